Background: an optimization exercise with open tools, aiming at small area. Do not read the settings as production practice.
Where RTL was checked, it was by simulation tests only, not by an equivalence proof against the original.
Order is by start time. A run may have started before the one above it ended, and the first run may already hold edits.
The series may have gaps, and a smaller design here may also do less where the tests do not look.
Only the layout flow was run in run 3; the RTL was not checked for function there.
Power figures rest on the tool's default switching activity, not on a simulated workload.

## config.mk

```make
export PLATFORM = sky130hd
export DESIGN_NAME = jump_trajectory_profiler_top
export DESIGN_NICKNAME = jump_trajectory_profiler_top
export VERILOG_FILES = /design/flow/design.v
export SDC_FILE = /design/flow/constraint.sdc
export NUM_CORES = 4
export LEC_CHECK = 0
export CAP_MARGIN = 20
export CORE_MARGIN = 2
export CORE_UTILIZATION = 40
export SLEW_MARGIN = 20
```

## constraint.sdc

```tcl
create_clock -name core_clock -period 10.0 [get_ports {i_clk}]
set_input_delay 2.0000 -clock core_clock [delete_from_list [all_inputs] [get_ports {i_clk}]]
set_output_delay 2.0000 -clock core_clock [all_outputs]
set_load 0.01 [all_outputs]
```

## design.v

```verilog
package jtp_pkg;
    localparam int POS_BITS_DEF  = 18;
    localparam int FRAC_BITS_DEF = 16;
    localparam int TICK_W        = 16;
endpackage
module jump_trajectory_profiler_top #(
    parameter int POS_BITS  = 18,
    parameter int FRAC_BITS = 16,
    localparam int CFG_W    = (POS_BITS > 16) ? POS_BITS : 16
) (
    input  logic                       i_clk,
    input  logic                       i_rst_n,
    input  logic                       i_cfg_wr_en,
    input  logic [2:0]                 i_cfg_addr,
    input  logic [CFG_W-1:0]           i_cfg_wr_data,
    input  logic                       i_in_valid,
    output logic                       o_in_stall,
    input  logic                       i_command,
    input  logic signed [POS_BITS-1:0] i_start_height,
    output logic                       o_out_valid,
    input  logic                       i_out_stall,
    output logic signed [POS_BITS-1:0] o_target_x,
    output logic signed [POS_BITS-1:0] o_target_z,
    output logic [2:0]                 o_phase
);
    localparam logic [2:0] PH_CROUCH = 3'd0;
    localparam logic [2:0] PH_LIFT   = 3'd1;
    localparam logic [2:0] PH_HOLD   = 3'd2;
    localparam logic [2:0] PH_LAND   = 3'd3;
    localparam logic [2:0] PH_RISE   = 3'd4;
    localparam logic [2:0] PH_IDLE   = 3'd5;
    logic [15:0] r_c, r_l, r_d, r_f;
    logic [17:0] r_ch, r_fh, r_rh, r_bd;
    logic [17:0] r_tick, r_entry, r_hx, r_hz;
    logic [19:0] r_a;
    logic [7:0]  r_pc;
    logic [2:0]  r_ph;
    logic        r_ov;
    logic st_idle, st_sk0, st_sk1, st_sk3, st_chk, st_inc;
    logic st_cl0, st_cl1, st_cl2, st_cl3, st_cl4, st_div;
    logic st_sq, st_cp, st_gq, st_mx, st_fx, st_mz, st_fz;
    assign st_idle = (r_pc == 8'd0);
    assign st_sk0  = (r_pc == 8'd3);
    assign st_sk1  = (r_pc == 8'd4) || (r_pc == 8'd5);
    assign st_sk3  = (r_pc == 8'd6);
    assign st_chk  = (r_pc == 8'd7);
    assign st_inc  = (r_pc == 8'd8);
    assign st_cl0  = (r_pc == 8'd9);
    assign st_cl1  = (r_pc == 8'd10);
    assign st_cl2  = (r_pc == 8'd11);
    assign st_cl3  = (r_pc == 8'd12);
    assign st_cl4  = (r_pc == 8'd13);
    assign st_div  = (r_pc >= 8'd14) && (r_pc <= 8'd30);
    assign st_sq   = (r_pc[7:4] == 4'h2);
    assign st_cp   = (r_pc == 8'd48) || (r_pc == 8'd80);
    assign st_gq   = (r_pc[7:4] == 4'h4);
    assign st_mx   = (r_pc[7:5] == 3'd3);
    assign st_fx   = (r_pc == 8'd128);
    assign st_mz   = (r_pc[7:5] == 3'd5);
    assign st_fz   = (r_pc == 8'd192);
    logic w_bit, w_odd, w_sat, w_mul;
    assign w_bit = r_hz[0];
    assign w_odd = r_pc[0];
    assign w_sat = r_hz[16];
    assign w_mul = w_bit && !w_sat;
    logic ph_cr, ph_li, ph_ho, ph_la, ph_ri;
    assign ph_cr = (r_ph == PH_CROUCH);
    assign ph_li = (r_ph == PH_LIFT);
    assign ph_ho = (r_ph == PH_HOLD);
    assign ph_la = (r_ph == PH_LAND);
    assign ph_ri = !(ph_cr || ph_li || ph_ho || ph_la);
    logic use_b, use_a;
    assign use_b = (st_mx && !w_odd && w_mul) || ((st_fx || st_fz) && w_sat);
    assign use_a = (st_mx && w_odd && w_mul) || ((st_fx || st_fz) && !w_sat);
    logic use_bz, use_az;
    assign use_bz = (st_mz && !w_odd && w_mul) || (st_fz && w_sat);
    assign use_az = (st_mz && w_odd && w_mul) || (st_fz && !w_sat);
    logic use_bx, use_ax;
    assign use_bx = (st_mx && !w_odd && w_mul) || (st_fx && w_sat);
    assign use_ax = (st_mx && w_odd && w_mul) || (st_fx && !w_sat);
    logic s_c, s_l, s_d, s_f, s_tick, s_bd, s_en, s_ch, s_fh, s_rh, s_p, s_g;
    assign s_tick = st_sk0 || st_inc;
    assign s_c    = st_sk1 || st_cl0 || (st_div && (ph_cr || ph_ri));
    assign s_l    = st_cl1 || (st_div && ph_li);
    assign s_d    = st_cl2 || st_cl4 || (st_div && ph_la);
    assign s_f    = st_sk3 || st_cl3;
    assign s_p    = st_sq && w_bit;
    assign s_g    = st_gq && w_bit;
    assign s_bd   = (use_bx && (ph_li || ph_ho)) || (use_ax && (ph_ho || ph_la));
    assign s_en   = use_az && ph_cr;
    assign s_ch   = (use_bz && (ph_cr || ph_la)) || (use_az && (ph_li || ph_ri));
    assign s_fh   = (use_bz && (ph_li || ph_ho)) || (use_az && (ph_ho || ph_la));
    assign s_rh   = use_bz && ph_ri;
    logic w_inv, w_cin;
    assign w_inv = st_sk1 || st_sk3 || st_cl0 || st_cl1 || st_cl3 || st_cl4 ||
                   (st_div && !r_a[19]) || ((st_mx || st_mz) && w_odd && w_mul);
    assign w_cin = w_inv || st_inc || s_g;
    logic [19:0] w_y;
    assign w_y = ({20{s_c}}    & {4'b0, r_c})
               | ({20{s_l}}    & {4'b0, r_l})
               | ({20{s_d}}    & {4'b0, r_d})
               | ({20{s_f}}    & {4'b0, r_f})
               | ({20{s_tick}} & {2'b0, r_tick})
               | ({20{s_p}}    & {4'b0, r_hx[15:0]})
               | ({20{s_g}}    & {2'b0, ~r_hx[15], r_hx[15], ~r_hx[14:0], 1'b1})
               | ({20{s_bd}}   & {{2{r_bd[17]}}, r_bd})
               | ({20{s_en}}   & {{2{r_entry[17]}}, r_entry})
               | ({20{s_ch}}   & {{2{r_ch[17]}}, r_ch})
               | ({20{s_fh}}   & {{2{r_fh[17]}}, r_fh})
               | ({20{s_rh}}   & {{2{r_rh[17]}}, r_rh});
    logic [19:0] w_yi, w_sum;
    logic [20:0] w_cy;
    assign w_yi  = w_y ^ {20{w_inv}};
    assign w_cy[0] = w_cin;
    genvar gi;
    generate
        for (gi = 0; gi < 20; gi++) begin : g_add
            assign w_sum[gi]  = r_a[gi] ^ w_yi[gi] ^ w_cy[gi];
            assign w_cy[gi+1] = (r_a[gi] & w_yi[gi]) | (r_a[gi] & w_cy[gi]) | (w_yi[gi] & w_cy[gi]);
        end
    endgenerate
    logic w_neg;
    assign w_neg = w_sum[19];
    logic w_start, w_go, w_skip, w_accept, w_jump0, w_jumpd;
    assign w_start  = st_idle && i_in_valid && !r_ov && !i_command;
    assign w_go     = st_idle && i_in_valid && !r_ov && i_command;
    assign w_skip   = st_chk && !r_a[19];
    assign w_accept = w_start || w_skip || st_fz;
    assign w_jump0  = (st_idle && !w_go) || w_skip || st_fz;
    assign w_jumpd  = (st_cl0 || st_cl1 || st_cl3) && w_neg;
    assign o_in_stall  = !w_accept;
    assign o_out_valid = r_ov;
    assign o_target_x  = r_hx;
    assign o_target_z  = r_hz;
    assign o_phase     = r_ph;
    always_ff @(posedge i_clk) begin
        if (!i_rst_n) begin
            r_pc <= 8'd0;
            r_ov <= 1'b0;
        end else begin
            r_pc <= w_jump0 ? 8'd0 : (w_jumpd ? 8'd14 : r_pc + 8'd1);
            r_ov <= w_accept || (r_ov && i_out_stall);
        end
    end
    logic a_sum, a_shl, a_shr, a_hold;
    assign a_shl  = st_div;
    assign a_shr  = st_sq || st_gq || ((st_mx || st_mz) && w_odd);
    assign a_hold = st_cl1 || ((st_cl0 || st_cl3 || st_cl4) && w_neg);
    assign a_sum  = st_sk0 || st_sk1 || st_sk3 || st_inc || st_cl0 || st_cl2 || st_cl3 || st_cl4 ||
                    st_cp || ((st_mx || st_mz) && !w_odd);
    always_ff @(posedge i_clk) begin
        r_a <= ({20{a_sum && !a_hold}} & w_sum)
             | ({20{a_shl}}            & {w_sum[18:0], 1'b0})
             | ({20{a_shr}}            & {w_sum[19], w_sum[19:1]})
             | ({20{a_hold}}           & r_a);
        if (w_start || w_skip) begin
            r_ph <= PH_IDLE;
        end else if (st_cl0 && w_neg) begin
            r_ph <= PH_CROUCH;
        end else if (st_cl1 && w_neg) begin
            r_ph <= PH_LIFT;
        end else if (st_cl3 && w_neg) begin
            r_ph <= PH_HOLD;
        end else if (st_cl4) begin
            r_ph <= w_neg ? PH_LAND : PH_RISE;
        end
    end
    logic [17:0] w_wd0, w_wd1;
    assign w_wd0 = i_rst_n ? i_cfg_wr_data[17:0] : 18'd0;
    assign w_wd1 = i_rst_n ? i_cfg_wr_data[17:0] : 18'h3ffff;
    logic [7:0] w_we;
    always_comb begin
        for (int k = 0; k < 8; k++) begin
            w_we[k] = !i_rst_n || (i_cfg_wr_en && (i_cfg_addr == 3'(k)));
        end
    end
    localparam logic [15:0] RV_C  = 16'd300;
    localparam logic [15:0] RV_L  = 16'd100;
    localparam logic [15:0] RV_D  = 16'd100;
    localparam logic [15:0] RV_F  = 16'd300;
    localparam logic [17:0] RV_CH = 18'(-9830);
    localparam logic [17:0] RV_FH = 18'(-16384);
    localparam logic [17:0] RV_RH = 18'(-13107);
    localparam logic [17:0] RV_BD = 18'd3277;
    logic [17:0] w_nc, w_nl, w_nd, w_nf;
    assign w_nc = ({2'b0, RV_C} & w_wd1) | (~{2'b0, RV_C} & w_wd0);
    assign w_nl = ({2'b0, RV_L} & w_wd1) | (~{2'b0, RV_L} & w_wd0);
    assign w_nd = ({2'b0, RV_D} & w_wd1) | (~{2'b0, RV_D} & w_wd0);
    assign w_nf = ({2'b0, RV_F} & w_wd1) | (~{2'b0, RV_F} & w_wd0);
    always_ff @(posedge i_clk) begin
        if (w_we[0]) r_c  <= w_nc[15:0];
        if (w_we[1]) r_l  <= w_nl[15:0];
        if (w_we[2]) r_d  <= w_nd[15:0];
        if (w_we[3]) r_f  <= w_nf[15:0];
        if (w_we[4]) r_ch <= (RV_CH & w_wd1) | (~RV_CH & w_wd0);
        if (w_we[5]) r_fh <= (RV_FH & w_wd1) | (~RV_FH & w_wd0);
        if (w_we[6]) r_rh <= (RV_RH & w_wd1) | (~RV_RH & w_wd0);
        if (w_we[7]) r_bd <= (RV_BD & w_wd1) | (~RV_BD & w_wd0);
    end
    logic t_new, t_hold, e_new, e_hold;
    assign t_new  = i_rst_n && st_inc;
    assign t_hold = i_rst_n && !st_inc && !w_start;
    assign e_new  = i_rst_n && w_start;
    assign e_hold = i_rst_n && !w_start;
    logic x_shl, x_sum, x_hold;
    assign x_shl  = i_rst_n && st_div;
    assign x_sum  = i_rst_n && st_fx;
    assign x_hold = i_rst_n && !st_div && !st_fx;
    logic z_shl, z_rot, z_sum, z_sumh, z_hold, z_holdh;
    assign z_shl   = i_rst_n && st_div;
    assign z_rot   = i_rst_n && a_shr;
    assign z_sum   = i_rst_n && (st_cp || st_fz);
    assign z_sumh  = i_rst_n && st_fz;
    assign z_hold  = i_rst_n && !st_div && !a_shr && !st_cp && !st_fz;
    assign z_holdh = i_rst_n && !st_div && !st_fz;
    always_ff @(posedge i_clk) begin
        r_tick  <= ({18{t_new}} & w_sum[17:0]) | ({18{t_hold}} & r_tick);
        r_entry <= ({18{e_new}} & i_start_height) | ({18{e_hold}} & r_entry);
        r_hx    <= ({18{x_shl}} & {r_hx[16:0], !w_neg}) | ({18{x_sum}} & w_sum[17:0])
                 | ({18{x_hold}} & r_hx);
        r_hz[15:0]  <= ({16{z_shl}} & {r_hz[14:0], !w_neg}) | ({16{z_rot}} & {r_hz[0], r_hz[15:1]})
                     | ({16{z_sum}} & w_sum[15:0]) | ({16{z_hold}} & r_hz[15:0]);
        r_hz[17:16] <= ({2{z_shl}} & r_hz[16:15]) | ({2{z_sumh}} & w_sum[17:16])
                     | ({2{z_holdh}} & r_hz[17:16]);
    end
endmodule
```

## run.sh

```bash
#!/bin/bash
# synth_recipe.tcl (not shown) runs the flow's synth.tcl, then flattens the netlist and writes it again
# the make line also repeats each setting of config.mk as NAME=value (left out here)
make -C /OpenROAD-flow-scripts/flow DESIGN_CONFIG=/design/flow/config.mk WORK_HOME=/design/flow/orfs CLKGATE_MAP_FILE= SYNTH_SCRIPT=/design/flow/synth_recipe.tcl finish
```

==> results of run 1 <==
## cell families (layout without fill, tap and decap cells)
group	count (synthesis)	after routing	synth area share [%]
xor+xnor	26	26	1.97
compound gates	298	298	20.2
fa+ha+maj	23	23	3.73
mux	20	20	1.76
simple gates	345	345	14.9
flops	240	240	53.5
buf+inv	104	224	4.01
## worst max-delay path: cells and delay by family, from the launching register on
kind,cells,cell delay (ns)
simple gates,2,0.41
fa+ha+maj,20,6.22
xor+xnor,2,0.27
buf+inv,5,0.55
compound gates,6,1.39
flops,1,0.33
mux,2,0.37
## layout by cell type (no fill, tap or decap), types with 25 or more instances in the layout
cell type | Yosys | final
a21oi_1 | 27 | 26
a221o_1 | 29 | 29
inv_1 | 28 | 28
nor2_1 | 66 | 66
a221oi_1 | 37 | 37
nand2_1 | 121 | 120
nand2b_1 | 25 | 25
a22oi_1 | 28 | 28
dfxtp_1 | 104 | 101
clkbuf_16 | 0 | 28
buf_4 | 4 | 61
a22o_1 | 27 | 27
clkdlybuf4s50_1 | 0 | 84
a21boi_0 | 30 | 30
o21ai_0 | 48 | 42
edfxtp_1 | 136 | 136
## through the flow
stage	setup slack, ns	total power [mW]	hold WS [ns]	setup TNS, ns	utilization, %
floorplan	0.219	1.19	0.426	0	-
global placement	0.172	1.24	0.437	0	45.5
detailed placement	0.0443	1.24	0.448	0	45.5
CTS	0.0220	2.35	0.461	0	49.1
global route	-0.0255	2.41	0.484	-0.0341	49.6
finish	0.374	2.34	0.461	0	49.6
## power breakdown
part           internal (mW)  switching, mW  leakage, nW  total, mW
Clock                  0.714          0.401        0.493       1.11
Sequential              1.10         0.0173         2.17       1.12
Combinational         0.0386         0.0614         2.15      0.100
Total                   1.86          0.480         4.82       2.34
## repair_timing
item,CTS,global route
hold endpoints to repair,0,0
cloned,0,1
setup endpoints to repair,8,33
pin swaps,0,5
resized for setup,1,27
setup buffers,0,2
## cells in the mapped netlist, drive strengths merged, types with 9 or more instances
library cell	number	share of area (%)
a21boi	32	2.1
a21oi	29	1.3
a221o	29	2.5
a221oi	37	2.8
a222oi	12	1.0
a22o	27	2.1
a22oi	29	1.9
and2	24	1.3
and3	9	0.49
buf	26	1.5
clkbuf	50	1.6
dfxtp	104	18
edfxtp	136	35
fa	19	3.3
inv	28	0.91
mux2i	18	1.6
nand2	122	4.0
nand2b	25	1.4
nand3	19	0.82
nand4	15	0.87
nor2	66	2.1
nor2b	19	1.0
nor3	16	0.74
o21ai	51	2.2
o221ai	9	0.68
xnor2	17	1.3
xor2	9	0.68
## area by class of cell
class	instances	area, sq um	share of cell area, %
Clock buffer	30	707	4.99
Clock inverter	17	309	2.18
Inverter	28	105	0.742
Multi-Input combinational cell	712	5040	35.6
Sequential cell	240	6170	43.5
Tap cell	384	480	3.39
Timing Repair Buffer	149	1360	9.60
## final timing paths
kind,endpoint,start,depth (start not counted),slack [ns]
worst max-delay path,r_a[2],r_pc[0],37,0.37
worst min-delay path,r_tick[9],r_tick[9],2,0.46
worst max register to register,r_a[2],r_pc[0],37,0.37
worst min register to register,r_tick[9],r_tick[9],2,0.46
## registers in the layout, summed over array words and instances (netlist names)
name	count
r_a	20
r_bd	18
r_c	16
r_ch	18
r_d	16
r_entry	18
r_f	16
r_fh	18
r_hx	18
r_hz	18
r_l	16
r_ov	1
r_pc	8
r_ph	3
r_rh	18
r_tick	18
## metal layers
metal,track usage (%),wire length [um],share of wire [%],vias to the layer above
li1,-,-,-,4172
met1,31.2,15100,45,4456
met2,35.1,15600,46,331
met3,3.77,2380,7.1,45
met4,5.57,573,1.7,0
met5,0,0,0,-
==> results.json, run 1 <==
{
  "overflow": 0,
  "netlist-cell-type-count": 80,
  "fp.dieArea_sq_mm": 0.0302,
  "core_area_sq_mm": 0.0285,
  "fillCellCount": 2635,
  "synth_warnings": 1,
  "syn_inst": 1056,
  "pin_count": 86,
  "die_y_um": 174,
  "htree_levels": 1,
  "crit_fanout": 6,
  "report.final.slew_viol_count": 0,
  "start_util_pct": 40.4,
  "cts.path.max_buffers": 3,
  "status": "complete, no violations",
  "grt_pass1_wl_um": 51900,
  "path_class": "register to register",
  "globalplace.congestion": 0.888,
  "cts_hold_buffers": 0,
  "cts_made_buffers": 26,
  "postRouteAntennaNets": 0,
  "crit_top_cell": "fa_2",
  "max-vdd-ir-drop_mv": 0.113,
  "crit_path_end_kind": "register",
  "insertion_delay_ns": 0.55,
  "setup_viol": 0,
  "synth_ff_type": "edfxtp_1",
  "root_buffer": "clkbuf_16",
  "hold_viol": 0,
  "layout_min_cycle_time_ns": 9.63,
  "power_leakage_nw": 4.82,
  "ys_ff_latch": 240,
  "placed_area_sq_mm": 0.0130,
  "worstPathArrival_ns": 10.09,
  "slowest_delay_ns": 0.42,
  "hold_class": "register to register",
  "synth_edf_count": 136,
  "fin_cells": 1560,
  "grt_start_max_net_pins": 91,
  "nets": 1225,
  "seq_area_frac_synth_pct": 53.5,
  "syn_to_final_growth_pct": 22.8,
  "drt-initial-drc-count": 903,
  "dp_cells": 1510,
  "cts_sinks": 240,
  "critPathRequiredTime_ns": 10.46,
  "fin_crit_sh_pct": 96.3,
  "die_w_um": 174,
  "io_buffer_count": 85,
  "p_per_area_mw_per_mm2": 165,
  "grt_usage_pct": 22.0,
  "via_count": 9004,
  "cts_tree": "built",
  "worstMarginPinSlew_ns": 1.07,
  "clk_pin_slew_ns": 0.06,
  "synth_nets": 1124,
  "drive_gt1_share_pct": 13.8,
  "vias_per_cell": 5.77,
  "fin_area_sq_mm": 0.0142,
  "syn_avg_cell_area_sq_um": 10.9,
  "num_antenna_cells": 0,
  "cp-start-kind": "register",
  "hpwlAfterDp_um": 22800,
  "drc": 0,
  "firstDrtPassIters": 6,
  "synthArstFlopShare_pct": 0,
  "antenna_found_initial": 0,
  "routed_wl_um": 33700,
  "maxCapViolCount": 0,
  "grt_pass1_vias": 8706,
  "max_slew_margin_pct": 28.8,
  "cpMaxStageDelayCell": "fa_1",
  "skew_ns": 0.0187,
  "placementRows": 62,
  "routedWlPerCell_um": 21.6,
  "fmax_ghz": 0.104,
  "netlist_area_sq_mm": 0.0115
}
==> inputs of run 2 (changes only) <==
--- a/design.v
+++ b/design.v
@@ -38,5 +38,5 @@
     logic        r_ov;
     logic st_idle, st_sk0, st_sk1, st_sk3, st_chk, st_inc;
-    logic st_cl0, st_cl1, st_cl2, st_cl3, st_cl4, st_div;
+    logic st_c0, st_c1, st_c2, st_c3, st_c4, st_c5, st_c6, st_div;
     logic st_sq, st_cp, st_gq, st_mx, st_fx, st_mz, st_fz;
     assign st_idle = (r_pc == 8'd0);
@@ -46,22 +46,25 @@
     assign st_chk  = (r_pc == 8'd7);
     assign st_inc  = (r_pc == 8'd8);
-    assign st_cl0  = (r_pc == 8'd9);
-    assign st_cl1  = (r_pc == 8'd10);
-    assign st_cl2  = (r_pc == 8'd11);
-    assign st_cl3  = (r_pc == 8'd12);
-    assign st_cl4  = (r_pc == 8'd13);
-    assign st_div  = (r_pc >= 8'd14) && (r_pc <= 8'd30);
-    assign st_sq   = (r_pc[7:4] == 4'h2);
-    assign st_cp   = (r_pc == 8'd48) || (r_pc == 8'd80);
-    assign st_gq   = (r_pc[7:4] == 4'h4);
-    assign st_mx   = (r_pc[7:5] == 3'd3);
-    assign st_fx   = (r_pc == 8'd128);
-    assign st_mz   = (r_pc[7:5] == 3'd5);
-    assign st_fz   = (r_pc == 8'd192);
-    logic w_bit, w_odd, w_sat, w_mul;
+    assign st_c0   = (r_pc == 8'd9);
+    assign st_c1   = (r_pc == 8'd10);
+    assign st_c2   = (r_pc == 8'd11);
+    assign st_c3   = (r_pc == 8'd12);
+    assign st_c4   = (r_pc == 8'd13);
+    assign st_c5   = (r_pc == 8'd14);
+    assign st_c6   = (r_pc == 8'd15);
+    assign st_div  = (r_pc[7:4] == 4'h1) || (r_pc == 8'd32);
+    assign st_sq   = (r_pc[7:4] == 4'h3);
+    assign st_cp   = (r_pc == 8'd64) || (r_pc == 8'd96);
+    assign st_gq   = (r_pc[7:4] == 4'h5);
+    assign st_mx   = (r_pc[7:5] == 3'd4);
+    assign st_fx   = (r_pc == 8'd160);
+    assign st_mz   = (r_pc[7:5] == 3'd6);
+    assign st_fz   = (r_pc == 8'd224);
+    logic w_bit, w_odd, w_sat, w_mul, w_an;
     assign w_bit = r_hz[0];
     assign w_odd = r_pc[0];
     assign w_sat = r_hz[16];
     assign w_mul = w_bit && !w_sat;
+    assign w_an  = r_a[19];
     logic ph_cr, ph_li, ph_ho, ph_la, ph_ri;
     assign ph_cr = (r_ph == PH_CROUCH);
@@ -70,19 +73,15 @@
     assign ph_la = (r_ph == PH_LAND);
     assign ph_ri = !(ph_cr || ph_li || ph_ho || ph_la);
-    logic use_b, use_a;
-    assign use_b = (st_mx && !w_odd && w_mul) || ((st_fx || st_fz) && w_sat);
-    assign use_a = (st_mx && w_odd && w_mul) || ((st_fx || st_fz) && !w_sat);
-    logic use_bz, use_az;
+    logic use_bz, use_az, use_bx, use_ax;
     assign use_bz = (st_mz && !w_odd && w_mul) || (st_fz && w_sat);
     assign use_az = (st_mz && w_odd && w_mul) || (st_fz && !w_sat);
-    logic use_bx, use_ax;
     assign use_bx = (st_mx && !w_odd && w_mul) || (st_fx && w_sat);
     assign use_ax = (st_mx && w_odd && w_mul) || (st_fx && !w_sat);
-    logic s_c, s_l, s_d, s_f, s_tick, s_bd, s_en, s_ch, s_fh, s_rh, s_p, s_g;
+    logic s_c, s_l, s_d, s_f, s_tick, s_bd, s_en, s_ch, s_fh, s_rh, s_p, s_g, s_h;
     assign s_tick = st_sk0 || st_inc;
-    assign s_c    = st_sk1 || st_cl0 || (st_div && (ph_cr || ph_ri));
-    assign s_l    = st_cl1 || (st_div && ph_li);
-    assign s_d    = st_cl2 || st_cl4 || (st_div && ph_la);
-    assign s_f    = st_sk3 || st_cl3;
+    assign s_c    = st_sk1 || st_c0 || (st_c1 && w_an) || (st_div && (ph_cr || ph_ri));
+    assign s_l    = (st_c1 && !w_an) || st_c2 || (st_div && ph_li);
+    assign s_d    = st_c3 || (st_c5 && !w_an) || (st_c6 && w_an) || (st_div && ph_la);
+    assign s_f    = st_sk3 || st_c4 || (st_c5 && w_an);
     assign s_p    = st_sq && w_bit;
     assign s_g    = st_gq && w_bit;
@@ -92,32 +91,47 @@
     assign s_fh   = (use_bz && (ph_li || ph_ho)) || (use_az && (ph_ho || ph_la));
     assign s_rh   = use_bz && ph_ri;
+    assign s_h    = s_bd || s_en || s_ch || s_fh || s_rh;
     logic w_inv, w_cin;
-    assign w_inv = st_sk1 || st_sk3 || st_cl0 || st_cl1 || st_cl3 || st_cl4 ||
-                   (st_div && !r_a[19]) || ((st_mx || st_mz) && w_odd && w_mul);
+    assign w_inv = st_sk1 || st_sk3 || st_c0 || (st_c1 && !w_an) || st_c4 || (st_c5 && !w_an) ||
+                   (st_div && !w_an) || ((st_mx || st_mz) && w_odd && w_mul);
     assign w_cin = w_inv || st_inc || s_g;
+    logic [17:0] w_y18;
     logic [19:0] w_y;
-    assign w_y = ({20{s_c}}    & {4'b0, r_c})
-               | ({20{s_l}}    & {4'b0, r_l})
-               | ({20{s_d}}    & {4'b0, r_d})
-               | ({20{s_f}}    & {4'b0, r_f})
-               | ({20{s_tick}} & {2'b0, r_tick})
-               | ({20{s_p}}    & {4'b0, r_hx[15:0]})
-               | ({20{s_g}}    & {2'b0, ~r_hx[15], r_hx[15], ~r_hx[14:0], 1'b1})
-               | ({20{s_bd}}   & {{2{r_bd[17]}}, r_bd})
-               | ({20{s_en}}   & {{2{r_entry[17]}}, r_entry})
-               | ({20{s_ch}}   & {{2{r_ch[17]}}, r_ch})
-               | ({20{s_fh}}   & {{2{r_fh[17]}}, r_fh})
-               | ({20{s_rh}}   & {{2{r_rh[17]}}, r_rh});
+    assign w_y18 = ({18{s_c}}    & {2'b0, r_c})
+                 | ({18{s_l}}    & {2'b0, r_l})
+                 | ({18{s_d}}    & {2'b0, r_d})
+                 | ({18{s_f}}    & {2'b0, r_f})
+                 | ({18{s_tick}} & r_tick)
+                 | ({18{s_p}}    & {2'b0, r_hx[15:0]})
+                 | ({18{s_g}}    & {~r_hx[15], r_hx[15], ~r_hx[14:0], 1'b1})
+                 | ({18{s_bd}}   & r_bd)
+                 | ({18{s_en}}   & r_entry)
+                 | ({18{s_ch}}   & r_ch)
+                 | ({18{s_fh}}   & r_fh)
+                 | ({18{s_rh}}   & r_rh);
+    assign w_y = {{2{w_y18[17] && s_h}}, w_y18};
+    localparam int CS = 13;
     logic [19:0] w_yi, w_sum;
-    logic [20:0] w_cy;
+    logic [CS:0] w_cy;
+    logic [20:CS] w_c0, w_c1;
+    logic [19:CS] w_s0, w_s1;
     assign w_yi  = w_y ^ {20{w_inv}};
     assign w_cy[0] = w_cin;
+    assign w_c0[CS] = 1'b0;
+    assign w_c1[CS] = 1'b1;
     genvar gi;
     generate
-        for (gi = 0; gi < 20; gi++) begin : g_add
+        for (gi = 0; gi < CS; gi++) begin : g_add
             assign w_sum[gi]  = r_a[gi] ^ w_yi[gi] ^ w_cy[gi];
             assign w_cy[gi+1] = (r_a[gi] & w_yi[gi]) | (r_a[gi] & w_cy[gi]) | (w_yi[gi] & w_cy[gi]);
         end
+        for (gi = CS; gi < 20; gi++) begin : g_sel
+            assign w_s0[gi]   = r_a[gi] ^ w_yi[gi] ^ w_c0[gi];
+            assign w_c0[gi+1] = (r_a[gi] & w_yi[gi]) | (r_a[gi] & w_c0[gi]) | (w_yi[gi] & w_c0[gi]);
+            assign w_s1[gi]   = r_a[gi] ^ w_yi[gi] ^ w_c1[gi];
+            assign w_c1[gi+1] = (r_a[gi] & w_yi[gi]) | (r_a[gi] & w_c1[gi]) | (w_yi[gi] & w_c1[gi]);
+        end
     endgenerate
+    assign w_sum[19:CS] = w_cy[CS] ? w_s1 : w_s0;
     logic w_neg;
     assign w_neg = w_sum[19];
@@ -125,8 +139,8 @@
     assign w_start  = st_idle && i_in_valid && !r_ov && !i_command;
     assign w_go     = st_idle && i_in_valid && !r_ov && i_command;
-    assign w_skip   = st_chk && !r_a[19];
+    assign w_skip   = st_chk && !w_an;
     assign w_accept = w_start || w_skip || st_fz;
     assign w_jump0  = (st_idle && !w_go) || w_skip || st_fz;
-    assign w_jumpd  = (st_cl0 || st_cl1 || st_cl3) && w_neg;
+    assign w_jumpd  = (st_c1 || st_c2 || st_c5) && w_an;
     assign o_in_stall  = !w_accept;
     assign o_out_valid = r_ov;
@@ -139,29 +153,27 @@
             r_ov <= 1'b0;
         end else begin
-            r_pc <= w_jump0 ? 8'd0 : (w_jumpd ? 8'd14 : r_pc + 8'd1);
+            r_pc <= w_jump0 ? 8'd0 : (w_jumpd ? 8'd16 : r_pc + 8'd1);
             r_ov <= w_accept || (r_ov && i_out_stall);
         end
     end
-    logic a_sum, a_shl, a_shr, a_hold;
-    assign a_shl  = st_div;
-    assign a_shr  = st_sq || st_gq || ((st_mx || st_mz) && w_odd);
-    assign a_hold = st_cl1 || ((st_cl0 || st_cl3 || st_cl4) && w_neg);
-    assign a_sum  = st_sk0 || st_sk1 || st_sk3 || st_inc || st_cl0 || st_cl2 || st_cl3 || st_cl4 ||
-                    st_cp || ((st_mx || st_mz) && !w_odd);
-    always_ff @(posedge i_clk) begin
-        r_a <= ({20{a_sum && !a_hold}} & w_sum)
-             | ({20{a_shl}}            & {w_sum[18:0], 1'b0})
-             | ({20{a_shr}}            & {w_sum[19], w_sum[19:1]})
-             | ({20{a_hold}}           & r_a);
+    logic a_sum, a_shl, a_shr;
+    assign a_shl = st_div;
+    assign a_shr = st_sq || st_gq || ((st_mx || st_mz) && w_odd);
+    assign a_sum = st_sk0 || st_sk1 || st_sk3 || st_inc || st_c0 || st_c1 || st_c2 || st_c3 ||
+                   st_c4 || st_c5 || st_c6 || st_cp || ((st_mx || st_mz) && !w_odd);
+    always_ff @(posedge i_clk) begin
+        r_a <= ({20{a_sum}} & w_sum)
+             | ({20{a_shl}} & {w_sum[18:0], 1'b0})
+             | ({20{a_shr}} & {w_sum[19], w_sum[19:1]});
         if (w_start || w_skip) begin
             r_ph <= PH_IDLE;
-        end else if (st_cl0 && w_neg) begin
+        end else if (st_c1 && w_an) begin
             r_ph <= PH_CROUCH;
-        end else if (st_cl1 && w_neg) begin
+        end else if (st_c2 && w_an) begin
             r_ph <= PH_LIFT;
-        end else if (st_cl3 && w_neg) begin
+        end else if (st_c5 && w_an) begin
             r_ph <= PH_HOLD;
-        end else if (st_cl4) begin
-            r_ph <= w_neg ? PH_LAND : PH_RISE;
+        end else if (st_c6) begin
+            r_ph <= w_an ? PH_LAND : PH_RISE;
         end
     end
==> flow/run.sh (new file) <==
#!/bin/bash
# Standard ORFS layout with three changes that only affect cell sizing:
#  - synthesis maps logic with an area-oriented ABC script (the Yosys steps,
#    and so the registers, are those of the standard synthesis);
#  - port buffers use buf_1;
#  - CTS inserts no dummy loads.
set -euo pipefail
here=$(pwd)
rm -rf "$here/scripts_area"
cp -r "$FLOW_HOME/scripts" "$here/scripts_area"
cp "$here/flow/abc_area.script" "$here/scripts_area/abc_speed.script"
bash standard.sh SCRIPTS_DIR="$here/scripts_area" synth > "$here/flow_synth.log" 2>&1
bash standard.sh \
  BUFFER_PORTS_ARGS="-buffer_cell sky130_fd_sc_hd__buf_1" \
  CTS_ARGS="-sink_clustering_enable -repair_clock_nets -dont_use_dummy_load -sink_clustering_size 30 -sink_clustering_max_diameter 100 -buf_list sky130_fd_sc_hd__clkbuf_16" \
  finish > "$here/flow_finish.log" 2>&1
==> flow/abc_area.script (new file) <==
strash
&get -n
&dch
&nf -R 1000
&put
topo
==> standard.sh (new file) <==
#!/bin/bash
# synth_recipe.tcl (not shown) runs the flow's synth.tcl, then flattens the netlist and writes it again
# the make line also repeats each setting of config.mk as NAME=value (left out here)
make -C /OpenROAD-flow-scripts/flow DESIGN_CONFIG=/design/flow/config.mk WORK_HOME=/design/flow/orfs CLKGATE_MAP_FILE= SYNTH_SCRIPT=/design/flow/synth_recipe.tcl "${@:-finish}"
removed: run.sh
==> run 2 against run 1 <==
  * Still clean on timing, DRC and antenna
  * Sequential share of layout area rose by 10 points
  * Via count decreased by 15%
  * Worst setup slack better by 0.14 ns
  * First-iteration DRC count increased by 24%
  * Fmax increased by 1.5%
  * Global-route usage down 0.75 points
  * Critical path type unchanged
  * Highest routed layer unchanged
==> results.json, run 2 <==
{
  "via_count": 7671,
  "p_per_area_mw_per_mm2": 149,
  "synth_edf_count": 136,
  "holdWs_ns": 0.471,
  "worstPathArrival_ns": 9.81,
  "layout_common_cells": "nand2_1 (149), edfxtp_1 (136), dfxtp_1 (103), buf_1 (84), a222oi_1 (47)",
  "yosysMostFrequentCell": "nand2_1",
  "setup_viol": 0,
  "largest_reg_flops": 20,
  "cts.path.max_buffers": 3,
  "crit_fanout": 9,
  "vias_per_cell": 5.87,
  "overflow": 0,
  "root_buffer": "clkbuf_16",
  "syn_to_final_growth_pct": 12.9,
  "synth_nets": 919,
  "cpMaxStageDelayCell": "fa_2",
  "antenna_found_initial": 0,
  "grt_usage_pct": 21.3,
  "synth_commonest_cells": "nand2_1 (149), edfxtp_1 (136), dfxtp_1 (104), a222oi_1 (47)",
  "rsz0062_at_grt": "false",
  "io_buffer_count": 85,
  "netlist-cell-type-count": 48,
  "drive_gt1_share_pct": 5.63,
  "synth_warnings": 1,
  "drt-initial-drc-count": 1117,
  "htree_levels": 1,
  "worstMarginPinSlew_ns": 0.974,
  "layout_commonest_cell": "nand2_1",
  "seq_area_frac_synth_pct": 60.6,
  "skew_ns": 0.0683,
  "r2r_cells": 34,
  "globalplace.congestion": 0.930,
  "routedWlPerCell_um": 21.6,
  "start_util_pct": 40.5,
  "power_leakage_nw": 4.09,
  "hold_depth": 2,
  "cts_tree": "built",
  "slowest_delay_ns": 0.48,
  "synth_ff_type": "edfxtp_1",
  "max-vdd-ir-drop_mv": 0.101,
  "cts_sinks": 240,
  "fmax_ghz": 0.105,
  "hold_class": "register to register",
  "synthArstFlopShare_pct": 0,
  "crit_path_end_kind": "register",
  "netlist_area_sq_mm": 0.0102,
  "regMostFlops": "r_a",
  "netlist.area_leader.share_pct": 40.2,
  "ys_ff_latch": 240,
  "drc": 0,
  "nets": 1048,
  "tns_ns": 0,
  "synth_top_area_cell": "edfxtp_1",
  "cts_made_buffers": 12,
  "syn_avg_cell_area_sq_um": 12.0,
  "max_slew_margin_pct": 35.0,
  "firstDrtPassIters": 7,
  "grt_pass1_vias": 7407,
  "die_y_um": 163,
  "grt_start_max_net_pins": 60,
  "layout_min_cycle_time_ns": 9.48,
  "core_area_sq_mm": 0.0251,
  "syn_inst": 850,
  "status": "complete, no violations",
  "hpwlAfterDp_um": 18900,
  "report.final.slew_viol_count": 0,
  "postCtsSetupBuffers": 0,
  "clk_pin_slew_ns": 0.11,
  "pin_count": 86,
  "critPathRequiredTime_ns": 10.32,
  "fp.dieArea_sq_mm": 0.0267,
  "grt_pass1_wl_um": 43900,
  "cp-start-kind": "register",
  "maxCapViolCount": 0,
  "num_antenna_cells": 0,
  "routed_wl_um": 28300,
  "postRouteAntennaNets": 0,
  "hold_viol": 0,
  "die_w_um": 163,
  "crit_top_cell": "fa_1",
  "path_class": "register to register",
  "synth_area_leaders": "edfxtp_1 (40%), dfxtp_1 (20%), nand2_1 (5.5%)",
  "fin_crit_sh_pct": 94.8,
  "placementRows": 58,
  "insertion_delay_ns": 0.50
}
## run 2: cell types whose count changed after synthesis, moves of 23 or more
cell,delta
clkbuf_1,-50
inv_1,-28
and2_0,+23
a222oi_1,+35
nand2_1,+28
a21boi_0,-29
clkinv_1,+25
nor2_1,-35
## run 2: cell type report
cell class                      instances  area (sq um)
Clock buffer                           12           300
Fill cell                            2356         13600
Inverter                               25          93.8
Multi-Input combinational cell        583          3940
Sequential cell                       240          6170
Tap cell                              330           413
Timing Repair Buffer                  117           561
## run 2: critical path: cells and delay by family, from the launching register on
family | cells | cell delay (ns)
flops | 1 | 0.41
buf+inv | 3 | 0.37
simple gates | 7 | 0.74
compound gates | 8 | 1.92
xor+xnor | 2 | 0.39
fa+ha+maj | 14 | 5.54
## run 2: power breakdown
group          switching, mW  internal [mW]  total, mW
clock network          0.297          0.218      0.515
logic                 0.0505         0.0204     0.0709
registers             0.0179           1.10       1.12
## run 2: cells by family after synthesis
kind of cell,Yosys count,synth area share (%)
buf+inv,27,1.07
xor+xnor,31,2.67
compound gates,229,17.9
mux,2,0.197
fa+ha+maj,24,3.91
simple gates,297,13.6
flops,240,60.6
## run 2: what timing repair did
action | 4_1_cts | 5_1_grt
endpoints found under the setup margin | 0 | 14
hold buffers | 0 | 0
gates resized for setup | 0 | 3
## run 2: metrics by stage
stage               instance area (sq um)  total power, mW  setup slack (ns)  cells  utilization, %
finish                              11500             1.71             0.515   1307            45.7
global route                        11500             1.77            0.0210   1307            45.7
CTS                                 11500             1.72             0.272   1307            45.7
detailed placement                  11200             1.22             0.351   1295            44.5
global placement                    11200             1.21             0.511   1295            44.5
floorplan                           10200             1.17             0.275    850               -
## run 2: final timing paths
kind	start	slack, ns	end
setup / recovery	r_pc[0]	0.52	r_hz[0]
hold / removal	r_tick[15]	0.47	r_tick[15]
setup reg to reg	r_pc[0]	0.52	r_hz[0]
hold reg to reg	r_tick[15]	0.47	r_tick[15]
## run 2: layer usage
metal	GRT usage, %	share of wire, %	vias up
met4	4.59	1.6	0
met2	32.9	44	294
met5	0	0	-
li1	-	-	3574
met3	3.20	6.8	30
met1	31.8	48	3773
==> inputs of run 3 (changes only) <==
--- a/design.v
+++ b/design.v
@@ -111,27 +111,15 @@
                  | ({18{s_rh}}   & r_rh);
     assign w_y = {{2{w_y18[17] && s_h}}, w_y18};
-    localparam int CS = 13;
     logic [19:0] w_yi, w_sum;
-    logic [CS:0] w_cy;
-    logic [20:CS] w_c0, w_c1;
-    logic [19:CS] w_s0, w_s1;
+    logic [20:0] w_cy;
     assign w_yi  = w_y ^ {20{w_inv}};
     assign w_cy[0] = w_cin;
-    assign w_c0[CS] = 1'b0;
-    assign w_c1[CS] = 1'b1;
     genvar gi;
     generate
-        for (gi = 0; gi < CS; gi++) begin : g_add
+        for (gi = 0; gi < 20; gi++) begin : g_add
             assign w_sum[gi]  = r_a[gi] ^ w_yi[gi] ^ w_cy[gi];
             assign w_cy[gi+1] = (r_a[gi] & w_yi[gi]) | (r_a[gi] & w_cy[gi]) | (w_yi[gi] & w_cy[gi]);
         end
-        for (gi = CS; gi < 20; gi++) begin : g_sel
-            assign w_s0[gi]   = r_a[gi] ^ w_yi[gi] ^ w_c0[gi];
-            assign w_c0[gi+1] = (r_a[gi] & w_yi[gi]) | (r_a[gi] & w_c0[gi]) | (w_yi[gi] & w_c0[gi]);
-            assign w_s1[gi]   = r_a[gi] ^ w_yi[gi] ^ w_c1[gi];
-            assign w_c1[gi+1] = (r_a[gi] & w_yi[gi]) | (r_a[gi] & w_c1[gi]) | (w_yi[gi] & w_c1[gi]);
-        end
     endgenerate
-    assign w_sum[19:CS] = w_cy[CS] ? w_s1 : w_s0;
     logic w_neg;
     assign w_neg = w_sum[19];
==> run 3 against run 2 <==
  * The layout now fails its checks (setup timing)
  * Largest power group unchanged
  * Synthesized area is 1.9% lower
  * Critical path type unchanged
  * Cell count is 0.92% lower
  * Die area is 1.8% lower
  * Routed wire length is 4.3% higher
  * Total power is 1.9% higher
==> results.json, run 3 <==
{
  "via_count": 7692,
  "overflow": 0,
  "cts.path.max_buffers": 3,
  "crit_fanout": 4,
  "synth_ff_type": "edfxtp_1",
  "crit_top_cell": "fa_2",
  "die_w_um": 162,
  "cpMaxStageDelayCell": "dfxtp_4",
  "hold_viol": 0,
  "syn_to_final_growth_pct": 18.8,
  "grt_pass1_wl_um": 44800,
  "placementRows": 57,
  "skew_ns": 0.0696,
  "max_slew_margin_pct": 29.1,
  "critPathRequiredTime_ns": 10.37,
  "synth_nets": 863,
  "finalCoreUtilization_pct": 48.6,
  "crit_path_end_kind": "register",
  "worstPathArrival_ns": 10.51,
  "max-vdd-ir-drop_mv": 0.132,
  "num_antenna_cells": 0,
  "hpwlAfterDp_um": 20400,
  "internal_power_mw": 1.36,
  "synth_edf_count": 136,
  "path_class": "register to register",
  "syn_avg_cell_area_sq_um": 12.6,
  "netlist.area_leader.share_pct": 40.9,
  "synth_area_leaders": "edfxtp_1 (41%), dfxtp_1 (21%), a222oi_1 (7.7%)",
  "postRouteAntennaNets": 0,
  "routedWlPerCell_um": 22.8,
  "vias_per_cell": 5.94,
  "cts_sinks": 240,
  "combPwrFrac_pct": 4.8,
  "drc": 0,
  "seq_area_frac_synth_pct": 61.8,
  "p_switching_mw": 0.376,
  "crit_buf_inv": 2,
  "cts_hold_buffers": 0,
  "syn_inst": 795,
  "root_buffer": "clkbuf_16",
  "regMostFlops": "r_a",
  "p_clk_share_pct": 30.8,
  "antenna_found_initial": 0,
  "p_per_area_mw_per_mm2": 147,
  "grt_start_max_net_pins": 38,
  "p_seq_share_pct": 64.5,
  "netlist_area_sq_mm": 0.00998,
  "critPathTopFamily": "adder cells",
  "fmax_ghz": 0.0986,
  "pre_cts_slack_ns": -0.305,
  "pin_count": 86,
  "layout_min_cycle_time_ns": 10.14,
  "worstMarginPinSlew_ns": 1.06,
  "drive_gt1_share_pct": 15.1,
  "insertion_delay_ns": 0.49,
  "nets": 1041,
  "grt_usage_pct": 22.3,
  "globalplace.congestion": 0.919,
  "start_util_pct": 40.9,
  "layout_common_cells": "edfxtp_1 (136), dfxtp_1 (102), nand2_1 (90), buf_1 (84), buf_4 (80)",
  "io_buffer_count": 85,
  "cts_tree": "built",
  "routed_wl_um": 29500,
  "maxCapViolCount": 0,
  "slowest_delay_ns": 0.39,
  "synthArstFlopShare_pct": 0,
  "report.final.slew_viol_count": 0,
  "htree_levels": 1,
  "synth_warnings": 1,
  "layout_commonest_cell": "edfxtp_1",
  "largest_reg_flops": 20,
  "core_area_sq_mm": 0.0244,
  "synth_top_area_cell": "edfxtp_1",
  "switching_share_pct": 21.6,
  "hold_class": "register to register",
  "grt_pass1_vias": 7388,
  "cp-start-kind": "register",
  "cts_made_buffers": 13,
  "status": "finished with violations",
  "drt-initial-drc-count": 1061,
  "yosysMostFrequentCell": "edfxtp_1",
  "clk_pin_slew_ns": 0.11,
  "violations": "setup timing",
  "power_leakage_nw": 4.17,
  "firstDrtPassIters": 9,
  "ys_ff_latch": 240,
  "die_y_um": 162,
  "synth_commonest_cells": "edfxtp_1 (136), dfxtp_1 (104), nand2_1 (92), a222oi_1 (77), nor2_1 (44)",
  "setup_viol": 4,
  "netlist-cell-type-count": 38,
  "rsz0062_at_grt": "true",
  "fp.dieArea_sq_mm": 0.0262,
  "holdWs_ns": 0.448,
  "fin_ws_ns": -0.144,
  "fin_crit_sh_pct": 101
}
==> run 3: what timing repair did <==
item	in CTS	in global routing
resized for setup	10	2
pin swaps	8	1
setup buffers	2	2
endpoints found under the setup margin	5	7
==> run 3: final cells by class <==
| cell class | count | area [sq um] |
|---|---|---|
| fillers | 2227 | 12500 |
| well taps | 324 | 405 |
| repair buffers | 165 | 921 |
| flip-flops and latches | 240 | 6170 |
| clock buffers | 13 | 325 |
| inverters | 43 | 178 |
| multi-input cells | 510 | 3860 |
==> run 3: cells by family (layout without fill, tap and decap cells) <==
logic type	count (synthesis)	after routing	synth area share (%)
AOI/OAI and AO/OA	217	217	18.2
xor gates and xnor gates	25	25	2.19
buffers and inverters	45	221	1.77
DFF	240	240	61.8
adders and majority gates	23	23	4.31
and+or+nand+nor	245	245	11.7
==> run 3: power groups by stage <==
stage               clock network, mW  registers (mW)  logic (mW)
global route                    0.578            1.13      0.0907
floorplan                           0            1.14      0.0378
global placement                    0            1.14      0.0783
CTS                             0.545            1.12      0.0840
finish                          0.535            1.12      0.0830
detailed placement                  0            1.14      0.0808
==> run 3: worst reg2reg max path: cells and delay by family, from the launching register on <==
kind	cells	cell delay (ns)
fa+ha+maj	20	7.00
flops	1	0.39
compound gates	8	1.52
buf+inv	2	0.12
simple gates	5	0.52
xor+xnor	3	0.52
==> run 3: metrics by stage <==
stage               setup TNS (ns)  power (mW)  instances  area (sq um)
floorplan                   -0.591        1.18        795         10100
global placement            -0.460        1.22       1278         11400
detailed placement           -1.14        1.22       1278         11400
CTS                         -0.384        1.75       1293         11800
global route                 -2.35        1.80       1295         11900
finish                      -0.305        1.74       1295         11900
==> run 3: worst paths after layout <==
path                                from        to  slack, ns  depth (start not counted)
worst min-delay path            r_hz[12]  r_hz[11]       0.45                          2
worst max register to register   r_pc[0]   r_a[18]      -0.14                         38
worst min register to register  r_hz[12]  r_hz[11]       0.45                          2
worst max-delay path             r_pc[0]   r_a[18]      -0.14                         38
==> run 3: per-layer routing <==
layer / vias up / track usage [%] / wire (um)
met5: - / 0 / 0
li1: 3517 / - / -
met4: 0 / 5.67 / 811
met3: 36 / 3.58 / 2270
met1: 3812 / 33.1 / 13600
met2: 327 / 34.2 / 12800
==> inputs of run 4 (changes only) <==
--- a/design.v
+++ b/design.v
@@ -111,15 +111,27 @@
                  | ({18{s_rh}}   & r_rh);
     assign w_y = {{2{w_y18[17] && s_h}}, w_y18};
+    localparam int CS = 13;
     logic [19:0] w_yi, w_sum;
-    logic [20:0] w_cy;
+    logic [CS:0] w_cy;
+    logic [20:CS] w_c0, w_c1;
+    logic [19:CS] w_s0, w_s1;
     assign w_yi  = w_y ^ {20{w_inv}};
     assign w_cy[0] = w_cin;
+    assign w_c0[CS] = 1'b0;
+    assign w_c1[CS] = 1'b1;
     genvar gi;
     generate
-        for (gi = 0; gi < 20; gi++) begin : g_add
+        for (gi = 0; gi < CS; gi++) begin : g_add
             assign w_sum[gi]  = r_a[gi] ^ w_yi[gi] ^ w_cy[gi];
             assign w_cy[gi+1] = (r_a[gi] & w_yi[gi]) | (r_a[gi] & w_cy[gi]) | (w_yi[gi] & w_cy[gi]);
         end
+        for (gi = CS; gi < 20; gi++) begin : g_sel
+            assign w_s0[gi]   = r_a[gi] ^ w_yi[gi] ^ w_c0[gi];
+            assign w_c0[gi+1] = (r_a[gi] & w_yi[gi]) | (r_a[gi] & w_c0[gi]) | (w_yi[gi] & w_c0[gi]);
+            assign w_s1[gi]   = r_a[gi] ^ w_yi[gi] ^ w_c1[gi];
+            assign w_c1[gi+1] = (r_a[gi] & w_yi[gi]) | (r_a[gi] & w_c1[gi]) | (w_yi[gi] & w_c1[gi]);
+        end
     endgenerate
+    assign w_sum[19:CS] = w_cy[CS] ? w_s1 : w_s0;
     logic w_neg;
     assign w_neg = w_sum[19];
--- a/flow/run.sh
+++ b/flow/run.sh
@@ -13,4 +13,5 @@
 bash standard.sh \
   BUFFER_PORTS_ARGS="-buffer_cell sky130_fd_sc_hd__buf_1" \
-  CTS_ARGS="-sink_clustering_enable -repair_clock_nets -dont_use_dummy_load -sink_clustering_size 30 -sink_clustering_max_diameter 100 -buf_list sky130_fd_sc_hd__clkbuf_16" \
+  CTS_ARGS="-sink_clustering_enable -repair_clock_nets -dont_use_dummy_load -sink_clustering_size 14 -sink_clustering_max_diameter 60 -buf_list sky130_fd_sc_hd__clkbuf_8" \
+  RECOVER_POWER=100 \
   finish > "$here/flow_finish.log" 2>&1
==> run 4 against run 3 <==
  * The layout fails its checks (capacitance limit, slew limit)
  * Register-to-register slack better by 0.65 ns
  * First-iteration DRC count up 1.2%
  * Clock-buffer cell count rose by 9
  * Routed wire length is 3.7% lower
  * Non-clock buffer count fell by 48
  * Core utilization is 3.1 points lower
  * Total power shrank 2.6%
  * Largest cell class unchanged
==> results.json, run 4 <==
{
  "wl_met3_um": 2120,
  "regMostFlops": "r_a",
  "cts_tree": "built",
  "htree_levels": 1,
  "fin_area_sq_mm": 0.0114,
  "root_buffer": "clkbuf_8",
  "p_per_area_mw_per_mm2": 148,
  "critPathTopFamily": "adder cells",
  "slowest_delay_ns": 0.50,
  "worstPathArrival_ns": 9.96,
  "power_leakage_nw": 4.06,
  "syn_to_final_growth_pct": 12.4,
  "largest_reg_flops": 20,
  "crit_fanout": 9,
  "placed_area_sq_mm": 0.0112,
  "layout_common_cells": "nand2_1 (149), edfxtp_1 (136), dfxtp_1 (103), buf_1 (84), a222oi_1 (47)",
  "die_w_um": 163,
  "wl_met2_um": 12500,
  "fin_crit_sh_pct": 94.9,
  "core_area_sq_mm": 0.0251,
  "insertion_delay_ns": 0.55,
  "grt_pass1_wl_um": 44100,
  "overflow": 0,
  "synth_top_area_cell": "edfxtp_1",
  "tns_ns": 0,
  "setup_viol": 0,
  "firstDrtPassIters": 8,
  "synth-compound-area-share_pct": 17.9,
  "syn_inst": 850,
  "seq_area_frac_synth_pct": 60.6,
  "drc": 0,
  "synth_warnings": 1,
  "report.final.slew_viol_count": 60,
  "vias_per_cell": 5.89,
  "postRouteAntennaNets": 0,
  "globalplace.congestion": 0.930,
  "netlist.area_leader.share_pct": 40.2,
  "die_y_um": 163,
  "cts_made_buffers": 22,
  "netlist_area_sq_mm": 0.0102,
  "cts_sinks": 240,
  "fin_ws_ns": 0.508,
  "routedWlPerCell_um": 21.6,
  "layout_commonest_cell": "nand2_1",
  "syn_avg_cell_area_sq_um": 12.0,
  "netlist-cell-type-count": 48,
  "hold_viol": 0,
  "synth_fa_ha_area_share_pct": 3.91,
  "hold_depth": 2,
  "start_util_pct": 40.5,
  "postCtsSetupBuffers": 0,
  "max_slew_margin_pct": -79.2,
  "r2r_cells": 31,
  "cpMaxStageDelayCell": "xor2_1",
  "violations": "capacitance limit, slew limit",
  "yosysMostFrequentCell": "nand2_1",
  "cts.path.max_buffers": 3,
  "placementRows": 58,
  "path_class": "register to register",
  "synth_commonest_cells": "nand2_1 (149), edfxtp_1 (136), dfxtp_1 (104), a222oi_1 (47)",
  "pre_cts_slack_ns": 0.351,
  "drt-initial-drc-count": 1074,
  "num_antenna_cells": 0,
  "hold_class": "register to register",
  "clk_pin_slew_ns": 0.09,
  "synth_nets": 919,
  "hpwlAfterDp_um": 18900,
  "skew_ns": 0.0548,
  "grt_start_max_net_pins": 60,
  "layout_min_cycle_time_ns": 9.49,
  "synth_ff_type": "edfxtp_1",
  "ys_ff_latch": 240,
  "antenna_found_initial": 0,
  "grt_pass1_vias": 7482,
  "synth_edf_count": 136,
  "fp.dieArea_sq_mm": 0.0267,
  "io_buffer_count": 85,
  "crit_top_cell": "fa_1",
  "rsz0062_at_grt": "false",
  "synth_xor_xnor_area_share_pct": 2.67,
  "status": "finished with violations",
  "drive_gt1_share_pct": 5.17,
  "synth_comb_area_leader": "compound AO/OA/AOI/OAI gates",
  "muxShareOfSynthArea_pct": 0.197,
  "cp-start-kind": "register",
  "synthArstFlopShare_pct": 0,
  "path_depth": 31,
  "met1_length_um": 13300,
  "nets": 1058,
  "fmax_ghz": 0.105,
  "routed_wl_um": 28400,
  "finalCoreUtilization_pct": 45.5,
  "top_layer": "met4",
  "via_count": 7761,
  "critPathRequiredTime_ns": 10.47,
  "grt_usage_pct": 21.3,
  "crit_path_end_kind": "register",
  "worstMarginPinSlew_ns": 2.69,
  "synth_area_leaders": "edfxtp_1 (40%), dfxtp_1 (20%), nand2_1 (5.5%)",
  "crit_buf_inv": 2,
  "maxCapViolCount": 1,
  "pin_count": 86,
  "max-vdd-ir-drop_mv": 0.132,
  "synthSimpleGateAreaFrac_pct": 13.6
}
==> run 4: cell count changes after synthesis, moves of 7 or more <==
cell	change
a22oi_1	+11
clkinv_1	-18
nor2_1	-13
ha_1	+7
a222oi_1	-30
o21ai_0	+10
nand2_1	+57
xnor2_1	+8
nand3_1	+11
a221oi_1	+13
==> run 4: cell families after synthesis <==
| kind of cell | Yosys count |
|---|---|
| compound gates | 229 |
| xor+xnor | 31 |
| fa+ha+maj | 24 |
| buf+inv | 27 |
| flops | 240 |
| mux | 2 |
| simple gates | 297 |
==> run 4: area by class of cell <==
class                   instances  area (sq um)
inverters                      25          93.8
flip-flops and latches        240          6170
fillers                      2368         13700
well taps                     330           413
clock buffers                  22           303
repair buffers                117           519
multi-input cells             583          3930
==> run 4: power by group <==
group | internal (mW) | leakage, nW | switching (mW) | total (mW)
Sequential | 1.10 | 2.17 | 0.0181 | 1.12
Clock | 0.197 | 0.158 | 0.306 | 0.503
Combinational | 0.0182 | 1.72 | 0.0501 | 0.0683
Total | 1.32 | 4.06 | 0.375 | 1.69
==> run 4: through the flow <==
stage          std cells  hold slack, ns  total power [mW]
2_1_floorplan        850           0.425              1.17
3_3_place_gp        1295           0.441              1.21
3_5_place_dp        1295           0.449              1.22
4_1_cts             1317           0.464              1.71
5_1_grt             1317           0.496              1.76
6_report            1317           0.464              1.69
==> run 4: tightest hold or removal path, stage by stage, from the launching register on <==
cell	delay, ns
dfxtp_1	0.34
nand2_1	0.04
o21ai_0	0.05
==> run 4: what timing repair did <==
action | 4_1_cts | 5_1_grt
endpoints found under the setup margin | 0 | 12
hold buffers | 0 | 0
gates resized for setup | 0 | 3
endpoints found under the hold margin | 0 | 0
==> run 4: worst paths after layout <==
path                   start    endpoint  slack (ns)
setup / recovery     r_pc[0]    r_hz[17]        0.51
setup reg to reg     r_pc[0]    r_hz[17]        0.51
hold / removal    r_tick[15]  r_tick[15]        0.46
hold reg to reg   r_tick[15]  r_tick[15]        0.46
==> run 4: routing by layer <==
metal | vias up | GRT usage [%]
met3 | 36 | 3.48
met2 | 310 | 32.9
met4 | 0 | 4.11
met1 | 3818 | 31.9
met5 | - | 0
li1 | 3597 | -
==> inputs of run 5 (changes only) <==
--- a/design.v
+++ b/design.v
@@ -61,9 +61,8 @@
     assign st_mz   = (r_pc[7:5] == 3'd6);
     assign st_fz   = (r_pc == 8'd224);
-    logic w_bit, w_odd, w_sat, w_mul, w_an;
+    logic w_bit, w_odd, w_sat, w_an;
     assign w_bit = r_hz[0];
     assign w_odd = r_pc[0];
     assign w_sat = r_hz[16];
-    assign w_mul = w_bit && !w_sat;
     assign w_an  = r_a[19];
     logic ph_cr, ph_li, ph_ho, ph_la, ph_ri;
@@ -74,8 +73,8 @@
     assign ph_ri = !(ph_cr || ph_li || ph_ho || ph_la);
     logic use_bz, use_az, use_bx, use_ax;
-    assign use_bz = (st_mz && !w_odd && w_mul) || (st_fz && w_sat);
-    assign use_az = (st_mz && w_odd && w_mul) || (st_fz && !w_sat);
-    assign use_bx = (st_mx && !w_odd && w_mul) || (st_fx && w_sat);
-    assign use_ax = (st_mx && w_odd && w_mul) || (st_fx && !w_sat);
+    assign use_bz = (st_mz && !w_odd && w_bit) || (st_fz && w_sat);
+    assign use_az = (st_mz && w_odd && w_bit) || (st_fz && !w_sat);
+    assign use_bx = (st_mx && !w_odd && w_bit) || (st_fx && w_sat);
+    assign use_ax = (st_mx && w_odd && w_bit) || (st_fx && !w_sat);
     logic s_c, s_l, s_d, s_f, s_tick, s_bd, s_en, s_ch, s_fh, s_rh, s_p, s_g, s_h;
     assign s_tick = st_sk0 || st_inc;
@@ -84,5 +83,5 @@
     assign s_d    = st_c3 || (st_c5 && !w_an) || (st_c6 && w_an) || (st_div && ph_la);
     assign s_f    = st_sk3 || st_c4 || (st_c5 && w_an);
-    assign s_p    = st_sq && w_bit;
+    assign s_p    = st_sq && w_bit && !w_sat;    
     assign s_g    = st_gq && w_bit;
     assign s_bd   = (use_bx && (ph_li || ph_ho)) || (use_ax && (ph_ho || ph_la));
@@ -94,5 +93,5 @@
     logic w_inv, w_cin;
     assign w_inv = st_sk1 || st_sk3 || st_c0 || (st_c1 && !w_an) || st_c4 || (st_c5 && !w_an) ||
-                   (st_div && !w_an) || ((st_mx || st_mz) && w_odd && w_mul);
+                   (st_div && !w_an) || ((st_mx || st_mz) && w_odd && w_bit);
     assign w_cin = w_inv || st_inc || s_g;
     logic [17:0] w_y18;
--- a/flow/run.sh
+++ b/flow/run.sh
@@ -13,5 +13,4 @@
 bash standard.sh \
   BUFFER_PORTS_ARGS="-buffer_cell sky130_fd_sc_hd__buf_1" \
-  CTS_ARGS="-sink_clustering_enable -repair_clock_nets -dont_use_dummy_load -sink_clustering_size 14 -sink_clustering_max_diameter 60 -buf_list sky130_fd_sc_hd__clkbuf_8" \
-  RECOVER_POWER=100 \
+  CTS_ARGS="-sink_clustering_enable -repair_clock_nets -dont_use_dummy_load -sink_clustering_size 30 -sink_clustering_max_diameter 100 -buf_list sky130_fd_sc_hd__clkbuf_16" \
   finish > "$here/flow_finish.log" 2>&1
--- a/config.mk
+++ b/config.mk
@@ -6,6 +6,6 @@
 export NUM_CORES = 4
 export LEC_CHECK = 0
-export CAP_MARGIN = 20
+export CAP_MARGIN = 0
 export CORE_MARGIN = 2
 export CORE_UTILIZATION = 40
-export SLEW_MARGIN = 20
+export SLEW_MARGIN = 0
==> run 5 against run 4 <==
  * Now clean on timing, DRC and antenna
  * Synthesized area hardly changed
  * Register-to-register slack improved by 0.14 ns
  * Clock power up 6.4%
  * Fmax rose by 1.5%
==> results.json, run 5 <==
{
  "ys_ff_latch": 240,
  "fin_crit_sh_pct": 93.5,
  "layout_commonest_cell": "nand2_1",
  "synth_area_leaders": "edfxtp_1 (40%), dfxtp_1 (20%), nand2_1 (5.1%)",
  "p_per_area_mw_per_mm2": 150,
  "worstPathArrival_ns": 9.70,
  "tns_ns": 0,
  "yosysMostFrequentCell": "nand2_1",
  "via_count": 7644,
  "dp_cells": 1293,
  "globalplace.congestion": 0.840,
  "crit_path_end_kind": "register",
  "cts_tree": "built",
  "htree_levels": 1,
  "overflow": 0,
  "cpMaxStageDelayCell": "fa_1",
  "fin_cells": 1307,
  "core_area_sq_mm": 0.0250,
  "layout_common_cells": "nand2_1 (137), edfxtp_1 (136), dfxtp_1 (104), buf_1 (84), a222oi_1 (48)",
  "drc": 0,
  "placementRows": 58,
  "die_y_um": 163,
  "regMostFlops": "r_a",
  "synth_top_area_cell": "edfxtp_1",
  "firstDrtPassIters": 6,
  "netlist_area_sq_mm": 0.0102,
  "cts_sinks": 240,
  "io_buffer_count": 85,
  "cts_resized": 0,
  "syn_avg_cell_area_sq_um": 12.0,
  "synthArstFlopShare_pct": 0,
  "synth_commonest_cells": "nand2_1 (137), edfxtp_1 (136), dfxtp_1 (104), a222oi_1 (48)",
  "nets": 1047,
  "max_slew_margin_pct": 23.8,
  "seq_area_frac_synth_pct": 60.6,
  "grt_pass1_vias": 7383,
  "critPathRequiredTime_ns": 10.35,
  "cts_made_buffers": 13,
  "syn_to_final_growth_pct": 13.0,
  "root_buffer": "clkbuf_16",
  "netlist.area_leader.share_pct": 40.2,
  "fmax_ghz": 0.107,
  "top_layer": "met4",
  "clk_pin_slew_ns": 0.12,
  "die_w_um": 163,
  "p_seq_share_pct": 64.9,
  "max-vdd-ir-drop_mv": 0.117,
  "wl_met3_um": 2110,
  "synth_nets": 917,
  "skew_ns": 0.0687,
  "worstMarginPinSlew_ns": 1.14,
  "cts.path.max_buffers": 3,
  "internal_power_mw": 1.36,
  "postRouteAntennaNets": 0,
  "synth_warnings": 1,
  "wl_met2_um": 12900,
  "status": "complete, no violations",
  "power_leakage_nw": 4.15,
  "p_switching_mw": 0.371,
  "synth_edf_count": 136,
  "switching_share_pct": 21.4,
  "crit_fanout": 18,
  "cts_hold_buffers": 0,
  "pre_cts_slack_ns": 0.719,
  "drt-initial-drc-count": 947,
  "combPwrFrac_pct": 4.1,
  "slowest_delay_ns": 0.59,
  "path_class": "register to register",
  "synth_ff_type": "edfxtp_1",
  "cp-start-kind": "register",
  "maxCapViolCount": 0,
  "hold_class": "register to register",
  "holdWs_ns": 0.408,
  "largest_reg_flops": 20,
  "insertion_delay_ns": 0.51,
  "hold_viol": 0,
  "pin_count": 86,
  "setup_viol": 0,
  "finalCoreUtilization_pct": 45.9,
  "antenna_found_initial": 1,
  "vias_per_cell": 5.85,
  "routed_wl_um": 28600,
  "p_clk_share_pct": 31.0,
  "routedWlPerCell_um": 21.9,
  "met1_length_um": 13200,
  "fin_ws_ns": 0.650,
  "crit_top_cell": "fa_1",
  "report.final.slew_viol_count": 0,
  "grt_pass1_wl_um": 44700,
  "syn_inst": 848,
  "start_util_pct": 40.6,
  "drive_gt1_share_pct": 5.33,
  "netlist-cell-type-count": 48,
  "postCtsSetupBuffers": 0,
  "layout_min_cycle_time_ns": 9.35,
  "rsz0062_at_grt": "false",
  "hpwlAfterDp_um": 19600,
  "grt_start_max_net_pins": 33,
  "grt_usage_pct": 21.8,
  "fp.dieArea_sq_mm": 0.0267
}
## run 5: layer usage
| layer | GRT usage [%] | vias up |
|---|---|---|
| met3 | 3.07 | 32 |
| met2 | 33.4 | 294 |
| li1 | - | 3577 |
| met4 | 4.63 | 0 |
| met5 | 0 | - |
| met1 | 32.9 | 3741 |
## run 5: path summary, 6_finish.rpt
kind / startpoint / to / slack [ns] / depth (start not counted)
hold / removal: r_hz[10] / r_hz[9] / 0.41 / 2
setup / recovery: r_pc[0] / r_hz[0] / 0.65 / 29
hold reg to reg: r_hz[10] / r_hz[9] / 0.41 / 2
setup reg to reg: r_pc[0] / r_hz[0] / 0.65 / 29
## run 5: layout make-up
cell class,count,area (sq um)
Multi-Input combinational cell,584,3940
Clock buffer,13,325
Fill cell,2326,13500
Tap cell,330,413
Inverter,22,82.6
Antenna cell,1,2.50
Timing Repair Buffer,117,561
Sequential cell,240,6170
## run 5: worst max-delay path: cells and delay by family, from the launching register on
family,cells,cell delay (ns)
buffers and inverters,4,0.61
flip-flops,1,0.50
AO/OA/AOI/OAI,4,1.00
AND/OR/NAND/NOR,5,1.09
XOR/XNOR,2,0.40
adder cells (fa/ha/maj),14,5.60
## run 5: kinds of logic after synthesis
group,count (synthesis),synth area share (%)
buf+inv,24,0.960
compound gates,233,18.1
xor+xnor,32,2.76
fa+ha+maj,24,3.91
mux,2,0.197
flops,240,60.6
simple gates,293,13.4
## run 5: power groups by stage
stage	clock network (mW)	registers (mW)	logic (mW)
2_1_floorplan	0	1.14	0.0346
3_3_place_gp	0	1.14	0.0704
3_5_place_dp	0	1.14	0.0715
4_1_cts	0.554	1.12	0.0717
5_1_grt	0.588	1.13	0.0780
6_report	0.535	1.12	0.0711
## run 5: per-stage QoR
step | instance area, sq um | total power [mW]
3_3_place_gp | 11200 | 1.21
6_report | 11500 | 1.73
5_1_grt | 11500 | 1.79
4_1_cts | 11500 | 1.75
3_5_place_dp | 11200 | 1.22
2_1_floorplan | 10200 | 1.17
==> inputs of run 6 (changes only) <==
--- a/config.mk
+++ b/config.mk
@@ -6,6 +6,6 @@
 export NUM_CORES = 4
 export LEC_CHECK = 0
-export CAP_MARGIN = 0
+export CAP_MARGIN = 20
 export CORE_MARGIN = 2
-export CORE_UTILIZATION = 40
-export SLEW_MARGIN = 0
+export CORE_UTILIZATION = 60
+export SLEW_MARGIN = 20
==> run 6 against run 5 <==
  * Worst setup slack got worse by 0.036 ns
  * Sequential power hardly changed
  * Largest power group unchanged
  * Highest routed layer unchanged
  * Synthesized area is the same
  * Critical path depth grew 4
  * Largest cell class unchanged
  * Critical path type unchanged
  * Cell area is 1.8% lower
  * First-iteration DRC count rose by 14%
==> results.json, run 6 <==
{
  "status": "complete, no violations",
  "crit_fanout": 9,
  "fmax_ghz": 0.107,
  "antenna_found_initial": 0,
  "max-vdd-ir-drop_mv": 0.130,
  "grtUsageMet1_pct": 45.2,
  "synth_nets": 917,
  "worstMarginPinSlew_ns": 0.869,
  "cts_sinks": 240,
  "overflow": 0,
  "grt_pass1_vias": 7365,
  "synth_ff_type": "edfxtp_1",
  "routedWlPerCell_um": 23.1,
  "max_slew_margin_pct": 42.1,
  "netlist.area_leader.share_pct": 40.2,
  "fin_area_sq_mm": 0.0113,
  "top_usage_layer": "met2",
  "cts.path.max_buffers": 3,
  "cts_tree": "built",
  "seq_area_frac_synth_pct": 60.6,
  "critPathTopFamily": "adder cells",
  "insertion_delay_ns": 0.48,
  "crit_path_end_kind": "register",
  "fin_crit_sh_pct": 93.9,
  "path_class": "register to register",
  "tns_ns": 0,
  "cts_hold_buffers": 0,
  "root_buffer": "clkbuf_16",
  "drive_gt1_share_pct": 4.73,
  "report.final.slew_viol_count": 0,
  "regMostFlops": "r_a",
  "start_util_pct": 61.3,
  "syn_inst": 848,
  "synth_commonest_cells": "nand2_1 (137), edfxtp_1 (136), dfxtp_1 (104), a222oi_1 (48)",
  "synth_edf_count": 136,
  "p_per_area_mw_per_mm2": 151,
  "die_y_um": 134,
  "setup_viol": 0,
  "postCtsSetupBuffers": 0,
  "postRouteAntennaNets": 0,
  "yosysMostFrequentCell": "nand2_1",
  "worstPathArrival_ns": 9.75,
  "ys_ff_latch": 240,
  "num_antenna_cells": 0,
  "fp.dieArea_sq_mm": 0.0180,
  "vias_per_cell": 6.74,
  "pin_count": 86,
  "netlist_area_sq_mm": 0.0102,
  "skew_ns": 0.0588,
  "cpMaxStageDelayCell": "fa_1",
  "globalplace.congestion": 0.920,
  "placed_area_sq_mm": 0.0110,
  "hold_viol": 0,
  "rsz0062_at_grt": "false",
  "die_w_um": 134,
  "crit_buf_inv": 3,
  "crit_top_cell": "fa_1",
  "layout_min_cycle_time_ns": 9.39,
  "placementRows": 47,
  "maxCapViolCount": 0,
  "grt_usage_pct": 30.2,
  "use_met2_pct": 47.9,
  "synth_top_area_cell": "edfxtp_1",
  "core_area_sq_mm": 0.0166,
  "critPathRequiredTime_ns": 10.37,
  "fillCellCount": 1296,
  "io_buffer_count": 85,
  "slowest_delay_ns": 0.56,
  "via_count": 8033,
  "use_met3_pct": 4.23,
  "power_leakage_nw": 4.11,
  "drt-initial-drc-count": 1081,
  "hold_class": "register to register",
  "syn_to_final_growth_pct": 11.0,
  "drc": 0,
  "synthArstFlopShare_pct": 0,
  "clk_pin_slew_ns": 0.11,
  "layout_common_cells": "nand2_1 (137), edfxtp_1 (136), dfxtp_1 (104), buf_1 (84), a222oi_1 (48)",
  "grt_pass1_wl_um": 42200,
  "synth_area_leaders": "edfxtp_1 (40%), dfxtp_1 (20%), nand2_1 (5.1%)",
  "cp-start-kind": "register",
  "firstDrtPassIters": 10,
  "syn_avg_cell_area_sq_um": 12.0,
  "synth_warnings": 1,
  "htree_levels": 1,
  "routed_wl_um": 27500,
  "largest_reg_flops": 20,
  "netlist-cell-type-count": 48,
  "cts_made_buffers": 12,
  "hpwlAfterDp_um": 18500,
  "nets": 1043,
  "grt_start_max_net_pins": 39,
  "layout_commonest_cell": "nand2_1"
}
run 6: cell counts after synthesis:
No cell type changed its count.
run 6: power breakdown:
group / leakage, nW / switching [mW] / internal (mW) / total, mW
combinational: 1.79 / 0.0504 / 0.0197 / 0.0701
sequential: 2.17 / 0.0200 / 1.10 / 1.12
clock: 0.148 / 0.289 / 0.217 / 0.506
run 6: timing repair:
| item | CTS | global route |
|---|---|---|
| hold endpoints to repair | 0 | 0 |
| setup endpoints to repair | 0 | 5 |
| gates resized for setup | 0 | 1 |
run 6: cell families (layout without fill, tap and decap cells):
family,Yosys count,in the layout,synth area share [%]
fa+ha+maj,24,24,3.91
compound gates,233,233,18.1
xor+xnor,32,32,2.76
simple gates,293,293,13.4
mux,2,2,0.197
buf+inv,24,148,0.960
flops,240,240,60.6
run 6: routing by layer:
metal,wire (um),up-vias
met4,405,0
met1,11700,3934
met5,0,-
met2,12700,503
li1,-,3559
met3,2740,37
run 6: final timing paths:
check / from / to / slack [ns] / cells past startpoint
worst max-delay path: r_pc[0] / r_hz[0] / 0.61 / 33
worst max register to register: r_pc[0] / r_hz[0] / 0.61 / 33
worst min-delay path: r_hz[3] / r_hz[2] / 0.48 / 2
worst min register to register: r_hz[3] / r_hz[2] / 0.48 / 2
run 6: layout make-up:
type                    instances  area (sq um)  share of cell area (%)
flip-flops and latches        240          6170                    54.6
multi-input cells             584          3920                    34.8
repair buffers                114           538                    4.77
clock buffers                  12           300                    2.66
well taps                     220           275                    2.44
inverters                      22          82.6                   0.732
run 6: stage by stage:
| step | total power [mW] | worst slack (ns) | hold slack (ns) | utilization (%) | std cells |
|---|---|---|---|---|---|
| floorplan | 1.17 | 0.832 | 0.426 | - | 848 |
| global placement | 1.21 | 0.722 | 0.449 | 66.2 | 1180 |
| detailed placement | 1.21 | 0.601 | 0.456 | 66.2 | 1180 |
| CTS | 1.70 | 0.585 | 0.479 | 68.0 | 1192 |
| global route | 1.74 | 0.0121 | 0.501 | 68.0 | 1192 |
| finish | 1.70 | 0.614 | 0.481 | 68.0 | 1192 |
run 6: worst reg2reg max path: cells and delay by family (launching register included):
family / cells / cell delay, ns
simple gates: 9 / 1.15
fa+ha+maj: 14 / 5.59
buf+inv: 3 / 0.38
xor+xnor: 2 / 0.39
flops: 1 / 0.53
compound gates: 5 / 1.29
==> inputs of run 7 (changes only) <==
--- a/config.mk
+++ b/config.mk
@@ -9,3 +9,4 @@
 export CORE_MARGIN = 2
 export CORE_UTILIZATION = 60
+export GPL_TIMING_DRIVEN = 0
 export SLEW_MARGIN = 20
==> run 7 against run 6 <==
  * Still clean
  * Non-clock buffer count fell by 9
  * Cell count shrank 0.76%
  * Sequential power is essentially flat
  * First-iteration DRC count down 11%
  * Via count down 1.4%
  * Largest cell class unchanged
==> results.json, run 7 <==
{
  "seq_area_frac_synth_pct": 60.6,
  "cpMaxStageDelayCell": "xnor2_1",
  "globalplace.congestion": 0.872,
  "die_w_um": 134,
  "nets": 1034,
  "largest_reg_flops": 20,
  "hpwlAfterDp_um": 18900,
  "cts.path.max_buffers": 3,
  "cts_made_buffers": 12,
  "reg2reg_slack_ns": 0.48,
  "status": "complete, no violations",
  "synth_commonest_cells": "nand2_1 (137), edfxtp_1 (136), dfxtp_1 (104), a222oi_1 (48)",
  "fillCellCount": 1242,
  "clk_pin_slew_ns": 0.10,
  "fp.dieArea_sq_mm": 0.0180,
  "report.final.slew_viol_count": 0,
  "regMostFlops": "r_a",
  "synth_nets": 917,
  "htree_levels": 1,
  "synth_edf_count": 136,
  "via_count": 7919,
  "netlist-cell-type-count": 48,
  "syn_avg_cell_area_sq_um": 12.0,
  "slowest_delay_ns": 0.54,
  "path_class": "register to register",
  "worstMarginPinSlew_ns": 0.900,
  "max_slew_margin_pct": 39.7,
  "cts_hold_buffers": 0,
  "p_per_area_mw_per_mm2": 148,
  "crit_path_end_kind": "register",
  "hold_viol": 0,
  "yosysMostFrequentCell": "nand2_1",
  "grt_pass1_wl_um": 41900,
  "hold_class": "register to register",
  "drive_gt1_share_pct": 6.96,
  "grt_start_max_net_pins": 36,
  "placementRows": 47,
  "setup_viol": 0,
  "fin_cells": 1183,
  "io_buffer_count": 85,
  "vias_per_cell": 6.69,
  "tns_ns": 0,
  "cts_sinks": 240,
  "skew_ns": 0.0460,
  "ys_ff_latch": 240,
  "fmax_ghz": 0.105,
  "layout_min_cycle_time_ns": 9.52,
  "rsz0062_at_grt": "false",
  "maxCapViolCount": 0,
  "grt_pass1_vias": 7507,
  "cp-start-kind": "register",
  "synth_area_leaders": "edfxtp_1 (40%), dfxtp_1 (20%), nand2_1 (5.1%)",
  "max-vdd-ir-drop_mv": 0.138,
  "die_y_um": 134,
  "postRouteAntennaNets": 0,
  "overflow": 0,
  "start_util_pct": 61.3,
  "cts_tree": "built",
  "core_area_sq_mm": 0.0166,
  "critPathRequiredTime_ns": 10.32,
  "syn_inst": 848,
  "synthArstFlopShare_pct": 0,
  "pin_count": 86,
  "layout_common_cells": "nand2_1 (136), edfxtp_1 (136), dfxtp_1 (103), buf_1 (84), a222oi_1 (48)",
  "synth_ff_type": "edfxtp_1",
  "syn_to_final_growth_pct": 13.1,
  "routed_wl_um": 27200,
  "netlist_area_sq_mm": 0.0102,
  "power_leakage_nw": 4.15,
  "worstPathArrival_ns": 9.84,
  "synth_top_area_cell": "edfxtp_1",
  "holdWs_ns": 0.467,
  "antenna_found_initial": 0,
  "netlist.area_leader.share_pct": 40.2,
  "synth_warnings": 1,
  "num_antenna_cells": 0,
  "crit_top_cell": "fa_1",
  "pre_cts_slack_ns": -0.225,
  "firstDrtPassIters": 8,
  "drt-initial-drc-count": 961,
  "root_buffer": "clkbuf_16",
  "grt_usage_pct": 30.1,
  "insertion_delay_ns": 0.48,
  "routedWlPerCell_um": 23.0,
  "drc": 0,
  "fin_ws_ns": 0.484,
  "fin_crit_sh_pct": 95.2,
  "dp_cells": 1169,
  "crit_fanout": 10
}
[run 7: path summary, 6_finish.rpt]
| check | start | end | depth (start not counted) |
|---|---|---|---|
| hold reg to reg | r_tick[15] | r_tick[15] | 2 |
| setup / recovery | r_pc[0] | r_a[15] | 29 |
| setup reg to reg | r_pc[0] | r_a[15] | 29 |
| hold / removal | r_tick[15] | r_tick[15] | 2 |
[run 7: area by class of cell]
class	count	area, sq um	share of cell area (%)
Buffer	2	15.0	0.131
Clock buffer	12	300	2.61
Inverter	22	82.6	0.718
Multi-Input combinational cell	584	4100	35.7
Sequential cell	240	6170	53.6
Tap cell	220	275	2.39
Timing Repair Buffer	103	556	4.83
[run 7: per-stage QoR]
stage | instance area (sq um) | power [mW] | util (%)
6_report | 11500 | 1.70 | 69.3
5_1_grt | 11500 | 1.75 | 69.3
2_1_floorplan | 10200 | 1.17 | -
4_1_cts | 11400 | 1.70 | 69.0
3_3_place_gp | 10800 | 1.21 | 64.9
3_5_place_dp | 11100 | 1.22 | 67.0
[run 7: routing by layer]
| layer | wire [um] | track usage (%) |
|---|---|---|
| met5 | 0 | 0 |
| met4 | 613 | 7.19 |
| met3 | 2570 | 5.37 |
| met2 | 12500 | 47.6 |
| met1 | 11500 | 43.8 |
[run 7: power by group]
group	internal [mW]	switching [mW]
clock	0.217	0.289
combinational	0.0226	0.0524
sequential	1.10	0.0194
total	1.34	0.361
[run 7: logic make-up after synthesis]
kind of cell / count (synthesis) / synth area share [%]
buf+inv: 24 / 0.960
simple gates: 293 / 13.4
xor+xnor: 32 / 2.76
fa+ha+maj: 24 / 3.91
compound gates: 233 / 18.1
mux: 2 / 0.197
flops: 240 / 60.6
[run 7: timing repair]
action	4_1_cts	5_1_grt
endpoints found under the hold margin	0	0
setup buffers	0	2
gates resized for setup	10	7
setup endpoints to repair	17	25
[run 7: worst max-delay path: cells and delay by family, from the launching register on]
kind	cells	cell delay, ns
AO/OA/AOI/OAI	6	1.56
XOR/XNOR	2	0.79
adder cells (fa/ha/maj)	14	5.57
buffers and inverters	3	0.40
flip-flops	1	0.45
multiplexers	1	0.17
AND/OR/NAND/NOR	3	0.45
==> inputs of run 8 (changes only) <==
--- a/flow/run.sh
+++ b/flow/run.sh
@@ -13,4 +13,4 @@
 bash standard.sh \
   BUFFER_PORTS_ARGS="-buffer_cell sky130_fd_sc_hd__buf_1" \
-  CTS_ARGS="-sink_clustering_enable -repair_clock_nets -dont_use_dummy_load -sink_clustering_size 30 -sink_clustering_max_diameter 100 -buf_list sky130_fd_sc_hd__clkbuf_16" \
+  CTS_ARGS="-sink_clustering_enable -repair_clock_nets -dont_use_dummy_load -sink_clustering_size 30 -sink_clustering_max_diameter 100 -sink_clustering_buffer sky130_fd_sc_hd__clkbuf_16 -buf_list sky130_fd_sc_hd__clkbuf_4 -root_buf sky130_fd_sc_hd__clkbuf_4" \
   finish > "$here/flow_finish.log" 2>&1
--- a/config.mk
+++ b/config.mk
@@ -9,4 +9,3 @@
 export CORE_MARGIN = 2
 export CORE_UTILIZATION = 60
-export GPL_TIMING_DRIVEN = 0
 export SLEW_MARGIN = 20
==> run 8 against run 7 <==
  * Combinational power down 6.5%
  * Clock power down 9.3%
  * Non-clock buffer count up 9
  * First-iteration DRC count up 12%
  * Highest routed layer unchanged
==> results.json, run 8 <==
{
  "status": "complete, no violations",
  "synth_commonest_cells": "nand2_1 (137), edfxtp_1 (136), dfxtp_1 (104), a222oi_1 (48)",
  "placementRows": 47,
  "setup_viol": 0,
  "cpMaxStageDelayCell": "fa_1",
  "critPathRequiredTime_ns": 10.51,
  "globalplace.congestion": 0.920,
  "core_area_sq_mm": 0.0166,
  "synth_top_area_cell": "edfxtp_1",
  "syn_avg_cell_area_sq_um": 12.0,
  "max_slew_margin_pct": 41.2,
  "netlist.area_leader.share_pct": 40.2,
  "drt-initial-drc-count": 1076,
  "htree_levels": 1,
  "clk_pin_slew_ns": 0.11,
  "skew_ns": 0.0830,
  "cts_made_buffers": 12,
  "tns_ns": 0,
  "fmax_ghz": 0.107,
  "start_util_pct": 61.3,
  "netlist_area_sq_mm": 0.0102,
  "regMostFlops": "r_a",
  "largest_reg_flops": 20,
  "pin_count": 86,
  "worstMarginPinSlew_ns": 0.882,
  "cp-start-kind": "register",
  "syn_inst": 848,
  "yosysMostFrequentCell": "nand2_1",
  "vias_per_cell": 6.70,
  "cts.path.max_buffers": 3,
  "firstDrtPassIters": 10,
  "synth_ff_type": "edfxtp_1",
  "ys_ff_latch": 240,
  "rsz0062_at_grt": "false",
  "routed_wl_um": 27400,
  "report.final.slew_viol_count": 0,
  "hpwlAfterDp_um": 18500,
  "postCtsSetupBuffers": 0,
  "crit_fanout": 9,
  "routedWlPerCell_um": 23.0,
  "crit_buf_inv": 3,
  "layout_min_cycle_time_ns": 9.33,
  "hold_viol": 0,
  "p_per_area_mw_per_mm2": 147,
  "maxCapViolCount": 0,
  "layout_commonest_cell": "nand2_1",
  "nets": 1043,
  "critPathTopFamily": "adder cells",
  "synth_area_leaders": "edfxtp_1 (40%), dfxtp_1 (20%), nand2_1 (5.1%)",
  "drive_gt1_share_pct": 4.73,
  "synth_edf_count": 136,
  "worstPathArrival_ns": 9.84,
  "drc": 0,
  "netlist-cell-type-count": 48,
  "slowest_delay_ns": 0.56,
  "fp.dieArea_sq_mm": 0.0180,
  "die_y_um": 134,
  "cts_tree": "built",
  "io_buffer_count": 85,
  "max-vdd-ir-drop_mv": 0.130,
  "overflow": 0,
  "syn_to_final_growth_pct": 10.5,
  "synth_warnings": 1,
  "root_buffer": "clkbuf_4",
  "via_count": 7993,
  "antenna_found_initial": 1,
  "insertion_delay_ns": 0.62,
  "synth_nets": 917,
  "grt_usage_pct": 30.2,
  "seq_area_frac_synth_pct": 60.6,
  "power_leakage_nw": 4.09,
  "cts_sinks": 240,
  "path_class": "register to register",
  "crit_top_cell": "fa_1",
  "hold_class": "register to register",
  "fin_crit_sh_pct": 93.3,
  "grt_pass1_wl_um": 42200,
  "postRouteAntennaNets": 0,
  "crit_path_end_kind": "register",
  "die_w_um": 134,
  "grt_start_max_net_pins": 39,
  "fin_area_sq_mm": 0.0112,
  "placed_area_sq_mm": 0.0110,
  "synthArstFlopShare_pct": 0,
  "layout_common_cells": "nand2_1 (137), edfxtp_1 (136), dfxtp_1 (104), buf_1 (84), a222oi_1 (48)",
  "grt_pass1_vias": 7357
}
## run 8: cell counts after synthesis
No cell type changed its count.
## run 8: worst paths after layout
| path | start | slack, ns | end | depth (start not counted) |
|---|---|---|---|---|
| worst max register to register | r_pc[0] | 0.67 | r_hz[0] | 33 |
| worst max-delay path | r_pc[0] | 0.67 | r_hz[0] | 33 |
| worst min register to register | r_hz[3] | 0.48 | r_hz[2] | 2 |
| worst min-delay path | r_hz[3] | 0.48 | r_hz[2] | 2 |
## run 8: layer usage
layer	wire (um)	part of all wire, %	GRT usage, %	up-vias
met5	0	0	0	-
met4	359	1.3	5.79	0
li1	-	-	-	3561
met1	11300	41	45.2	3893
met2	12800	47	48.0	513
met3	2890	11	4.12	26
## run 8: logic make-up (layout without fill, tap and decap cells)
| kind of cell | after synthesis | count (layout) | synth area share (%) |
|---|---|---|---|
| simple gates | 293 | 293 | 13.4 |
| flops | 240 | 240 | 60.6 |
| compound gates | 233 | 233 | 18.1 |
| xor+xnor | 32 | 32 | 2.76 |
| fa+ha+maj | 24 | 24 | 3.91 |
| buf+inv | 24 | 148 | 0.960 |
| mux | 2 | 2 | 0.197 |
| other cells | 0 | 1 | 0 |
## run 8: stage by stage
step	setup WS [ns]	utilization, %	total power, mW	std cells	hold slack (ns)
floorplan	0.832	-	1.17	848	0.426
global placement	0.722	66.2	1.21	1180	0.449
detailed placement	0.601	66.2	1.21	1180	0.456
CTS	0.622	67.7	1.65	1192	0.479
global route	0.0399	67.7	1.70	1193	0.501
finish	0.671	67.7	1.65	1193	0.480
## run 8: cell type report
class	instances	area, sq um
clock buffers	12	248
multi-input cells	584	3920
diodes	1	2.50
flip-flops and latches	240	6170
well taps	220	275
repair buffers	114	538
fillers	1304	5350
inverters	22	82.6
## run 8: what timing repair did
action | CTS | global route
hold buffers | 0 | 0
gates resized for setup | 0 | 1
endpoints found under the setup margin | 0 | 5
## run 8: report_power, final
group / total [mW] / switching [mW] / internal (mW)
Sequential: 1.12 / 0.0198 / 1.10
Combinational: 0.0701 / 0.0504 / 0.0197
Clock: 0.459 / 0.284 / 0.175
## run 8: tightest hold or removal path, cell delays in order (launching register included)
cell	delay, ns
dfxtp_1	0.35
nand2_1	0.06
nand2_1	0.04
==> inputs of run 9 (changes only) <==
--- a/config.mk
+++ b/config.mk
@@ -9,3 +9,4 @@
 export CORE_MARGIN = 2
 export CORE_UTILIZATION = 60
+export PLACE_DENSITY = 0.8
 export SLEW_MARGIN = 20
==> run 9 against run 8 <==
  * Synthesized area unchanged
  * Flip-flop and latch count unchanged
  * Die area stayed put
  * Synthesized cell count stayed put
  * Cell area about the same
  * Sequential share of layout area about the same
  * Clock power decreased by 3%
  * Cell count barely moved
  * Global-route usage decreased by 0.46 points
==> results.json, run 9 <==
{
  "crit_fanout": 9,
  "vias_per_cell": 6.67,
  "netlist_area_sq_mm": 0.0102,
  "hold_class": "register to register",
  "largest_reg_flops": 20,
  "p_switching_mw": 0.355,
  "maxCapViolCount": 0,
  "synth_area_leaders": "edfxtp_1 (40%), dfxtp_1 (20%), nand2_1 (5.1%)",
  "fin_crit_sh_pct": 93.2,
  "crit_top_cell": "fa_1",
  "cts_tree": "built",
  "cts_hold_buffers": 0,
  "cts_sinks": 240,
  "fin_ws_ns": 0.679,
  "combPwrFrac_pct": 4.3,
  "layout_common_cells": "nand2_1 (137), edfxtp_1 (136), dfxtp_1 (103), buf_1 (84), a222oi_1 (48)",
  "yosysMostFrequentCell": "nand2_1",
  "synth_ff_type": "edfxtp_1",
  "syn_inst": 848,
  "setup_viol": 0,
  "io_buffer_count": 85,
  "drc": 0,
  "worstMarginPinSlew_ns": 0.826,
  "p_seq_share_pct": 68.6,
  "die_y_um": 134,
  "drive_gt1_share_pct": 5.04,
  "start_util_pct": 61.3,
  "grt_pass1_vias": 7408,
  "finalCoreUtilization_pct": 67.8,
  "report.final.slew_viol_count": 0,
  "netlist.area_leader.share_pct": 40.2,
  "worstPathArrival_ns": 9.80,
  "reg2reg_from": "r_pc[0]",
  "hold_depth": 2,
  "max_slew_margin_pct": 44.9,
  "ys_ff_latch": 240,
  "pin_count": 86,
  "drt-initial-drc-count": 1480,
  "critPathRequiredTime_ns": 10.48,
  "fp.dieArea_sq_mm": 0.0180,
  "status": "complete, no violations",
  "overflow": 0,
  "tns_ns": 0,
  "routed_wl_um": 26500,
  "clk_pin_slew_ns": 0.12,
  "path_class": "register to register",
  "synth_top_area_cell": "edfxtp_1",
  "synth_commonest_cells": "nand2_1 (137), edfxtp_1 (136), dfxtp_1 (104), a222oi_1 (48)",
  "worstHoldStart": "r_tick[0]",
  "netlist-cell-type-count": 48,
  "synth_warnings": 1,
  "r2r_cells": 33,
  "cts.path.max_buffers": 3,
  "root_buffer": "clkbuf_4",
  "switching_share_pct": 21.7,
  "synth_edf_count": 136,
  "internal_power_mw": 1.28,
  "reg2reg_to": "r_hx[0]",
  "placed_area_sq_mm": 0.0110,
  "postRouteAntennaNets": 0,
  "syn_avg_cell_area_sq_um": 12.0,
  "reg2reg_slack_ns": 0.68,
  "nets": 1044,
  "placementRows": 47,
  "fmax_ghz": 0.107,
  "htree_levels": 1,
  "grt_start_max_net_pins": 60,
  "crit_path_end_kind": "register",
  "layout_min_cycle_time_ns": 9.32,
  "p_per_area_mw_per_mm2": 146,
  "insertion_delay_ns": 0.59,
  "routedWlPerCell_um": 22.2,
  "regMostFlops": "r_a",
  "synth_nets": 917,
  "pre_cts_slack_ns": 0.527,
  "syn_to_final_growth_pct": 10.5,
  "layout_commonest_cell": "nand2_1",
  "rsz0062_at_grt": "false",
  "skew_ns": 0.0154,
  "holdPathEnd": "r_tick[0]",
  "die_w_um": 134,
  "cp-start-kind": "register",
  "seq_area_frac_synth_pct": 60.6,
  "grt_pass1_wl_um": 41700,
  "grt_usage_pct": 29.7,
  "firstDrtPassIters": 8,
  "cpMaxStageDelayCell": "fa_1",
  "slowest_delay_ns": 0.58,
  "p_clk_share_pct": 27.1,
  "postCtsSetupBuffers": 0,
  "power_leakage_nw": 4.09,
  "max-vdd-ir-drop_mv": 0.153,
  "hold_viol": 0,
  "via_count": 7964,
  "hpwlAfterDp_um": 17800,
  "globalplace.congestion": 0.894,
  "synthArstFlopShare_pct": 0,
  "fillCellCount": 1258,
  "antenna_found_initial": 1,
  "holdWs_ns": 0.481,
  "core_area_sq_mm": 0.0166,
  "cts_made_buffers": 11,
  "fin_area_sq_mm": 0.0112
}
## run 9: changes by cell type in the layout (fill, tap and decap cells not counted)
| cell | delta |
|---|---|
| clkbuf_16 | -1 |
| dfxtp_1 | -1 |
| o31ai_1 | -1 |
| o21ai_1 | -1 |
| buf_8 | +1 |
| and2_1 | -1 |
| o21ai_2 | +1 |
| and2_0 | +1 |
| o31ai_2 | +1 |
| nor2_1 | +1 |
| nor2_2 | -1 |
| dfxtp_2 | +1 |
| buf_4 | +1 |
## run 9: how the worst max path moves through the flow
stage / cells after the start / startpoint / endpoint / slack, ns
floorplan: 30 / r_pc[0] / r_hz[0] / 0.83
global placement: 33 / r_pc[0] / r_hz[0] / 0.76
detailed placement: 33 / r_pc[0] / r_hx[0] / 0.53
CTS: 33 / r_pc[0] / r_hx[0] / 0.48
global route: 33 / r_pc[0] / r_hx[0] / 0.05
finish: 33 / r_pc[0] / r_hx[0] / 0.68
## run 9: timing repair
item,4_1_cts,5_1_grt
resized for setup,0,3
hold endpoints to repair,0,0
endpoints found under the setup margin,0,8
## run 9: power by group through the flow
| stage | sequential, mW | combinational [mW] | clock [mW] |
|---|---|---|---|
| CTS | 1.12 | 0.0697 | 0.445 |
| floorplan | 1.14 | 0.0346 | 0 |
| global route | 1.13 | 0.0767 | 0.479 |
| global placement | 1.14 | 0.0668 | 0 |
| detailed placement | 1.15 | 0.0693 | 0 |
| finish | 1.12 | 0.0700 | 0.444 |
## run 9: area by class of cell
type | count | area (sq um) | area share (%)
diodes | 1 | 2.50 | 0.0223
clock buffers | 11 | 223 | 1.98
flip-flops and latches | 240 | 6170 | 54.9
inverters | 22 | 82.6 | 0.735
well taps | 220 | 275 | 2.45
multi-input cells | 584 | 3930 | 35.0
repair buffers | 116 | 561 | 4.99
## run 9: critical path, delay by kind of cell, from the launching register on
| family | cells | cell delay, ns |
|---|---|---|
| AND/OR/NAND/NOR | 9 | 1.15 |
| AO/OA/AOI/OAI | 5 | 1.30 |
| buffers and inverters | 3 | 0.32 |
| adder cells (fa/ha/maj) | 14 | 5.62 |
| flip-flops | 1 | 0.44 |
| XOR/XNOR | 2 | 0.37 |
## run 9: logic make-up after synthesis
logic type / share of synthesized area, %
simple gates: 13.4
buf+inv: 0.960
fa+ha+maj: 3.91
mux: 0.197
flops: 60.6
xor+xnor: 2.76
compound gates: 18.1
## run 9: metrics by stage
stage,cells,power [mW]
after detailed placement,1182,1.21
after CTS,1193,1.64
final,1194,1.64
after floorplan,848,1.17
after global placement,1181,1.21
after global routing,1194,1.68
## run 9: layer usage
layer	GRT usage, %	up-vias	share of wire [%]
li1	-	3569	-
met1	44.8	3845	41
met2	45.9	505	46
met3	4.31	45	11
met4	7.37	0	1.9
met5	0	-	0

-- separate check: timing with driven ports --
The results above use ideal ports. As a check the final layouts listed here were re-extracted and re-timed, cells and wires unchanged.
Step 1 assumes that a clkbuf_16 drives the clock port and a buf_2 every other input.
Step 2 adds t to the input delays and takes it off the output delays; t is the mean of the earliest and latest rising clock arrival at the registers after step 1. Input paths then give back, and output paths get back, about the clock's delay inside the block.
Slacks: ideal / step 1 / step 2; pairs: ideal / step 1.
run	t (ns)	setup WS [ns]	slew at the worst register clock pin (ns)
run 1	0.587	0.374 / 0.374 / 0.374	0.06 / 0.06
run 2	0.513	0.515 / 0.515 / 0.515	0.12 / 0.12
run 3	0.500	-0.144 / -0.144 / -0.144	0.11 / 0.11
run 4	0.561	0.508 / 0.508 / 0.508	0.09 / 0.09
run 5	0.528	0.650 / 0.650 / 0.650	0.12 / 0.12
run 6	0.495	0.614 / 0.614 / 0.614	0.12 / 0.12
run 7	0.504	0.484 / 0.484 / 0.484	0.12 / 0.12
run 8	0.617	0.671 / 0.671 / 0.671	0.12 / 0.12
run 9	0.625	0.679 / 0.679 / 0.679	0.12 / 0.12
